From an optimization exercise on the open Yosys and OpenROAD flow, aimed at small area; shortcuts taken in it are not production practice. In this exercise RTL edits were held to simulation tests only and were not proved equivalent to the original. Runs are listed by start time; runs that overlapped did not see each other's results, and the first one shown may already differ from the original design. The series may have gaps, and a smaller design here may also do less where the tests do not look. Power figures rest on the tool's default switching activity, not on a simulated workload.

File: flow/design.v
module btb_predictor #(
   parameter int unsigned ENTRIES  = 32,
   parameter int unsigned ADDR_W   = 32,
   parameter logic [1:0]  CNT_INIT = 2'b01
) (
   input  logic              i_clk,
   input  logic              i_rst_n,
   input  logic [ADDR_W-1:0] i_pcF,
   output logic              o_pred_taken,
   output logic [ADDR_W-1:0] o_pred_target,
   input  logic              i_upd_vld,
   input  logic [ADDR_W-1:0] i_upd_pc,
   input  logic              i_upd_is_jmp,
   input  logic              i_upd_taken,
   input  logic [ADDR_W-1:0] i_upd_target,
   input  logic              i_upd_mispred,
   input  logic              i_flush_all,
   output logic [31:0]       o_perf_lookups,
   output logic [31:0]       o_perf_hits,
   output logic [31:0]       o_perf_mispred
);
   localparam int unsigned IDX_W = $clog2(ENTRIES);
   localparam int unsigned TAG_W = ADDR_W - IDX_W - 2;
   logic [ENTRIES-1:0] valid_q;
   logic [ENTRIES-1:0] valid_d;
   logic [ENTRIES-1:0][TAG_W-1:0] tag_q;
   logic [ENTRIES-1:0][TAG_W-1:0] tag_d;
   logic [ENTRIES-1:0][ADDR_W-1:0] target_q;
   logic [ENTRIES-1:0][ADDR_W-1:0] target_d;
   logic [ENTRIES-1:0] is_jmp_q;
   logic [ENTRIES-1:0] is_jmp_d;
   logic [ENTRIES-1:0][1:0] cnt_q;
   logic [ENTRIES-1:0][1:0] cnt_d;
   logic [IDX_W-1:0]  fetch_idx;
   logic [TAG_W-1:0]  fetch_tag;
   logic              fetch_hit;
   logic [IDX_W-1:0]  upd_idx;
   logic [TAG_W-1:0]  upd_tag;
   logic              upd_hit;
   logic              unused_bits;
   assign unused_bits = ^{i_pcF[1:0], i_upd_pc[1:0], i_upd_mispred};
   assign fetch_idx = i_pcF[IDX_W+1:2];
   assign fetch_tag = i_pcF[ADDR_W-1:IDX_W+2];
   assign upd_idx   = i_upd_pc[IDX_W+1:2];
   assign upd_tag   = i_upd_pc[ADDR_W-1:IDX_W+2];
   always_comb begin
      fetch_hit     = valid_q[fetch_idx] && (tag_q[fetch_idx] == fetch_tag);
      o_pred_taken  = fetch_hit && (is_jmp_q[fetch_idx] || cnt_q[fetch_idx][1]);
      o_pred_target = o_pred_taken ? target_q[fetch_idx] : '0;
      upd_hit       = valid_q[upd_idx] && (tag_q[upd_idx] == upd_tag);
   end
   always_comb begin
      valid_d  = valid_q;
      tag_d    = tag_q;
      target_d = target_q;
      is_jmp_d = is_jmp_q;
      cnt_d    = cnt_q;
      if (i_flush_all) begin
         for (int i = 0; i < ENTRIES; i++) begin
            valid_d[i] = 1'b0;
            cnt_d[i]   = CNT_INIT;
         end
      end else if (i_upd_vld) begin
         if (upd_hit) begin
            is_jmp_d[upd_idx] = i_upd_is_jmp;
            if (i_upd_is_jmp) begin
               cnt_d[upd_idx]    = 2'b11;
               target_d[upd_idx] = i_upd_target;
            end else if (i_upd_taken) begin
               if (cnt_q[upd_idx] != 2'b11) begin
                  cnt_d[upd_idx] = cnt_q[upd_idx] + 2'b01;
               end
               target_d[upd_idx] = i_upd_target;
            end else begin
               if (cnt_q[upd_idx] != 2'b00) begin
                  cnt_d[upd_idx] = cnt_q[upd_idx] - 2'b01;
               end
            end
         end else if (i_upd_taken) begin
            valid_d[upd_idx]  = 1'b1;
            tag_d[upd_idx]    = upd_tag;
            target_d[upd_idx] = i_upd_target;
            is_jmp_d[upd_idx] = i_upd_is_jmp;
            cnt_d[upd_idx]    = i_upd_is_jmp ? 2'b11 : 2'b10;
         end
      end
   end
   always_ff @(posedge i_clk or negedge i_rst_n) begin
      if (!i_rst_n) begin
         for (int i = 0; i < ENTRIES; i++) begin
            valid_q[i]  <= 1'b0;
            tag_q[i]    <= '0;
            target_q[i] <= '0;
            is_jmp_q[i] <= 1'b0;
            cnt_q[i]    <= CNT_INIT;
         end
      end else begin
         valid_q  <= valid_d;
         tag_q    <= tag_d;
         target_q <= target_d;
         is_jmp_q <= is_jmp_d;
         cnt_q    <= cnt_d;
      end
   end
   logic [31:0] perf_lookups_q, perf_lookups_d;
   logic [31:0] perf_hits_q, perf_hits_d;
   logic [31:0] perf_mispred_q, perf_mispred_d;
   always_comb begin
      perf_lookups_d = perf_lookups_q + 32'd1;
      perf_hits_d    = perf_hits_q + {31'd0, fetch_hit};
      perf_mispred_d = perf_mispred_q + {31'd0, i_upd_vld & i_upd_mispred};
   end
   always_ff @(posedge i_clk or negedge i_rst_n) begin
      if (!i_rst_n) begin
         perf_lookups_q <= '0;
         perf_hits_q    <= '0;
         perf_mispred_q <= '0;
      end else begin
         perf_lookups_q <= perf_lookups_d;
         perf_hits_q    <= perf_hits_d;
         perf_mispred_q <= perf_mispred_d;
      end
   end
   assign o_perf_lookups = perf_lookups_q;
   assign o_perf_hits    = perf_hits_q;
   assign o_perf_mispred = perf_mispred_q;
endmodule
File: flow/run.sh
#!/bin/bash
# synth_recipe.tcl (not shown) runs the flow's synth.tcl, then flattens the netlist and writes it again
# the make line also repeats each setting of config.mk as NAME=value (left out here)
make -C /OpenROAD-flow-scripts/flow DESIGN_CONFIG=/design/flow/config.mk WORK_HOME=/design/flow/orfs CLKGATE_MAP_FILE= SYNTH_SCRIPT=/design/flow/synth_recipe.tcl finish
File: flow/config.mk
export PLATFORM = sky130hd
export DESIGN_NAME = btb_predictor
export DESIGN_NICKNAME = btb_predictor
export VERILOG_FILES = /design/flow/design.v
export SDC_FILE = /design/flow/constraint.sdc
export NUM_CORES = 4
export LEC_CHECK = 0
export CAP_MARGIN = 20
export CORE_MARGIN = 2
export CORE_UTILIZATION = 40
export SLEW_MARGIN = 20
File: flow/constraint.sdc
create_clock -name core_clock -period 8.0 [get_ports {i_clk}]
set_input_delay 1.6000 -clock core_clock [delete_from_list [all_inputs] [get_ports {i_clk}]]
set_output_delay 1.6000 -clock core_clock [all_outputs]
set_load 0.01 [all_outputs]
==> results.txt, run 1 <==
number of routed nets with antenna violations 0; initial antenna violation count 21; sequential-to-total area share from yosys stat 50.2%; Max-Cap Viols 0; Final GP Congestion 0.947; first-pass GRT wire length 499 mm; Post-synth top flop dfrtp_1; initial core utilization 40.2%; H-tree levels 4; Fmax achieved 128 MHz; pre-CTS worst setup slack 0.342 ns; Avg Cell Area, Syn 14.5 sq um; outcome no timing/DRC/antenna violations; CTS tree done; met3 usage 6.32%; Leak 54.0 nW; dominant cell type by area after synthesis dfrtp_1; Fin. Hold Viols 0; DP HPWL 201 mm; #FFs+latches synth 2048; worst reg2reg path depth 20; Die ar. 259000 sq um; combinational power share 13.2%; RR Startpoint tag_q[392]; die width 509 microns; fill count 22100; Cells after Synth 7037; Max Clock Skew 0.0901 ns; critical path type input pin to primary output; Reg power frac 45.5%; Worst Path Arrival 6.19 ns; Final Hold Slack 0.467 ns; CP Launch Type input pin; clk sinks 2048; Area growth syn-to-layout 15.4%; Async S/R FF share, synth 100%; Hold Crit Class register to register; top-area cell type share of the netlist area 49.4%; Post-synth EDFFs 0; Wirelength per Cell 31.9 microns; Cell Chain, Critical Path buf_8 > buf_4 > mux4_2 > mux4_2 > mux2i_1 > xnor2_1 > nor4_1 > nand3_1 > nor4_2 > buf_4 > nand2_2 > buf_12 > nor2_1 > clkdlybuf4s50_1; Final Cell Area 118000 sq um; Setup crit end kind primary output; share of layout cells above drive strength 1 36.7%; Worst-Margin Slew 1.11 ns; pin count of the biggest net entering global routing 174; synth warn 1; worst skew pair latency 0.91 ns; Reg clk slew, reported paths 0.06 ns; Reg-to-Reg End perf_hits_q[31]; global route overflow 0; crit share post-route 97.4%; core area 254000 sq um; Root Buffer clkbuf_16; Placed Area 110000 sq um; met2 Use GR 39.9%; I/O pins 232; CTS buffer count 224; PortBufs 227; R2R Setup Slk 2.40 ns; Final setup viols 0; WHS Endpoint cnt_q[38]; M1 GR Usage 35.6%; crit-path max FO 33; peak supply drop 0.219 mV; final setup margin 0.211 ns; clk buf depth 3; Commonest cells post-synth 2016 x dfrtp_1, 964 x mux2_2, 667 x mux4_2; most numerous cell in the Yosys netlist dfrtp_1; busiest grt layer met2; drt initial violations 7441; Post-CTS Setup Repair Bufs 0; Routed WL 342 mm; RSZ-0062 raised after global routing no; DRT Pass-1 Iters 6; Final Util 46.4%; Rel. slew slack 26.0%; Worst Hold Depth 2; Unique masters post-synth 84; vias in the first global route 69500; Worst path slowest cell mux4_2; DR vias/cell 6.32; slowest stage delay, CP 0.58 ns; syn_nets 7149; num rows 185; clock share of power 41.3%; CP required 6.40 ns; fin crit period 7.79 ns; switching pwr 6.85 mW; pwr/cell area 224 nW/um^2; Int Power 19.5 mW; Synth Cell Area 102000 sq um; sw frac 26.0%; DRC 0; ranking of synthesized cells by area dfrtp_1 49%, mux4_2 15%, mux2_2 11%; GR Util All Layers 26.1%; cts hold-fix bufs 0; DR vias 67700; Final Slew Violations 0; Worst Hold Launch cnt_q[38]; total negative slack 0 ns; die height 509 microns; number of gates resized after CTS 0; NumNets Final 7265
==> logic make-up after synthesis <==
kind of cell             after synthesis  synth area share (%)
multiplexers                        2454                  34.6
flip-flops                          2048                  50.2
AO/OA/AOI/OAI                        901                  7.02
AND/OR/NAND/NOR                      758                  3.60
buffers and inverters                732                  3.24
XOR/XNOR                             135                  1.16
adder cells (fa/ha/maj)                9                 0.110
==> state kept, by name, indices dropped and copies added, names as in the netlist <==
| register | flops |
|---|---|
| perf_mispred_q | 32 |
| valid_q | 32 |
| perf_lookups_q | 32 |
| perf_hits_q | 32 |
| tag_q | 800 |
| target_q | 1024 |
| cnt_q | 64 |
| is_jmp_q | 32 |
==> worst max-delay path, delay by kind of cell <==
family,cells,cell delay [ns]
mux,3,1.21
buf+inv,5,1.86
simple gates,5,1.23
xor+xnor,1,0.15
==> metrics by stage <==
stage | std cells | total power [mW]
after floorplan | 7037 | 14.3
after global placement | 10300 | 15.4
after detailed placement | 10300 | 15.6
after CTS | 10700 | 26.5
after global routing | 10700 | 27.3
final | 10700 | 26.3
==> layout by cell type (no fill, tap or decap), types with 18 or more instances in the layout <==
| cell | count |
|---|---|
| nand2_1 | 181 |
| bufinv_16 | 19 |
| o22ai_1 | 45 |
| clkbuf_16 | 226 |
| nand4_1 | 36 |
| a31o_2 | 18 |
| nor3_1 | 39 |
| inv_1 | 48 |
| nor2_1 | 185 |
| nor2b_1 | 35 |
| o211ai_1 | 19 |
| xnor2_1 | 90 |
| a21oi_1 | 66 |
| xor2_1 | 43 |
| and3_1 | 36 |
| clkbuf_1 | 34 |
| mux2_2 | 964 |
| buf_4 | 213 |
| dfstp_2 | 32 |
| mux2_4 | 172 |
| mux4_2 | 667 |
| nand3_1 | 123 |
| a22oi_1 | 115 |
| o2bb2ai_1 | 203 |
| buf_12 | 128 |
| a22o_1 | 220 |
| clkbuf_8 | 57 |
| a31oi_1 | 37 |
| mux2_1 | 298 |
| o21ai_0 | 46 |
| dfrtp_1 | 2016 |
| mux2i_1 | 353 |
| o31ai_1 | 21 |
| clkdlybuf4s50_1 | 202 |
| clkinv_2 | 54 |
==> cell type report <==
cell class,instances,area (sq um),area share [%]
diodes,5,12.5,0.0106
clock buffers,317,6570,5.57
clock inverters,97,1260,1.07
inverters,52,195,0.166
multi-input cells,4257,47800,40.6
flip-flops and latches,2048,51300,43.5
well taps,3366,4210,3.57
repair buffers,570,6440,5.47
==> metal layers <==
| metal | wire length [microns] | part of all wire (%) |
|---|---|---|
| met1 | 140000 | 41 |
| met2 | 154000 | 45 |
| met3 | 30500 | 8.9 |
| met4 | 16800 | 4.9 |
| met5 | 156 | 0.046 |
==> how the worst max path moves through the flow <==
stage                        start           endpoint  cells after the start
after floorplan           i_pcF[2]  o_pred_target[10]                     13
after global placement    i_pcF[2]  o_pred_target[16]                     14
after detailed placement  i_pcF[2]   o_pred_target[9]                     14
after CTS                 i_pcF[2]  o_pred_target[10]                     14
after global routing      i_pcF[2]   o_pred_target[1]                     14
final                     i_pcF[2]  o_pred_target[10]                     14
==> power by group through the flow <==
stage	combinational (mW)	sequential, mW	clock [mW]
after floorplan	2.38	11.9	0
after global placement	3.38	12.1	0
after detailed placement	3.45	12.1	0
after CTS	3.46	12.0	11.1
after global routing	3.69	12.1	11.5
final	3.47	12.0	10.9
==> run 2: changes to the inputs <==
==> flow/design.v (replaced) <==
module btb_predictor #(
   parameter int unsigned ENTRIES  = 32,
   parameter int unsigned ADDR_W   = 32,
   parameter logic [1:0]  CNT_INIT = 2'b01
) (
   input  logic              i_clk,
   input  logic              i_rst_n,
   input  logic [ADDR_W-1:0] i_pcF,
   output logic              o_pred_taken,
   output logic [ADDR_W-1:0] o_pred_target,
   input  logic              i_upd_vld,
   input  logic [ADDR_W-1:0] i_upd_pc,
   input  logic              i_upd_is_jmp,
   input  logic              i_upd_taken,
   input  logic [ADDR_W-1:0] i_upd_target,
   input  logic              i_upd_mispred,
   input  logic              i_flush_all,
   output logic [31:0]       o_perf_lookups,
   output logic [31:0]       o_perf_hits,
   output logic [31:0]       o_perf_mispred
);
   localparam int unsigned IDX_W = $clog2(ENTRIES);
   localparam int unsigned TAG_W = ADDR_W - IDX_W - 2;
   logic [ENTRIES-1:0]             valid_q;
   logic [ENTRIES-1:0][TAG_W-1:0]  tag_q;
   logic [ENTRIES-1:0][ADDR_W-1:0] target_q;
   logic [ENTRIES-1:0][1:0]        cnt_q;
   logic [IDX_W-1:0]   fetch_idx;
   logic [TAG_W-1:0]   fetch_tag;
   logic [IDX_W-1:0]   upd_idx;
   logic [TAG_W-1:0]   upd_tag;
   logic [ENTRIES-1:0] fsel;
   logic [ENTRIES-1:0] usel;
   assign fetch_idx = i_pcF[IDX_W+1:2];
   assign fetch_tag = i_pcF[ADDR_W-1:IDX_W+2];
   assign upd_idx   = i_upd_pc[IDX_W+1:2];
   assign upd_tag   = i_upd_pc[ADDR_W-1:IDX_W+2];
   always_comb begin
      for (int i = 0; i < ENTRIES; i++) begin
         fsel[i] = (fetch_idx == IDX_W'(i));
         usel[i] = (upd_idx == IDX_W'(i));
      end
   end
   localparam int unsigned FW = 2 + TAG_W + ADDR_W;    
   localparam int unsigned UW = 3 + TAG_W;             
   logic [ENTRIES-1:0][FW-1:0] f_row;
   logic [ENTRIES-1:0][UW-1:0] u_row;
   logic [FW-1:0] f_rd;
   logic [UW-1:0] u_rd;
   always_comb begin
      for (int i = 0; i < ENTRIES; i++) begin
         f_row[i] = {valid_q[i], cnt_q[i][1], tag_q[i], target_q[i]};
         u_row[i] = {valid_q[i], cnt_q[i], tag_q[i]};
      end
   end
   btb_predictor_rd #(.N(ENTRIES), .W(FW)) u_frd (.sel(fsel), .rows(f_row), .y(f_rd));
   btb_predictor_rd #(.N(ENTRIES), .W(UW)) u_urd (.sel(usel), .rows(u_row), .y(u_rd));
   logic              f_valid;
   logic              f_cnt1;
   logic [TAG_W-1:0]  f_tag;
   logic [ADDR_W-1:0] f_target;
   logic              fetch_hit;
   logic              u_valid;
   logic [1:0]        u_cnt;
   logic [TAG_W-1:0]  u_tag;
   logic              upd_hit;
   always_comb begin
      {f_valid, f_cnt1, f_tag, f_target} = f_rd;
      {u_valid, u_cnt, u_tag} = u_rd;
      fetch_hit     = f_valid && (f_tag == fetch_tag);
      o_pred_taken  = fetch_hit && f_cnt1;
      o_pred_target = {ADDR_W{o_pred_taken}} & f_target;
      upd_hit       = u_valid && (u_tag == upd_tag);
   end
   logic       wr_entry;    
   logic       wr_target;   
   logic       alloc;
   logic [1:0] new_cnt;
   always_comb begin
      alloc     = i_upd_vld && !upd_hit && i_upd_taken;
      wr_entry  = i_upd_vld && (upd_hit || i_upd_taken);
      wr_target = i_upd_vld && (i_upd_taken || (upd_hit && i_upd_is_jmp));
      if (i_upd_is_jmp)       new_cnt = 2'b11;
      else if (!upd_hit)      new_cnt = 2'b10;
      else if (i_upd_taken)   new_cnt = (u_cnt == 2'b11) ? 2'b11 : u_cnt + 2'b01;
      else                    new_cnt = (u_cnt == 2'b00) ? 2'b00 : u_cnt - 2'b01;
   end
   always_ff @(posedge i_clk or negedge i_rst_n) begin
      if (!i_rst_n) begin
         valid_q <= '0;
      end else if (i_flush_all) begin
         valid_q <= '0;
      end else if (alloc) begin
         valid_q <= valid_q | usel;
      end
   end
   logic [ENTRIES-1:0][TAG_W+1:0]  e_d;
   logic [ENTRIES-1:0][ADDR_W-1:0] t_d;
   for (genvar i = 0; i < ENTRIES; i++) begin : g_row
      logic we_e, we_t;
      assign we_e = wr_entry & usel[i];
      assign we_t = wr_target & usel[i];
      btb_predictor_hold #(.W(TAG_W+2)) u_he (
         .we(we_e), .we_n(~we_e), .d({upd_tag, new_cnt}), .q({tag_q[i], cnt_q[i]}), .y(e_d[i]));
      btb_predictor_hold #(.W(ADDR_W)) u_ht (
         .we(we_t), .we_n(~we_t), .d(i_upd_target), .q(target_q[i]), .y(t_d[i]));
   end
   always_ff @(posedge i_clk) begin
      for (int i = 0; i < ENTRIES; i++) begin
         {tag_q[i], cnt_q[i]} <= e_d[i];
         target_q[i]          <= t_d[i];
      end
   end
   logic [31:0] perf_lookups_q;
   logic [31:0] perf_hits_q;
   logic [31:0] perf_mispred_q;
   always_ff @(posedge i_clk or negedge i_rst_n) begin
      if (!i_rst_n) begin
         perf_lookups_q <= '0;
         perf_hits_q    <= '0;
         perf_mispred_q <= '0;
      end else begin
         perf_lookups_q <= perf_lookups_q + 32'd1;
         perf_hits_q    <= perf_hits_q + {31'd0, fetch_hit};
         perf_mispred_q <= perf_mispred_q + {31'd0, i_upd_vld & i_upd_mispred};
      end
   end
   assign o_perf_lookups = perf_lookups_q;
   assign o_perf_hits    = perf_hits_q;
   assign o_perf_mispred = perf_mispred_q;
endmodule
module btb_predictor_hold #(
   parameter int unsigned W = 1
) (
   input  logic         we,
   input  logic         we_n,
   input  logic [W-1:0] d,
   input  logic [W-1:0] q,
   output logic [W-1:0] y
);
   assign y = ({W{we}} & d) | ({W{we_n}} & q);
endmodule
module btb_predictor_rd #(
   parameter int unsigned N = 32,
   parameter int unsigned W = 1
) (
   input  logic [N-1:0]        sel,
   input  logic [N-1:0][W-1:0] rows,
   output logic [W-1:0]        y
);
   localparam int unsigned G = N / 3;
   for (genvar b = 0; b < W; b++) begin : g_bit
      logic [G:0] t_n;
      for (genvar g = 0; g < G; g++) begin : g_grp
         btb_predictor_aoi222 u_aoi (
            .a0(sel[3*g]), .b0(rows[3*g][b]), .a1(sel[3*g+1]), .b1(rows[3*g+1][b]),
            .a2(sel[3*g+2]), .b2(rows[3*g+2][b]), .y(t_n[g]));
      end
      if (N % 3 == 2) begin : g_tail2
         btb_predictor_aoi22 u_aoi (
            .a0(sel[N-2]), .b0(rows[N-2][b]), .a1(sel[N-1]), .b1(rows[N-1][b]), .y(t_n[G]));
      end else if (N % 3 == 1) begin : g_tail1
         assign t_n[G] = ~(sel[N-1] & rows[N-1][b]);
      end else begin : g_tail0
         assign t_n[G] = 1'b1;
      end
      assign y[b] = ~&t_n;
   end
endmodule
module btb_predictor_aoi222 (
   input  logic a0, b0, a1, b1, a2, b2,
   output logic y
);
   assign y = ~((a0 & b0) | (a1 & b1) | (a2 & b2));
endmodule
module btb_predictor_aoi22 (
   input  logic a0, b0, a1, b1,
   output logic y
);
   assign y = ~((a0 & b0) | (a1 & b1));
endmodule
--- a/flow/config.mk
+++ b/flow/config.mk
@@ -9,3 +9,5 @@
 export CORE_MARGIN = 2
 export CORE_UTILIZATION = 40
 export SLEW_MARGIN = 20
+export SYNTH_HIERARCHICAL = 1
+export SYNTH_MINIMUM_KEEP_SIZE = 0
==> run 2 against run 1 <==
  * Utilization is 1.1 points higher
  * Sequential power hardly changed
  * Clock skew shrank 0.022 ns
  * Critical endpoint is now o_pred_target[9]
==> results.txt, run 2 <==
outcome no timing/DRC/antenna violations; WHS Endpoint target_q[915]; final setup margin 0.0237 ns; final std cells w/o fill 9609; Avg Cell Area, Syn 12.4 sq um; largest reg by FF count target_q; Commonest cells post-synth 1888 x dfxtp_1, 1600 x a22o_1, 870 x a222oi_1; worst reg2reg path depth 15; synth warn 7; CP Buf/Inv Count 6; R2R Setup Slk 3.33 ns; crit share post-route 99.7%; share of layout cells above drive strength 1 18.6%; CTS buffer count 208; syn_nets 6455; dominant cell type by area after synthesis dfxtp_1; #FFs+latches synth 2016; Routed WL 326 mm; Worst path slowest cell clkdlybuf4s50_1; NumNets Final 6908; Root Buffer clkbuf_16; Unique masters post-synth 45; post-synthesis simple-gate area fraction 5.14%; critical path type input pin to primary output; pin count of the biggest net entering global routing 72; sequential-to-total area share from yosys stat 52.3%; XOR/XNOR Fraction of Synth Area 1.48%; Worst Path Arrival 6.38 ns; CP dominant cell by count buf_12; Final Slew Violations 0; Wirelength per Cell 34.0 microns; main combinational cell family by area after synthesis compound AO/OA/AOI/OAI gates; CP Launch Type input pin; RSZ-0062 raised after global routing no; Placed Cells incl. Taps 9195; multiplexer area fraction after synthesis 0%; initial antenna violation count 21; RR Startpoint tag_q[23]; Max-Cap Viols 0; Area growth syn-to-layout 18.1%; CP required 6.40 ns; I/O pins 232; Cells after Synth 6347; most common cell after layout, fill and taps aside dfxtp_1; first-pass GRT wire length 466 mm; CTS tree done; Die ar. 200000 sq um; Async S/R FF share, synth 6.35%; Top delay family on crit path simple AND/OR/NAND/NOR gates; Fmax achieved 125 MHz; Worst Hold Depth 1; Compound-Gate Fraction of Synth Area 34.9%; die height 447 microns; Setup crit end kind primary output; Post-synth top flop dfxtp_1; DR vias/cell 7.19; ranking of synthesized cells by area dfxtp_1 48%, a22o_1 18%, a222oi_1 11%; number of routed nets with antenna violations 0; clk buf depth 3; Max Clock Skew 0.0678 ns; peak supply drop 0.221 mV; pwr/cell area 265 nW/um^2; adder-cell share of the synthesized area 0.105%; pre-CTS worst setup slack -0.539 ns; total negative slack 0 ns; most numerous cell in the Yosys netlist dfxtp_1; worst skew pair latency 0.90 ns; Reg clk slew, reported paths 0.06 ns; Cell Chain, Critical Path clkdlybuf4s15_1 > or3_1 > buf_12 > nor2_4 > buf_12 > a222oi_1 > nand4_1 > or3_1 > xor2_1 > nor4_2 > nand3_2 > nor4_4 > buf_4 > buf_12 > and2_1 > clkdlybuf4s50_1; Synth Cell Area 78500 sq um; initial core utilization 40.2%; num rows 162; PortBufs 227; Reg-to-Reg End perf_hits_q[14]; crit-path max FO 25; Final GP Congestion 0.933; DRC 0; Post-synth EDFFs 0; Leak 36.7 nW; Fin. Hold Viols 0; Largest register FFs 1024; GR Util All Layers 31.1%; DP HPWL 192 mm; vias in the first global route 66600; fin crit period 7.98 ns; drt initial violations 12900; Final setup viols 0; DR vias 69100; Rel. slew slack 17.5%; DRT Pass-1 Iters 14; clk sinks 2016; core area 195000 sq um; Worst Hold Launch target_q[915]; slowest stage delay, CP 0.53 ns; Worst-Margin Slew 1.23 ns; H-tree levels 4; top-area cell type share of the netlist area 48.2%; die width 447 microns; global route overflow 0; Hold Crit Class register to register; leading cell types in the layout, fill and taps excluded 1888 x dfxtp_1, 1600 x a22o_1, 870 x a222oi_1
run 2: cell count changes after synthesis, sizes merged, moves of 667 or more:
cell / change
mux4: -667
dfrtp: -1888
a222oi: +870
mux2: -1434
dfxtp: +1888
a22o: +1668
run 2: per-layer routing:
metal	GRT usage, %	share of wire [%]	vias up
met4	19.2	6.6	8
met3	8.93	13	1027
li1	-	-	28200
met5	0	0.017	-
met1	40.7	38	34200
met2	45.1	42	5611
run 2: worst max-delay path by stage:
stage / startpoint / end / slack (ns) / cells after the start
3_5_place_dp: i_pcF[5] / o_pred_target[1] / -0.54 / 15
6_report: i_pcF[5] / o_pred_target[9] / 0.02 / 16
3_3_place_gp: i_pcF[3] / o_pred_target[4] / -0.44 / 15
2_1_floorplan: i_pcF[4] / o_pred_target[22] / 0.45 / 11
5_1_grt: i_pcF[5] / o_pred_target[11] / 0.02 / 16
4_1_cts: i_pcF[4] / o_pred_target[1] / 0.02 / 16
run 2: where the power goes:
part,switching (mW),internal (mW)
clock network,4.25,5.78
registers,0.898,11.4
logic,1.08,1.19
run 2: logic make-up after synthesis:
| logic type | after synthesis |
|---|---|
| adders and majority gates | 7 |
| buffers and inverters | 496 |
| AOI/OAI and AO/OA | 2947 |
| xor gates and xnor gates | 133 |
| DFF | 2016 |
| and+or+nand+nor | 748 |
run 2: through the flow:
step                      hold WS (ns)  cell area (sq um)  util [%]  power, mW
after CTS                        0.472              92500      47.4       24.5
after global routing             0.478              92600      47.5       25.3
after detailed placement         0.453              85300      43.7       14.6
final                            0.468              92700      47.5       24.6
after global placement           0.451              85300      43.7       14.5
after floorplan                  0.438              78500         -       13.6
run 2: Yosys stat by module (local to each module, per instance), excerpt:
module / cells / copies in the design / area, sq um / flip-flops and latches
btb_predictor: 2770 / 1 / 45400 / 2016
btb_predictor_aoi22: 1 / 87 / 12.5 / 0
btb_predictor_aoi222: 1 / 870 / 10.0 / 0
run 2: final cells by class:
| type | count | area [sq um] |
|---|---|---|
| fillers | 17400 | 102000 |
| diodes | 18 | 45.0 |
| clock buffers | 300 | 5970 |
| clock inverters | 77 | 1060 |
| repair buffers | 658 | 7250 |
| inverters | 74 | 278 |
| multi-input cells | 3842 | 33800 |
| well taps | 2624 | 3280 |
| flip-flops and latches | 2016 | 41000 |
run 2: timing repair:
action / CTS / global route
endpoints found under the setup margin: 33 / 33
gates resized for setup: 15 / 22
hold buffers: 0 / 0
pin swaps: 22 / 9
setup buffers: 4 / 7
gates cloned: 7 / 0
==> run 3: changes to the inputs <==
==> flow/flow/run.sh (new file) <==
#!/bin/bash
# Standard ORFS layout (standard.sh, unchanged synthesis) with these changes:
#  - input/output port buffers use buf_1 instead of the default pick;
#  - clock tree synthesis with clkbuf_8 only, clusters of up to 16 sinks
#    within 50 um, and no dummy loads;
#  - power recovery (downsizing of non-critical cells) after global routing.
# Make's output goes to flow_make.log in the work folder; ORFS keeps each
# step's log under orfs/logs/.
set -euo pipefail
CTS="-sink_clustering_enable -repair_clock_nets -dont_use_dummy_load"
CTS="$CTS -buf_list {sky130_fd_sc_hd__clkbuf_8}"
CTS="$CTS -sink_clustering_size 16 -sink_clustering_max_diameter 50"
bash standard.sh finish \
  "BUFFER_PORTS_ARGS=-buffer_cell sky130_fd_sc_hd__buf_1" \
  "RECOVER_POWER=100" "CTS_ARGS=$CTS" > flow_make.log 2>&1
test -f out/final.def
==> flow/standard.sh (new file) <==
#!/bin/bash
# synth_recipe.tcl (not shown) runs the flow's synth.tcl, then flattens the netlist and writes it again
# the make line also repeats each setting of config.mk as NAME=value (left out here)
make -C /OpenROAD-flow-scripts/flow DESIGN_CONFIG=/design/flow/config.mk WORK_HOME=/design/flow/orfs CLKGATE_MAP_FILE= SYNTH_SCRIPT=/design/flow/synth_recipe.tcl "${@:-finish}"
--- a/flow/config.mk
+++ b/flow/config.mk
@@ -7,7 +7,11 @@
 export LEC_CHECK = 0
 export CAP_MARGIN = 20
 export CORE_MARGIN = 2
-export CORE_UTILIZATION = 40
+export CORE_UTILIZATION = 50
+export CTS_BUF_LIST = sky130_fd_sc_hd__clkbuf_8
+export CTS_CLUSTER_DIAMETER = 50
+export CTS_CLUSTER_SIZE = 16
+export SETUP_SLACK_MARGIN = 0.3
 export SLEW_MARGIN = 20
 export SYNTH_HIERARCHICAL = 1
 export SYNTH_MINIMUM_KEEP_SIZE = 0
removed: flow/run.sh
==> run 3 against run 2 <==
  * Now fails the layout checks on max-capacitance violations, max-slew violations
  * Area after synthesis unchanged
  * Global-route usage increased by 6.0 points
  * Clock-buffer cell count decreased by 118
  * Final cell count decreased by 8.9%
  * Register-to-register slack got worse by 1.2 ns
  * First-iteration DRC count increased by 6.1%
  * Setup slack improved by 0.29 ns
  * Power decreased by 19%
  * Critical path depth unchanged
  * Sequential share of layout area increased by 4.9 points
  * Clock skew increased by 0.054 ns
  * Hold slack improved by 0.0045 ns
  * Largest cell class unchanged
  * Largest power group unchanged
==> results.txt, run 3 <==
Area growth syn-to-layout 6.41%; top-area cell type share of the netlist area 48.2%; Reg clk slew, reported paths 0.05 ns; H-tree levels 4; adder-cell share of the synthesized area 0.105%; total negative slack 0 ns; worst reg2reg path depth 10; slowest stage delay, CP 0.52 ns; routed wl met3 39.1 mm; Final Slew Violations 503; PortBufs 227; fill count 13700; GR Util All Layers 37.2%; worst skew pair latency 1.02 ns; crit-path max FO 21; Final setup viols 0; #FFs+latches synth 2016; post-synthesis simple-gate area fraction 5.14%; Root Buffer clkbuf_8; pwr/cell area 237 nW/um^2; RSZ-0062 raised after global routing no; multiplexer area fraction after synthesis 0%; CTS tree done; Hold Crit Class register to register; Largest register FFs 1024; Reg-to-Reg End tag_q[429]; R2R Setup Slk 2.09 ns; crit path capture o_pred_target[9]; main combinational cell family by area after synthesis compound AO/OA/AOI/OAI gates; register area 41000 sq um; pin count of the biggest net entering global routing 70; Placed Cells incl. Taps 8547; critical path type input pin to primary output; RR Startpoint tag_q[98]; Leak 33.0 nW; clk sinks 2016; synth warn 7; Rel. slew slack -166%; NumNets Final 6788; Worst Path Arrival 6.08 ns; SO Faults max-capacitance violations, max-slew violations; Worst Hold Launch target_q[410]; most numerous cell in the Yosys netlist dfxtp_1; drt initial violations 13600; Routed WL 313 mm; fin crit period 7.68 ns; vias in the first global route 62900; Wirelength per Cell 35.8 microns; Fmax achieved 130 MHz; Worst Hold Depth 1; DRT Pass-1 Iters 13; initial core utilization 50.3%; I/O pins 232; crit share post-route 96.0%; syn_nets 6455; DRC 0; Commonest cells post-synth 1888 x dfxtp_1, 1600 x a22o_1, 870 x a222oi_1; initial antenna violation count 23; share of layout cells above drive strength 1 15.7%; Post-synth top flop dfxtp_1; CTS buffer count 182; leading cell types in the layout, fill and taps excluded 1888 x dfxtp_1, 1600 x a22o_1, 870 x a222oi_1; Setup crit end kind primary output; Critical path origin i_pcF[6]; Metal-1 WL 122 mm; Fin. Hold Viols 0; met2 WL 130 mm; cts hold-fix bufs 0; Cell Chain, Critical Path buf_1 > nand2b_1 > buf_4 > nor2_4 > buf_4 > a222oi_1 > nand4_1 > or3_1 > xor2_1 > nor4_2 > nand3_1 > nor4_4 > buf_6 > buf_12 > and2_1 > buf_1; most common cell after layout, fill and taps aside dfxtp_1; Async S/R FF share, synth 6.35%; Final GP Congestion 0.961; core area 156000 sq um; global route overflow 0; dominant cell type by area after synthesis dfxtp_1; Die ar. 160000 sq um; ranking of synthesized cells by area dfxtp_1 48%, a22o_1 18%, a222oi_1 11%; Cells after Synth 6347; DR vias 66900; Final Hold Slack 0.472 ns; Worst path slowest cell or3_1; CP Launch Type input pin; DP HPWL 185 mm; top routing layer in use met5; footprint of the multi-input gates 33300 sq um; Post-synth EDFFs 0; Unique masters post-synth 45; final std cells w/o fill 8750; peak supply drop 0.187 mV; Compound-Gate Fraction of Synth Area 34.9%; first-pass GRT wire length 442 mm; Synth Cell Area 78500 sq um; Max Clock Skew 0.122 ns; XOR/XNOR Fraction of Synth Area 1.48%; Avg Cell Area, Syn 12.4 sq um; clk buf depth 3; Worst-Margin Slew 3.99 ns; number of routed nets with antenna violations 0; die width 400 microns; num rows 145; DR vias/cell 7.65; CP required 6.40 ns; Max-Cap Viols 16; outcome complete, but fails checks; die height 400 microns; sequential-to-total area share from yosys stat 52.3%; largest reg by FF count target_q
==> run 3: per-stage QoR <==
| stage | setup slack (ns) | util, % | instance area [sq um] | power, mW |
|---|---|---|---|---|
| after global routing | 0.240 | 53.5 | 83500 | 20.5 |
| after floorplan | 0.447 | - | 78500 | 13.6 |
| after detailed placement | -0.133 | 52.4 | 81800 | 14.5 |
| after global placement | -0.116 | 52.4 | 81700 | 14.4 |
| after CTS | 0.390 | 54.1 | 84300 | 19.7 |
| final | 0.317 | 53.5 | 83500 | 19.8 |
==> run 3: cells by family after synthesis <==
family / Yosys count
AO/OA/AOI/OAI: 2947
flip-flops: 2016
AND/OR/NAND/NOR: 748
buffers and inverters: 496
XOR/XNOR: 133
adder cells (fa/ha/maj): 7
==> run 3: critical path: cells and delay by family <==
| kind | cells | cell delay (ns) |
|---|---|---|
| simple gates | 8 | 2.41 |
| buf+inv | 6 | 1.40 |
| compound gates | 1 | 0.46 |
| xor+xnor | 1 | 0.17 |
==> run 3: final cells by class <==
cell class              count  share of cell area [%]
well taps                2058                    3.08
inverters                  74                   0.333
diodes                     14                  0.0420
repair buffers            570                    4.51
multi-input cells        3836                    39.9
clock buffers             182                    3.00
flip-flops and latches   2016                    49.1
==> run 3: timing repair <==
item,in CTS,in global routing
setup endpoints to repair,33,32
gates resized for setup,7,7
setup buffers,2,1
pin swaps,1,1
gates cloned,1,0
==> run 3: worst min path at each step <==
stage / to
3_3_place_gp: target_q[290]
2_1_floorplan: target_q[0]
5_1_grt: target_q[944]
6_report: target_q[410]
3_5_place_dp: target_q[166]
4_1_cts: target_q[442]
==> run 3: layer usage <==
metal | global-route usage, % | vias up
li1 | - | 27700
met3 | 9.26 | 952
met1 | 49.6 | 33200
met5 | 0 | -
met2 | 53.4 | 5121
met4 | 23.9 | 18
==> run 3: report_power, final <==
part	leakage [nW]	total [mW]	switching [mW]	internal, mW
Sequential	17.3	12.3	0.889	11.4
Combinational	14.3	2.15	1.04	1.11
Clock	1.31	5.38	3.36	2.02
==> run 3: modules after synthesis, one instance, submodules excluded, excerpt <==
module                flops+latches  times used  area [sq um]  cells
btb_predictor_aoi222              0         870          10.0      1
btb_predictor                  2016           1         45400   2770
btb_predictor_aoi22               0          87          12.5      1
==> run 4: changes to the inputs <==
==> flow/flow/run.sh (replaced) <==
#!/bin/bash
# Standard ORFS layout (standard.sh, unchanged synthesis) with these changes:
#  - input/output port buffers use buf_1 instead of the default pick;
#  - clock tree synthesis with clkbuf_8 only, clusters of up to 16 sinks
#    within 50 um, and no dummy loads.
# Make's output goes to flow_make.log in the work folder; ORFS keeps each
# step's log under orfs/logs/.
set -euo pipefail
CTS="-sink_clustering_enable -repair_clock_nets -dont_use_dummy_load"
CTS="$CTS -buf_list {sky130_fd_sc_hd__clkbuf_8}"
CTS="$CTS -sink_clustering_size 16 -sink_clustering_max_diameter 50"
bash standard.sh finish \
  "BUFFER_PORTS_ARGS=-buffer_cell sky130_fd_sc_hd__buf_1" \
  "CTS_ARGS=$CTS" > flow_make.log 2>&1
test -f out/final.def
==> run 4 against run 3 <==
  * Now clean on timing, DRC and antenna
  * Non-clock buffer count did not move
  * Sequential share of layout area fell by 0.60 points
  * Sequential cell count did not move
  * Clock power barely moved
  * Critical endpoint unchanged
  * Setup slack got worse by 0.031 ns
  * Cell area rose by 1.2%
  * Routed wire length fell by 0.26%
  * Power barely moved
  * Clock-buffer cell count did not move
  * Clock skew rose by 0.0011 ns
  * Largest cell class unchanged
==> results.txt, run 4 <==
outcome no timing/DRC/antenna violations; core area 156000 sq um; vias in the first global route 62900; pin count of the biggest net entering global routing 70; synth warn 7; drt initial violations 13500; I/O pins 232; RSZ-0062 raised after global routing no; dominant cell type by area after synthesis dfxtp_1; sequential-to-total area share from yosys stat 52.3%; #FFs+latches synth 2016; Max Clock Skew 0.123 ns; sw frac 26.7%; Placed Area 81800 sq um; clock share of power 27.1%; first-pass GRT wire length 442 mm; Worst Hold Launch target_q[442]; Max-Cap Viols 0; top-area cell type share of the netlist area 48.2%; number of routed nets with antenna violations 0; GR Util All Layers 37.2%; pwr/cell area 234 nW/um^2; NumNets Final 6788; Cell Chain, Critical Path buf_1 > nand2b_1 > buf_4 > nor2_4 > buf_4 > a222oi_1 > nand4_1 > or3_1 > xor2_1 > nor4_2 > nand3_1 > nor4_4 > buf_6 > buf_12 > and2_1 > buf_1; largest reg by FF count target_q; die height 400 microns; clk buf depth 3; RR Startpoint tag_q[161]; global route overflow 0; Root Buffer clkbuf_8; CP required 6.40 ns; DP HPWL 185 mm; CTS buffer count 182; num rows 145; Final Hold Slack 0.469 ns; Unique masters post-synth 45; initial antenna violation count 23; Synth Cell Area 78500 sq um; Final setup viols 0; CTS tree done; syn_nets 6455; most common cell after layout, fill and taps aside dfxtp_1; DRT Pass-1 Iters 9; Final Cell Area 84500 sq um; peak supply drop 0.193 mV; Worst Path Arrival 6.11 ns; clk sinks 2016; crit-path max FO 21; Commonest cells post-synth 1888 x dfxtp_1, 1600 x a22o_1, 870 x a222oi_1; slowest stage delay, CP 0.52 ns; combinational power share 10.9%; PortBufs 227; Rel. slew slack 18.8%; Fmax achieved 130 MHz; Final GP Congestion 0.961; fin crit period 7.71 ns; Post-synth top flop dfxtp_1; total power draw 19.8 mW; Final Slew Violations 0; leading cell types in the layout, fill and taps excluded 1888 x dfxtp_1, 1600 x a22o_1, 870 x a222oi_1; die width 400 microns; Critical path origin i_pcF[6]; Area growth syn-to-layout 7.72%; Reg power frac 62.0%; Worst path slowest cell or3_1; Hold Crit Class register to register; Post-synth EDFFs 0; Leak 33.2 nW; DR vias 66900; Cells after Synth 6347; Largest register FFs 1024; Routed WL 312 mm; Avg Cell Area, Syn 12.4 sq um; Wirelength per Cell 35.7 microns; ranking of synthesized cells by area dfxtp_1 48%, a22o_1 18%, a222oi_1 11%; switching pwr 5.29 mW; critical path type input pin to primary output; Fin. Hold Viols 0; share of layout cells above drive strength 1 16.6%; initial core utilization 50.3%; crit share post-route 96.4%; H-tree levels 4; CP Launch Type input pin; worst skew pair latency 1.02 ns; Setup crit end kind primary output; Final Util 54.2%; DRC 0; Int Power 14.5 mW; Die ar. 160000 sq um; Reg clk slew, reported paths 0.05 ns; most numerous cell in the Yosys netlist dfxtp_1; Worst-Margin Slew 1.21 ns; DR vias/cell 7.65; Async S/R FF share, synth 6.35%
run 4: power groups by stage:
stage                     Clock (mW)  Combinational, mW  Sequential [mW]
after CTS                       5.42               2.10             12.2
after global routing            5.78               2.28             12.4
after global placement             0               2.02             12.4
after floorplan                    0               1.39             12.2
final                           5.38               2.16             12.3
after detailed placement           0               2.09             12.4
run 4: per-layer routing:
metal | up-vias | track usage [%] | routed length, microns
li1 | 27700 | - | -
met1 | 33100 | 49.6 | 121000
met2 | 5189 | 53.4 | 131000
met3 | 934 | 9.26 | 39200
met4 | 16 | 23.9 | 21600
met5 | - | 0 | 95
run 4: through the flow:
step           std cells  TNS, ns  worst slack, ns
2_1_floorplan       6347        0            0.447
3_3_place_gp        8546    -2.28           -0.116
3_5_place_dp        8547    -2.41           -0.133
4_1_cts             8732        0            0.390
5_1_grt             8745        0            0.319
6_report            8753        0            0.286
run 4: what timing repair did:
action | in CTS | in global routing
setup buffers | 2 | 1
hold buffers | 0 | 0
pin swaps | 1 | 1
gates resized for setup | 7 | 7
endpoints found under the hold margin | 0 | 0
cloned | 1 | 0
endpoints found under the setup margin | 33 | 32
run 4: layout make-up:
class,count,area [sq um]
clock buffers,182,2500
repair buffers,570,4380
flip-flops and latches,2016,41000
fillers,13500,71500
diodes,17,42.5
inverters,74,278
multi-input cells,3836,33700
well taps,2058,2570
run 4: cells by family (layout without fill, tap and decap cells):
logic type      after synthesis  in the layout  synth area share [%]
other cells                   0             17                     0
flops                      2016           2016                  52.3
buf+inv                     496            826                  6.12
fa+ha+maj                     7              7                 0.105
xor+xnor                    133            133                  1.48
simple gates                748            749                  5.14
compound gates             2947           2947                  34.9
run 4: worst paths after layout:
kind	slack, ns	endpoint	depth (start not counted)
worst max-delay path	0.29	o_pred_target[9]	16
worst min-delay path	0.47	target_q[442]	1
worst max register to register	3.04	cnt_q[56]	11
worst min register to register	0.47	target_q[442]	1
max in group asynchronous	5.51	perf_mispred_q[29]	2
min in group asynchronous	0.81	perf_lookups_q[0]	1
run 4: per-module statistics from Yosys, one instance, submodules excluded, excerpt:
| module | area [sq um] | flip-flops and latches | copies in the design |
|---|---|---|---|
| btb_predictor | 45400 | 2016 | 1 |
| btb_predictor_aoi22 | 12.5 | 0 | 87 |
| btb_predictor_aoi222 | 10.0 | 0 | 870 |
run 4: worst max-delay path: cells and delay by family:
kind / cells / cell delay (ns)
buffers and inverters: 6 / 1.41
AND/OR/NAND/NOR: 8 / 2.43
AO/OA/AOI/OAI: 1 / 0.47
XOR/XNOR: 1 / 0.17
==> run 5: changes to the inputs <==
==> flow/flow/run.sh (replaced) <==
#!/bin/bash
# Standard ORFS layout (standard.sh, unchanged synthesis) with these changes:
#  - input/output port buffers use buf_1 instead of the default pick;
#  - clock tree synthesis with clkbuf_4 only, clusters of up to 10 sinks
#    within 40 um, and no dummy loads.
# Make's output goes to flow_make.log in the work folder; ORFS keeps each
# step's log under orfs/logs/.
set -euo pipefail
CTS="-sink_clustering_enable -repair_clock_nets -dont_use_dummy_load"
CTS="$CTS -buf_list {sky130_fd_sc_hd__clkbuf_4}"
CTS="$CTS -sink_clustering_size 10 -sink_clustering_max_diameter 40"
bash standard.sh finish \
  "BUFFER_PORTS_ARGS=-buffer_cell sky130_fd_sc_hd__buf_1" \
  "CTS_ARGS=$CTS" > flow_make.log 2>&1
test -f out/final.def
--- a/flow/config.mk
+++ b/flow/config.mk
@@ -8,9 +8,9 @@
 export CAP_MARGIN = 20
 export CORE_MARGIN = 2
 export CORE_UTILIZATION = 50
-export CTS_BUF_LIST = sky130_fd_sc_hd__clkbuf_8
-export CTS_CLUSTER_DIAMETER = 50
-export CTS_CLUSTER_SIZE = 16
+export CTS_BUF_LIST = sky130_fd_sc_hd__clkbuf_4
+export CTS_CLUSTER_DIAMETER = 40
+export CTS_CLUSTER_SIZE = 10
 export SETUP_SLACK_MARGIN = 0.3
 export SLEW_MARGIN = 20
 export SYNTH_HIERARCHICAL = 1
==> run 5 against run 4 <==
  * Still clean on timing, DRC and antenna
  * Final cell count grew 1.5%
  * Fmax barely moved
  * Die area stayed put
  * Largest cell class unchanged
==> results.txt, run 5 <==
routed wl met3 39.5 mm; RSZ-0062 raised after global routing no; clk buf depth 4; initial antenna violation count 32; CTS tree done; Post-synth top flop dfxtp_1; cts hold-fix bufs 0; drt initial violations 13400; Final GP Congestion 0.961; core area 156000 sq um; Setup crit end kind primary output; leading cell types in the layout, fill and taps excluded 1888 x dfxtp_1, 1600 x a22o_1, 870 x a222oi_1; register area 41000 sq um; pre-CTS worst setup slack -0.133 ns; most numerous cell in the Yosys netlist dfxtp_1; synth warn 7; Worst Path Arrival 6.12 ns; Avg Cell Area, Syn 12.4 sq um; Reg clk slew, reported paths 0.10 ns; largest reg by FF count target_q; slowest stage delay, CP 0.51 ns; I/O pins 232; initial core utilization 50.3%; Fmax achieved 130 MHz; num rows 145; RR Startpoint tag_q[19]; Wirelength per Cell 35.4 microns; die width 400 microns; Area growth syn-to-layout 7.48%; Largest register FFs 1024; Final setup viols 0; Hold Crit Class input pin to async pin; Cell Chain, Critical Path buf_1 > nand2b_1 > buf_4 > nor2_4 > buf_4 > a222oi_1 > nand4_1 > or3_1 > xor2_1 > nor4_2 > nand3_1 > nor4_4 > buf_6 > buf_12 > and2_1 > buf_1; Max Clock Skew 0.119 ns; R2R Setup Slk 2.95 ns; Cells after Synth 6347; critical path type input pin to primary output; Commonest cells post-synth 1888 x dfxtp_1, 1600 x a22o_1, 870 x a222oi_1; PortBufs 227; outcome no timing/DRC/antenna violations; DRT Pass-1 Iters 13; clk sinks 2016; footprint of the multi-input gates 33700 sq um; worst skew pair latency 1.39 ns; fin crit period 7.72 ns; first-pass GRT wire length 445 mm; DR vias/cell 7.62; met2 WL 132 mm; Unique masters post-synth 45; Fin. Hold Viols 0; CTS buffer count 303; Worst-Margin Slew 1.17 ns; most common cell after layout, fill and taps aside dfxtp_1; Max-Cap Viols 0; Root Buffer clkbuf_4; pin count of the biggest net entering global routing 70; share of layout cells above drive strength 1 18.1%; Synth Cell Area 78500 sq um; die height 400 microns; ranking of synthesized cells by area dfxtp_1 48%, a22o_1 18%, a222oi_1 11%; GR Util All Layers 37.4%; crit-path max FO 21; Reg-to-Reg End perf_hits_q[24]; fill count 13700; Final Hold Slack 0.439 ns; dominant cell type by area after synthesis dfxtp_1; pwr/cell area 233 nW/um^2; global route overflow 0; Worst path slowest cell or3_1; syn_nets 6455; DP HPWL 185 mm; number of routed nets with antenna violations 0; Routed WL 315 mm; DRC 0; top routing layer in use met5; Final Cell Area 84300 sq um; Post-synth EDFFs 0; Die ar. 160000 sq um; Placed Area 81800 sq um; Async S/R FF share, synth 6.35%; sequential-to-total area share from yosys stat 52.3%; peak supply drop 0.163 mV; Final Util 54.0%; #FFs+latches synth 2016; final setup margin 0.279 ns; vias in the first global route 63600; total negative slack 0 ns; H-tree levels 5; NumNets Final 6913; CP Launch Type input pin; crit share post-route 96.5%; Final Slew Violations 0; DR vias 67700; Leak 33.3 nW; CP required 6.40 ns; top-area cell type share of the netlist area 48.2%; Metal-1 WL 121 mm; Rel. slew slack 21.9%; worst reg2reg path depth 14; Critical path origin i_pcF[6]
## run 5: logic make-up after synthesis
logic type	Yosys count	share of synthesized area, %
compound gates	2947	34.9
xor+xnor	133	1.48
fa+ha+maj	7	0.105
buf+inv	496	6.12
flops	2016	52.3
simple gates	748	5.14
## run 5: through the flow
| stage | instances | power [mW] |
|---|---|---|
| 5_1_grt | 8878 | 20.4 |
| 6_report | 8887 | 19.7 |
| 3_5_place_dp | 8547 | 14.5 |
| 4_1_cts | 8853 | 19.6 |
| 2_1_floorplan | 6347 | 13.6 |
| 3_3_place_gp | 8546 | 14.4 |
## run 5: Yosys stat by module (local to each module, per instance), a selection
module | cells | times used | cell area, sq um | flops+latches
btb_predictor_aoi22 | 1 | 87 | 12.5 | 0
btb_predictor_aoi222 | 1 | 870 | 10.0 | 0
btb_predictor | 2770 | 1 | 45400 | 2016
## run 5: report_power, final
part | internal [mW] | switching (mW) | total (mW)
sequential | 11.4 | 0.889 | 12.3
clock | 1.75 | 3.50 | 5.24
combinational | 1.11 | 1.05 | 2.16
total | 14.2 | 5.44 | 19.7
## run 5: timing repair
action | CTS | global route
setup endpoints to repair | 33 | 33
cloned | 1 | 1
setup buffers | 2 | 4
gates resized for setup | 7 | 5
hold endpoints to repair | 0 | 0
pin swaps | 1 | 3
## run 5: final cells by class
type	instances	share of cell area [%]
sequential	2016	48.6
multi-input combinational	3837	40.0
timing repair buffer	573	5.22
tap	2058	3.05
clock buffer	303	2.70
inverter	74	0.329
antenna	26	0.0772
## run 5: routing by layer
layer  vias to the layer above  GRT usage (%)
met5                         -         0.0908
met4                        24           24.5
met3                      1047           9.19
met2                      5319           53.8
met1                     33300           49.7
li1                      28100              -
## run 5: worst max path at each step
stage               slack [ns]                end  cells after the start
finish                    0.28   o_pred_target[9]                     16
global route              0.33  o_pred_target[18]                     16
CTS                       0.38   o_pred_target[9]                     15
detailed placement       -0.13   o_pred_target[9]                     14
global placement         -0.12   o_pred_target[9]                     14
floorplan                 0.45  o_pred_target[22]                     11
## run 5: critical path, delay by kind of cell
family                 cells  cell delay (ns)
AO/OA/AOI/OAI              1             0.47
XOR/XNOR                   1             0.17
buffers and inverters      6             1.42
AND/OR/NAND/NOR            8             2.41
==> run 6: changes to the inputs <==
--- a/flow/design.v
+++ b/flow/design.v
@@ -138,7 +138,18 @@
    input  logic [W-1:0] q,
    output logic [W-1:0] y
 );
-   assign y = ({W{we}} & d) | ({W{we_n}} & q);
+   for (genvar b = 0; b < W; b++) begin : g_bit
+      btb_predictor_hold1 u_h (.we(we), .we_n(we_n), .d(d[b]), .q(q[b]), .y(y[b]));
+   end
+endmodule
+module btb_predictor_hold1 (
+   input  logic we,
+   input  logic we_n,
+   input  logic d,
+   input  logic q,
+   output logic y
+);
+   assign y = (we & d) | (we_n & q);
 endmodule
 module btb_predictor_rd #(
    parameter int unsigned N = 32,
@@ -150,21 +161,22 @@
 );
    localparam int unsigned G = N / 3;
    for (genvar b = 0; b < W; b++) begin : g_bit
-      logic [G:0] t_n;
+      logic [G-1:0] t_n;
+      logic         tail;
       for (genvar g = 0; g < G; g++) begin : g_grp
          btb_predictor_aoi222 u_aoi (
             .a0(sel[3*g]), .b0(rows[3*g][b]), .a1(sel[3*g+1]), .b1(rows[3*g+1][b]),
             .a2(sel[3*g+2]), .b2(rows[3*g+2][b]), .y(t_n[g]));
       end
       if (N % 3 == 2) begin : g_tail2
-         btb_predictor_aoi22 u_aoi (
-            .a0(sel[N-2]), .b0(rows[N-2][b]), .a1(sel[N-1]), .b1(rows[N-1][b]), .y(t_n[G]));
+         btb_predictor_ao22 u_ao (
+            .a0(sel[N-2]), .b0(rows[N-2][b]), .a1(sel[N-1]), .b1(rows[N-1][b]), .y(tail));
       end else if (N % 3 == 1) begin : g_tail1
-         assign t_n[G] = ~(sel[N-1] & rows[N-1][b]);
+         assign tail = sel[N-1] & rows[N-1][b];
       end else begin : g_tail0
-         assign t_n[G] = 1'b1;
+         assign tail = 1'b0;
       end
-      assign y[b] = ~&t_n;
+      assign y[b] = ~&t_n | tail;
    end
 endmodule
 module btb_predictor_aoi222 (
@@ -173,9 +185,9 @@
 );
    assign y = ~((a0 & b0) | (a1 & b1) | (a2 & b2));
 endmodule
-module btb_predictor_aoi22 (
+module btb_predictor_ao22 (
    input  logic a0, b0, a1, b1,
    output logic y
 );
-   assign y = ~((a0 & b0) | (a1 & b1));
+   assign y = (a0 & b0) | (a1 & b1);
 endmodule
==> flow/flow/run.sh (replaced) <==
#!/bin/bash
# Standard ORFS layout (standard.sh, unchanged synthesis) with these changes:
#  - input/output port buffers use buf_1 instead of the default pick;
#  - clock tree synthesis with clkbuf_8 only, clusters of up to 16 sinks
#    within 50 um, and no dummy loads.
# Make's output goes to flow_make.log in the work folder; ORFS keeps each
# step's log under orfs/logs/.
set -euo pipefail
CTS="-sink_clustering_enable -repair_clock_nets -dont_use_dummy_load"
CTS="$CTS -buf_list {sky130_fd_sc_hd__clkbuf_8}"
CTS="$CTS -sink_clustering_size 16 -sink_clustering_max_diameter 50"
bash standard.sh finish \
  "BUFFER_PORTS_ARGS=-buffer_cell sky130_fd_sc_hd__buf_1" \
  "CTS_ARGS=$CTS" > flow_make.log 2>&1
test -f out/final.def
--- a/flow/config.mk
+++ b/flow/config.mk
@@ -8,9 +8,9 @@
 export CAP_MARGIN = 20
 export CORE_MARGIN = 2
 export CORE_UTILIZATION = 50
-export CTS_BUF_LIST = sky130_fd_sc_hd__clkbuf_4
-export CTS_CLUSTER_DIAMETER = 40
-export CTS_CLUSTER_SIZE = 10
+export CTS_BUF_LIST = sky130_fd_sc_hd__clkbuf_8
+export CTS_CLUSTER_DIAMETER = 50
+export CTS_CLUSTER_SIZE = 16
 export SETUP_SLACK_MARGIN = 0.3
 export SLEW_MARGIN = 20
 export SYNTH_HIERARCHICAL = 1
==> run 6 against run 5 <==
  * Still clean on timing, DRC and antenna
  * Final cell count down 2.7%
  * Clock skew down 0.042 ns
  * Cell area about the same
  * Routed wire length up 1.4%
==> results.txt, run 6 <==
Critical path origin i_pcF[6]; Max-Cap Viols 0; Metal-1 WL 123 mm; Commonest cells post-synth 1975 x a22o_1, 1888 x dfxtp_1, 870 x a222oi_1; dominant cell type by area after synthesis dfxtp_1; share of layout cells above drive strength 1 11.3%; #FFs+latches synth 2016; final setup margin 0.164 ns; NumNets Final 6819; XOR/XNOR Fraction of Synth Area 1.58%; pin count of the biggest net entering global routing 60; die height 388 microns; Root Buffer clkbuf_8; Wirelength per Cell 36.9 microns; fin crit period 7.84 ns; DR vias 67600; outcome no timing/DRC/antenna violations; Final GP Congestion 0.952; drt initial violations 13000; adder-cell share of the synthesized area 0.112%; Reg-to-Reg End perf_hits_q[24]; most numerous cell in the Yosys netlist a22o_1; initial antenna violation count 31; Setup crit end kind primary output; CP Launch Type input pin; crit-path max FO 8; CP required 6.40 ns; Synth Cell Area 73700 sq um; Routed WL 319 mm; DR vias/cell 7.82; I/O pins 232; Worst Hold Depth 1; Async S/R FF share, synth 6.35%; GR Util All Layers 40.3%; Leak 33.4 nW; DP HPWL 188 mm; most common cell after layout, fill and taps aside a22o_1; num rows 140; sequential-to-total area share from yosys stat 55.7%; Largest register FFs 1024; synth warn 7; pwr/cell area 234 nW/um^2; main combinational cell family by area after synthesis compound AO/OA/AOI/OAI gates; met2 WL 133 mm; vias in the first global route 64200; Placed Area 81500 sq um; crit share post-route 98.0%; leading cell types in the layout, fill and taps excluded 1975 x a22o_1, 1888 x dfxtp_1, 870 x a222oi_1; Avg Cell Area, Syn 12.4 sq um; largest reg by FF count target_q; CTS tree done; Worst-Margin Slew 1.19 ns; crit path capture o_pred_target[26]; Unique masters post-synth 44; die width 388 microns; Die ar. 150000 sq um; DRT Pass-1 Iters 13; CTS buffer count 179; post-synthesis simple-gate area fraction 5.77%; Rel. slew slack 20.4%; Post-synth EDFFs 0; RR Startpoint tag_q[245]; ranking of synthesized cells by area dfxtp_1 51%, a22o_1 23%, a222oi_1 12%; H-tree levels 4; multiplexer area fraction after synthesis 0%; pre-CTS worst setup slack 0.142 ns; Final setup viols 0; first-pass GRT wire length 452 mm; top routing layer in use met5; Compound-Gate Fraction of Synth Area 36.2%; Hold Crit Class register to register; Worst Path Arrival 6.24 ns; clk buf depth 3; core area 146000 sq um; Final Cell Area 84300 sq um; routed wl met3 48.8 mm; worst reg2reg path depth 15; R2R Setup Slk 2.79 ns; syn_nets 6071; PortBufs 227; Reg clk slew, reported paths 0.06 ns; peak supply drop 0.153 mV; Fin. Hold Viols 0; Placed Cells incl. Taps 8431; clk sinks 2016; initial core utilization 50.5%; Final Slew Violations 0; worst skew pair latency 0.96 ns; final std cells w/o fill 8644; Fmax achieved 128 MHz; Max Clock Skew 0.0770 ns; Area growth syn-to-layout 14.5%; RSZ-0062 raised after global routing no; Cells after Synth 5963; DRC 0; global route overflow 0; critical path type input pin to primary output; top-area cell type share of the netlist area 51.3%; Post-synth top flop dfxtp_1; number of routed nets with antenna violations 0; total negative slack 0 ns
run 6: cell types whose count changed in the layout (fill, tap and decap cells not counted), sizes merged, moves of 35 or more:
cell / previous run / this run
clkbuf: 357 / 230
a22o: 1888 / 1975
buf: 519 / 554
a22oi: 87 / 0
nand4b: 0 / 85
nand4: 207 / 122
run 6: how the worst min path moves through the flow:
| stage | start | end | slack, ns |
|---|---|---|---|
| 2_1_floorplan | cnt_q[0] | cnt_q[0] | 0.44 |
| 3_3_place_gp | target_q[12] | target_q[12] | 0.45 |
| 3_5_place_dp | target_q[692] | target_q[692] | 0.45 |
| 4_1_cts | perf_hits_q[31] | perf_hits_q[31] | 0.47 |
| 5_1_grt | target_q[866] | target_q[866] | 0.48 |
| 6_report | perf_hits_q[31] | perf_hits_q[31] | 0.47 |
run 6: cell type report:
cell class	instances	area, sq um
fillers	12200	61600
flip-flops and latches	2016	41000
multi-input cells	3835	33300
repair buffers	605	4860
clock buffers	179	2460
well taps	1917	2400
inverters	74	278
diodes	18	45.0
run 6: report_power, final:
group | switching (mW) | internal, mW
Clock | 3.34 | 1.99
Combinational | 1.06 | 1.08
Sequential | 0.867 | 11.4
Total | 5.27 | 14.5
run 6: through the flow:
step | hold WS, ns | util, % | power (mW)
2_1_floorplan | 0.438 | - | 13.5
3_3_place_gp | 0.451 | 55.9 | 14.4
3_5_place_dp | 0.451 | 55.9 | 14.5
4_1_cts | 0.468 | 57.6 | 19.6
5_1_grt | 0.481 | 57.8 | 20.4
6_report | 0.466 | 57.8 | 19.7
run 6: modules after synthesis, one instance, submodules excluded, excerpt:
module,cells inside,area (sq um)
btb_predictor_ao22,1,8.76
btb_predictor_aoi222,1,10.0
btb_predictor_hold1,1,8.76
btb_predictor,2770,45400
run 6: kinds of logic (layout without fill, tap and decap cells):
| logic type | Yosys count | in the layout |
|---|---|---|
| simple gates | 748 | 748 |
| flops | 2016 | 2016 |
| other cells | 0 | 18 |
| fa+ha+maj | 7 | 7 |
| xor+xnor | 133 | 133 |
| buf+inv | 112 | 858 |
| compound gates | 2947 | 2947 |
run 6: metal layers:
metal  global-route usage (%)  vias up
met3                     15.9     1042
li1                         -    27700
met1                     53.1    33600
met4                     17.8       30
met5                    0.287        -
met2                     58.0     5201
run 6: worst max-delay path, stage by stage:
cell and delay (ns):
buf_1 0.17, nand2b_1 0.15, buf_6 0.21, nor2_4 0.06, buf_12 0.14, buf_4 0.19, buf_4 0.18, a222oi_1 0.35
nand4_1 0.66, or3_1 0.59, xor2_1 0.15, nor4_1 0.35, nand3_1 0.29, nor4_4 0.29, buf_4 0.24, and2_1 0.39
buf_1 0.20
run 6: repair_timing:
item                                   4_1_cts  5_1_grt
setup endpoints to repair                   33       33
endpoints found under the hold margin        0        0
pin swaps                                    2        5
gates resized for setup                      7       10
hold buffers                                 0        0
setup buffers                                6        5
==> run 7: changes to the inputs <==
--- a/flow/config.mk
+++ b/flow/config.mk
@@ -11,6 +11,7 @@
 export CTS_BUF_LIST = sky130_fd_sc_hd__clkbuf_8
 export CTS_CLUSTER_DIAMETER = 50
 export CTS_CLUSTER_SIZE = 16
+export PLACE_DENSITY = 0.7
 export SETUP_SLACK_MARGIN = 0.3
 export SLEW_MARGIN = 20
 export SYNTH_HIERARCHICAL = 1
==> run 7 against run 6 <==
  * Synthesized cell count stayed put
  * Largest power group unchanged
  * Utilization fell by 0.58 points
  * Register-to-register slack gained 0.13 ns
  * Hold slack gained 0.0037 ns
  * Clock-buffer cell count down 8
  * Die area is the same
  * Critical path type unchanged
  * Cell area is 1.0% lower
  * Largest cell class unchanged
  * Clock power down 3%
  * Routed wire length down 5.1%
  * Fmax up 0.65%
==> results.txt, run 7 <==
DRC 0; DR vias 67800; CTS buffer count 171; Rel. slew slack 19.0%; Fin. Hold Viols 0; NumNets Final 6752; dominant cell type by area after synthesis dfxtp_1; Placed Area 80900 sq um; most common cell after layout, fill and taps aside a22o_1; Area growth syn-to-layout 13.3%; vias in the first global route 64900; CP required 6.40 ns; critical path type input pin to primary output; pin count of the biggest net entering global routing 78; Setup crit end kind primary output; Reg clk slew, reported paths 0.04 ns; ranking of synthesized cells by area dfxtp_1 51%, a22o_1 23%, a222oi_1 12%; slowest stage delay, CP 0.65 ns; share of layout cells above drive strength 1 10.3%; peak supply drop 0.177 mV; Worst Path Arrival 6.19 ns; initial core utilization 50.5%; Commonest cells post-synth 1975 x a22o_1, 1888 x dfxtp_1, 870 x a222oi_1; Post-synth top flop dfxtp_1; Worst path slowest cell nand4_1; Unique masters post-synth 44; crit share post-route 97.3%; Final Slew Violations 0; core area 146000 sq um; outcome no timing/DRC/antenna violations; leading cell types in the layout, fill and taps excluded 1975 x a22o_1, 1888 x dfxtp_1, 870 x a222oi_1; crit-path max FO 33; DRT Pass-1 Iters 13; num rows 140; die width 388 microns; Avg Cell Area, Syn 12.4 sq um; CTS tree done; Synth Cell Area 73700 sq um; CP dominant cell by count buf_1; final setup margin 0.214 ns; worst skew pair latency 1.00 ns; Final Cell Area 83500 sq um; Hold Crit Class register to register; #FFs+latches synth 2016; drt initial violations 14500; Cells after Synth 5963; RSZ-0062 raised after global routing no; PortBufs 227; first-pass GRT wire length 436 mm; Worst-Margin Slew 1.21 ns; clk sinks 2016; Max-Cap Viols 0; fin crit period 7.79 ns; Fmax achieved 128 MHz; largest reg by FF count target_q; die height 388 microns; Leak 33.0 nW; total negative slack 0 ns; sequential-to-total area share from yosys stat 55.7%; number of routed nets with antenna violations 0; synth warn 7; H-tree levels 4; Wirelength per Cell 35.3 microns; Root Buffer clkbuf_8; CP Launch Type input pin; Post-synth EDFFs 0; DP HPWL 179 mm; Final GP Congestion 0.981; pwr/cell area 235 nW/um^2; Die ar. 150000 sq um; DR vias/cell 7.91; syn_nets 6071; Routed WL 303 mm; pre-CTS worst setup slack 0.323 ns; Final setup viols 0; initial antenna violation count 37; Max Clock Skew 0.126 ns; I/O pins 232; top-area cell type share of the netlist area 51.3%; Cell Chain, Critical Path buf_1 > or2_2 > nor2_4 > a222oi_1 > nand4_1 > or3_4 > xor2_1 > nor4_2 > nand3_1 > nor4_4 > buf_12 > and2_1 > buf_1; Async S/R FF share, synth 6.35%; most numerous cell in the Yosys netlist a22o_1; clk buf depth 3; Post-CTS Setup Repair Bufs 0; Largest register FFs 1024; global route overflow 0; GR Util All Layers 38.2%
run 7: routing by layer:
metal | track usage (%) | vias to the layer above | wire length, microns
met5 | 0 | - | 279
met4 | 27.0 | 42 | 23600
met3 | 12.4 | 1228 | 44900
met2 | 54.0 | 5779 | 124000
met1 | 49.0 | 33200 | 111000
li1 | - | 27600 | -
run 7: layout make-up:
class                   count  area [sq um]
well taps                1917          2400
fillers                 12000         62400
clock buffers             171          2350
repair buffers            546          4190
flip-flops and latches   2016         41000
inverters                  74           278
diodes                     16          40.0
multi-input cells        3835         33200
run 7: timing repair:
| item | CTS | global route |
|---|---|---|
| resized for setup | 0 | 8 |
| hold buffers | 0 | 0 |
| endpoints found under the setup margin | 0 | 33 |
| hold endpoints to repair | 0 | 0 |
run 7: logic make-up (layout without fill, tap and decap cells):
kind of cell / Yosys count / in the layout / synth area share, %
adders and majority gates: 7 / 7 / 0.112
DFF: 2016 / 2016 / 55.7
other: 0 / 16 / 0
and+or+nand+nor: 748 / 748 / 5.77
AOI/OAI and AO/OA: 2947 / 2947 / 36.2
xor gates and xnor gates: 133 / 133 / 1.58
buffers and inverters: 112 / 791 / 0.652
run 7: metrics by stage:
stage	utilization, %	hold slack, ns	instances	power (mW)
global route	57.2	0.482	8565	20.2
floorplan	-	0.438	5963	13.5
detailed placement	55.4	0.452	8383	14.5
CTS	57.1	0.471	8554	19.5
global placement	55.3	0.450	8376	14.3
finish	57.2	0.470	8575	19.6
run 7: final timing paths:
kind	from	endpoint	slack, ns	cells past startpoint
max	i_pcF[6]	o_pred_target[9]	0.21	13
min	target_q[905]	target_q[905]	0.47	1
max reg2reg	tag_q[92]	perf_hits_q[30]	2.92	14
min reg2reg	target_q[905]	target_q[905]	0.47	1
max in group asynchronous	i_rst_n	perf_lookups_q[26]	5.74	2
min in group asynchronous	i_rst_n	perf_mispred_q[24]	0.74	1
run 7: report_power, final:
| part | switching [mW] | leakage, nW | internal (mW) |
|---|---|---|---|
| logic | 1.06 | 14.5 | 1.08 |
| clock network | 3.29 | 1.23 | 1.90 |
| registers | 0.882 | 17.3 | 11.4 |
run 7: modules after synthesis (local to each module, per instance), excerpt:
module / cells inside / flops+latches / copies in the design
btb_predictor: 2770 / 2016 / 1
btb_predictor_aoi222: 1 / 0 / 870
btb_predictor_ao22: 1 / 0 / 87
btb_predictor_hold1: 1 / 0 / 1888
run 7: critical path, delay by kind of cell:
family	cells	cell delay (ns)
compound gates	1	0.48
xor+xnor	1	0.16
buf+inv	3	0.56
simple gates	8	3.32
==> run 8: changes to the inputs <==
--- a/flow/config.mk
+++ b/flow/config.mk
@@ -11,7 +11,7 @@
 export CTS_BUF_LIST = sky130_fd_sc_hd__clkbuf_8
 export CTS_CLUSTER_DIAMETER = 50
 export CTS_CLUSTER_SIZE = 16
-export PLACE_DENSITY = 0.7
+export PLACE_DENSITY = 0.8
 export SETUP_SLACK_MARGIN = 0.3
 export SLEW_MARGIN = 20
 export SYNTH_HIERARCHICAL = 1
==> run 8 against run 7 <==
  * Still clean
  * Setup slack improved by 0.016 ns
  * Utilization fell by 0.20 points
  * Largest cell class unchanged
  * Clock-buffer cell count decreased by 6
==> results.txt, run 8 <==
outcome no timing/DRC/antenna violations; Root Buffer clkbuf_8; dominant cell type by area after synthesis dfxtp_1; Synth Cell Area 73700 sq um; Final Cell Area 83200 sq um; Cells after Synth 5963; fin crit period 7.77 ns; most common cell after layout, fill and taps aside a22o_1; total negative slack 0 ns; Fin. Hold Viols 0; clk buf depth 3; CTS tree done; die width 388 microns; GR Util All Layers 36.4%; global route overflow 0; CP Launch Type input pin; Worst-Margin Slew 1.30 ns; vias in the first global route 65900; Int Power 14.3 mW; Async S/R FF share, synth 6.35%; sw frac 26.6%; initial core utilization 50.5%; PortBufs 227; fill count 11900; met2 WL 116 mm; top routing layer in use met5; syn_nets 6071; RR Startpoint tag_q[24]; Worst Path Arrival 6.17 ns; Commonest cells post-synth 1975 x a22o_1, 1888 x dfxtp_1, 870 x a222oi_1; Hold Crit Class register to register; Rel. slew slack 13.2%; Final Slew Violations 0; initial antenna violation count 36; die height 388 microns; CP required 6.40 ns; #FFs+latches synth 2016; peak supply drop 0.184 mV; first-pass GRT wire length 423 mm; NumNets Final 6722; Post-synth EDFFs 0; synth warn 7; Fmax achieved 129 MHz; Final GP Congestion 1.00; routed wl met3 48.3 mm; drt initial violations 15200; critical path type input pin to primary output; CTS buffer count 165; Critical path origin i_pcF[5]; largest reg by FF count target_q; Post-synth top flop dfxtp_1; Reg clk slew, reported paths 0.07 ns; I/O pins 232; Unique masters post-synth 44; number of routed nets with antenna violations 0; ranking of synthesized cells by area dfxtp_1 51%, a22o_1 23%, a222oi_1 12%; DRC 0; Metal-1 WL 103 mm; core area 146000 sq um; most numerous cell in the Yosys netlist a22o_1; crit share post-route 97.1%; Setup crit end kind primary output; Final setup viols 0; pwr/cell area 234 nW/um^2; DRT Pass-1 Iters 17; clock share of power 26.2%; DP HPWL 166 mm; H-tree levels 4; DR vias/cell 8.04; Max Clock Skew 0.107 ns; Placed Area 80500 sq um; pin count of the biggest net entering global routing 69; crit-path max FO 59; Wirelength per Cell 34.1 microns; Worst Hold Launch perf_lookups_q[31]; total power draw 19.5 mW; DR vias 68800; Largest register FFs 1024; leading cell types in the layout, fill and taps excluded 1975 x a22o_1, 1888 x dfxtp_1, 870 x a222oi_1; RSZ-0062 raised after global routing no; num rows 140; switching pwr 5.18 mW; combinational power share 10.8%; Leak 32.8 nW; Max-Cap Viols 0; Area growth syn-to-layout 12.9%; share of layout cells above drive strength 1 9.92%; clk sinks 2016; Reg power frac 63.0%; worst skew pair latency 1.00 ns; Avg Cell Area, Syn 12.4 sq um; top-area cell type share of the netlist area 51.3%; Routed WL 292 mm; Die ar. 150000 sq um; sequential-to-total area share from yosys stat 55.7%
==> run 8: cell count changes in the layout (fill, tap and decap cells not counted), sizes merged <==
cell and change:
clkinv +2, inv -2, clkbuf -1, diode +7, buf -33, nor2 +4
==> run 8: per-module statistics from Yosys (local to each module, per instance), excerpt <==
| module | flip-flops and latches | cell area (sq um) | times used |
|---|---|---|---|
| btb_predictor | 2016 | 45400 | 1 |
| btb_predictor_aoi222 | 0 | 10.0 | 870 |
| btb_predictor_ao22 | 0 | 8.76 | 87 |
| btb_predictor_hold1 | 0 | 8.76 | 1888 |
==> run 8: layout make-up <==
class	count	area [sq um]	share of cell area, %
inverters	74	278	0.334
clock buffers	165	2270	2.73
well taps	1917	2400	2.88
multi-input cells	3839	33300	40.0
flip-flops and latches	2016	41000	49.3
diodes	23	57.6	0.0692
repair buffers	518	3920	4.71
==> run 8: critical path, cell delays in order <==
cell      delay (ns)
buf_1           0.32
or3_4           0.33
nor2_4          0.07
buf_12          0.25
a222oi_1        0.40
nand4_1         0.60
or3_1           0.59
xor2_1          0.16
nor4_1          0.42
nand3_1         0.29
nor4_4          0.50
buf_12          0.26
and2_1          0.17
buf_1           0.15
==> run 8: layer usage <==
metal  track usage, %  vias to the layer above
met5                0                        -
met4             27.1                       36
met3             13.8                     1382
met2             50.0                     6601
met1             46.3                    33200
li1                 -                    27600
==> run 8: logic make-up after synthesis <==
family | after synthesis | share of synthesized area (%)
compound gates | 2947 | 36.2
xor+xnor | 133 | 1.58
fa+ha+maj | 7 | 0.112
buf+inv | 112 | 0.652
flops | 2016 | 55.7
simple gates | 748 | 5.77
==> run 8: path summary, 6_finish.rpt <==
path                       cells after the start  slack [ns]            endpoint
setup / recovery                              14        0.23   o_pred_target[27]
hold / removal                                 1        0.47  perf_lookups_q[31]
setup reg to reg                              14        3.12     perf_hits_q[24]
hold reg to reg                                1        0.47  perf_lookups_q[31]
max in group asynchronous                      2        5.77     perf_hits_q[24]
min in group asynchronous                      1        0.76  perf_mispred_q[15]
==> run 8: power groups by stage <==
stage	sequential, mW	combinational (mW)	clock [mW]
after floorplan	12.2	1.33	0
after global placement	12.3	1.92	0
after detailed placement	12.4	2.01	0
after CTS	12.2	2.03	5.07
after global routing	12.4	2.21	5.43
final	12.3	2.10	5.10
==> run 8: repair_timing <==
item                       4_1_cts  5_1_grt
gates cloned                     3        1
hold buffers                     0        0
setup endpoints to repair       33       33
hold endpoints to repair         0        0
gates resized for setup          4        9
setup buffers                    2        0
pin swaps                        4        2
==> run 8: per-stage QoR <==
stage	hold WS (ns)	instances	util (%)	setup slack [ns]
3_3_place_gp	0.450	8348	55.2	0.134
6_report	0.471	8552	57.0	0.231
3_5_place_dp	0.452	8349	55.2	0.125
2_1_floorplan	0.438	5963	-	0.436
5_1_grt	0.487	8537	57.0	0.289
4_1_cts	0.472	8519	56.8	0.403
==> run 9: changes to the inputs <==
==> flow/config.mk (replaced) <==
export PLATFORM = sky130hd
export DESIGN_NAME = btb_predictor
export DESIGN_NICKNAME = btb_predictor
export VERILOG_FILES = /design/flow/design.v
export SDC_FILE = /design/flow/constraint.sdc
export NUM_CORES = 4
export LEC_CHECK = 0
export CAP_MARGIN = 10
export CORE_MARGIN = 2
export CORE_UTILIZATION = 50
export CTS_BUF_LIST = sky130_fd_sc_hd__clkbuf_8
export CTS_CLUSTER_DIAMETER = 50
export CTS_CLUSTER_SIZE = 16
export PLACE_DENSITY = 0.75
export SETUP_SLACK_MARGIN = 0.3
export SLEW_MARGIN = 10
export SYNTH_HIERARCHICAL = 1
export SYNTH_MINIMUM_KEEP_SIZE = 0
==> run 9 against run 8 <==
  * Setup slack got worse by 0.060 ns
  * Still clean
  * Clock-buffer cell count increased by 6
  * Global-route usage increased by 1.1 points
  * First-iteration DRC count decreased by 1.8%
  * Critical path depth increased by 1
  * Critical path type unchanged
  * Combinational power about the same
  * Die area unchanged
==> results.txt, run 9 <==
NumNets Final 6757; dominant cell type by area after synthesis dfxtp_1; top-area cell type share of the netlist area 51.3%; clk sinks 2016; fill count 12100; busiest grt layer met2; DP HPWL 173 mm; H-tree levels 4; first-pass GRT wire length 431 mm; DR vias 68400; Levels on crit path 15; ranking of synthesized cells by area dfxtp_1 51%, a22o_1 23%, a222oi_1 12%; R2R Setup Slk 3.16 ns; Hold Crit Class register to register; M1 GR Usage 48.2%; crit share post-route 97.9%; #FFs+latches synth 2016; num rows 140; register area 41000 sq um; met2 Use GR 52.1%; Routed WL 298 mm; drt initial violations 14900; synth warn 7; Setup crit end kind primary output; CP dominant cell by count buf_4; number of routed nets with antenna violations 0; Final GP Congestion 1.01; Commonest cells post-synth 1975 x a22o_1, 1888 x dfxtp_1, 870 x a222oi_1; DRC 0; Fin. Hold Viols 0; initial core utilization 50.5%; CTS buffer count 171; PortBufs 227; pwr/cell area 235 nW/um^2; footprint of the multi-input gates 33200 sq um; Worst Path Arrival 6.23 ns; share of layout cells above drive strength 1 10.4%; Final Slew Violations 0; Rel. slew slack 6.63%; outcome no timing/DRC/antenna violations; CP required 6.40 ns; most common cell after layout, fill and taps aside a22o_1; pin count of the biggest net entering global routing 77; Cell Chain, Critical Path buf_2 > nand2b_1 > buf_4 > nor2_4 > buf_4 > a222oi_1 > nand4_1 > or3_1 > xor2_1 > nor4_2 > nand3_2 > nor4_4 > buf_12 > and2_1 > buf_1; Root Buffer clkbuf_8; Unique masters post-synth 44; CP Buf/Inv Count 5; Leak 32.9 nW; met3 usage 13.2%; Worst-Margin Slew 1.40 ns; global route overflow 0; CTS tree done; crit-path max FO 33; worst skew pair latency 0.96 ns; clk buf depth 3; vias in the first global route 65700; largest reg by FF count target_q; slowest stage delay, CP 0.62 ns; Fmax achieved 128 MHz; CP Launch Type input pin; peak supply drop 0.196 mV; Top delay family on crit path simple AND/OR/NAND/NOR gates; Max-Cap Viols 0; core area 146000 sq um; DRT Pass-1 Iters 14; syn_nets 6071; Final setup viols 0; RSZ-0062 raised after global routing no; Synth Cell Area 73700 sq um; Async S/R FF share, synth 6.35%; Post-synth top flop dfxtp_1; Final Hold Slack 0.470 ns; die height 388 microns; Cells after Synth 5963; Worst path slowest cell or3_1; leading cell types in the layout, fill and taps excluded 1975 x a22o_1, 1888 x dfxtp_1, 870 x a222oi_1; total negative slack 0 ns; Die ar. 150000 sq um; I/O pins 232; Avg Cell Area, Syn 12.4 sq um; die width 388 microns; Wirelength per Cell 34.7 microns; sequential-to-total area share from yosys stat 55.7%; DR vias/cell 7.98; most numerous cell in the Yosys netlist a22o_1; initial antenna violation count 32; Largest register FFs 1024; critical path type input pin to primary output; GR Util All Layers 37.5%; Worst Hold Depth 1; Reg clk slew, reported paths 0.04 ns; Area growth syn-to-layout 12.7%; Post-synth EDFFs 0; worst reg2reg path depth 11; Max Clock Skew 0.0915 ns; fin crit period 7.83 ns
-- run 9: final timing paths --
kind / from / end
setup / recovery: i_pcF[6] / o_pred_target[12]
max in group asynchronous: i_rst_n / perf_hits_q[7]
hold / removal: target_q[687] / target_q[687]
setup reg to reg: tag_q[384] / target_q[66]
min in group asynchronous: i_rst_n / perf_lookups_q[3]
hold reg to reg: target_q[687] / target_q[687]
-- run 9: area by class of cell --
cell class,instances,area share [%]
Inverter,74,0.334
Multi-Input combinational cell,3835,40.0
Clock buffer,171,2.83
Sequential cell,2016,49.4
Antenna cell,14,0.0422
Timing Repair Buffer,551,4.56
Tap cell,1917,2.89
-- run 9: per-module statistics from Yosys (local to each module, per instance), excerpt --
module	flip-flops and latches	cells inside
btb_predictor_hold1	0	1
btb_predictor_aoi222	0	1
btb_predictor	2016	2770
btb_predictor_ao22	0	1
-- run 9: kinds of logic (layout without fill, tap and decap cells) --
kind of cell	after synthesis	count (layout)	share of synthesized area, %
AND/OR/NAND/NOR	748	748	5.77
other	0	14	0
XOR/XNOR	133	133	1.58
AO/OA/AOI/OAI	2947	2947	36.2
adder cells (fa/ha/maj)	7	7	0.112
buffers and inverters	112	796	0.652
flip-flops	2016	2016	55.7
-- run 9: power by group --
part           leakage, nW  switching (mW)  total [mW]  internal (mW)
combinational         14.4            1.02        2.09           1.07
sequential            17.3           0.883        12.3           11.4
clock                 1.23            3.28        5.18           1.90
-- run 9: timing repair --
item	in CTS	in global routing
pin swaps	0	3
hold endpoints to repair	0	0
endpoints found under the setup margin	33	33
setup buffers	0	2
hold buffers	0	0
cloned	0	0
gates resized for setup	3	4
-- run 9: layer usage --
metal / vias to the layer above / part of all wire [%]
met5: - / 0.12
li1: 27600 / -
met1: 33100 / 36
met4: 46 / 7.8
met3: 1340 / 16
met2: 6333 / 40
-- run 9: stage by stage --
step                      worst slack, ns  cell area, sq um  total power [mW]  util [%]  std cells
after global placement              0.169             80600              14.3      55.2       8391
after CTS                           0.312             83000              19.4      56.9       8562
after detailed placement            0.152             80600              14.4      55.2       8391
final                               0.171             83000              19.5      56.9       8578
after floorplan                     0.436             73700              13.5         -       5963
after global routing                0.255             83000              20.1      56.9       8571
==> run 10: changes to the inputs <==
==> flow/config.mk (replaced) <==
export PLATFORM = sky130hd
export DESIGN_NAME = btb_predictor
export DESIGN_NICKNAME = btb_predictor
export VERILOG_FILES = /design/flow/design.v
export SDC_FILE = /design/flow/constraint.sdc
export NUM_CORES = 4
export LEC_CHECK = 0
export CAP_MARGIN = 5
export CORE_MARGIN = 2
export CORE_UTILIZATION = 50
export CTS_BUF_LIST = sky130_fd_sc_hd__clkbuf_8
export CTS_CLUSTER_DIAMETER = 50
export CTS_CLUSTER_SIZE = 16
export PLACE_DENSITY = 0.8
export SETUP_SLACK_MARGIN = 0.3
export SLEW_MARGIN = 5
export SYNTH_HIERARCHICAL = 1
export SYNTH_MINIMUM_KEEP_SIZE = 0
==> run 10 against run 9 <==
  * Sequential power barely moved
  * Routed wire length shrank 1.6%
  * Via count increased by 0.65%
  * Clock skew is 0.0068 ns higher
  * Largest cell class unchanged
  * Highest routed layer unchanged
  * Utilization is 0.064 points lower
  * Register-to-register slack better by 0.03 ns
  * Sequential share of layout area rose by 0.055 points
  * Critical path depth did not move
  * Still clean on timing, DRC and antenna
==> results.txt, run 10 <==
outcome no timing/DRC/antenna violations; WHS Endpoint perf_lookups_q[31]; Fin. Hold Viols 0; NumNets Final 6717; Cell Chain, Critical Path buf_1 > or3_4 > nor2_4 > buf_4 > a222oi_1 > nand4_1 > or3_1 > xor2_1 > nor4_2 > buf_4 > nand3_1 > nor4_4 > buf_12 > and2_1 > buf_1; CTS tree done; top-area cell type share of the netlist area 51.3%; Levels on crit path 15; Worst-Margin Slew 1.34 ns; combinational power share 10.8%; vias in the first global route 65900; CP required 6.40 ns; Wirelength per Cell 34.3 microns; clk sinks 2016; R2R Setup Slk 3.19 ns; synth warn 7; clk buf depth 3; die width 388 microns; slowest stage delay, CP 0.53 ns; Worst Hold Depth 1; Leak 32.7 nW; RR Startpoint tag_q[389]; switching pwr 5.21 mW; Routed WL 293 mm; peak supply drop 0.178 mV; CTS buffer count 168; crit share post-route 97.9%; footprint of the multi-input gates 33300 sq um; DR vias 68900; Final GP Congestion 1.00; critical path type input pin to primary output; Root Buffer clkbuf_8; register area 41000 sq um; DRT Pass-1 Iters 14; Setup crit end kind primary output; CP Buf/Inv Count 5; Reg-to-Reg End perf_hits_q[24]; most common cell after layout, fill and taps aside a22o_1; global route overflow 0; H-tree levels 4; pin count of the biggest net entering global routing 69; drt initial violations 15300; Max-Cap Viols 0; Final setup viols 0; share of layout cells above drive strength 1 9.82%; Hold Crit Class register to register; #FFs+latches synth 2016; sequential-to-total area share from yosys stat 55.7%; worst skew pair latency 1.01 ns; Area growth syn-to-layout 12.6%; Worst Hold Launch perf_lookups_q[31]; Async S/R FF share, synth 6.35%; dominant cell type by area after synthesis dfxtp_1; CP Launch Type input pin; largest reg by FF count target_q; Reg power frac 62.8%; DP HPWL 166 mm; DR vias/cell 8.06; fin crit period 7.83 ns; Avg Cell Area, Syn 12.4 sq um; Largest register FFs 1024; worst reg2reg path depth 15; Fmax achieved 128 MHz; syn_nets 6071; die height 388 microns; I/O pins 232; Reg clk slew, reported paths 0.07 ns; Critical path origin i_pcF[5]; core area 146000 sq um; num rows 140; ranking of synthesized cells by area dfxtp_1 51%, a22o_1 23%, a222oi_1 12%; GR Util All Layers 36.6%; DRC 0; Cells after Synth 5963; first-pass GRT wire length 425 mm; pwr/cell area 235 nW/um^2; fill count 11900; leading cell types in the layout, fill and taps excluded 1975 x a22o_1, 1888 x dfxtp_1, 870 x a222oi_1; number of routed nets with antenna violations 0; Top delay family on crit path simple AND/OR/NAND/NOR gates; clock share of power 26.4%; Worst path slowest cell a222oi_1; crit-path max FO 33; Max Clock Skew 0.0983 ns; initial antenna violation count 30; Commonest cells post-synth 1975 x a22o_1, 1888 x dfxtp_1, 870 x a222oi_1; Die ar. 150000 sq um; RSZ-0062 raised after global routing no; PortBufs 227; initial core utilization 50.5%; Unique masters post-synth 44; Post-synth top flop dfxtp_1; sw frac 26.7%; most numerous cell in the Yosys netlist a22o_1; Synth Cell Area 73700 sq um; Final Util 56.8%; Rel. slew slack 10.2%; Final Slew Violations 0; Int Power 14.3 mW; Post-synth EDFFs 0; Worst Path Arrival 6.23 ns; total negative slack 0 ns
==> run 10: repair_timing <==
action | in CTS | in global routing
setup buffers | 2 | 0
gates resized for setup | 4 | 9
hold buffers | 0 | 0
gates cloned | 3 | 3
endpoints found under the setup margin | 33 | 33
pin swaps | 3 | 4
==> run 10: through the flow <==
step                      instance area (sq um)  std cells  setup WS (ns)  hold WS (ns)  power (mW)
after floorplan                           73700       5963          0.436         0.438        13.5
after global routing                      82900       8529          0.315         0.487        20.1
after global placement                    80500       8348          0.134         0.450        14.3
after detailed placement                  80500       8348          0.116         0.452        14.4
final                                     83000       8544          0.171         0.473        19.5
after CTS                                 82800       8521          0.370         0.471        19.4
==> run 10: how the worst max path moves through the flow <==
stage	end	slack (ns)
6_report	o_pred_target[9]	0.17
5_1_grt	o_pred_target[9]	0.32
4_1_cts	o_pred_target[9]	0.37
3_5_place_dp	o_pred_target[9]	0.12
3_3_place_gp	o_pred_target[24]	0.13
2_1_floorplan	o_pred_target[22]	0.44
==> run 10: area by class of cell <==
type                            count  area share (%)
Sequential cell                  2016            49.4
Clock buffer                      168            2.79
Antenna cell                       20          0.0603
Tap cell                         1917            2.89
Multi-Input combinational cell   3841            40.1
Inverter                           74           0.335
Timing Repair Buffer              508            4.41
==> run 10: per-module statistics from Yosys (local to each module, per instance), excerpt <==
module / flops+latches / cells
btb_predictor: 2016 / 2770
btb_predictor_aoi222: 0 / 1
btb_predictor_ao22: 0 / 1
btb_predictor_hold1: 0 / 1
==> run 10: power by group through the flow <==
stage	clock, mW	combinational [mW]	sequential (mW)
2_1_floorplan	0	1.33	12.2
5_1_grt	5.49	2.21	12.4
3_5_place_dp	0	2.01	12.4
4_1_cts	5.12	2.03	12.2
6_report	5.16	2.10	12.3
3_3_place_gp	0	1.92	12.3
==> run 10: routing by layer <==
metal	wire length [microns]	vias up	part of all wire (%)	track usage (%)
met5	211	-	0.072	0
met4	24700	32	8.4	26.9
met3	49000	1381	17	13.5
met2	116000	6631	40	50.0
met1	103000	33300	35	46.9
li1	-	27500	-	-
==> run 10: worst register-to-register path: stages (launching register included) <==
cell,delay (ns)
dfxtp_1,0.34
a222oi_1,0.49
nand4_1,0.44
or3_1,0.50
xor2_1,0.16
nor4_2,0.51
buf_4,0.21
nand3_1,0.17
nor3_1,0.24
buf_4,0.19
ha_1,0.23
ha_1,0.20
nand3_1,0.17
nor2_1,0.48
nand4_1,0.20
xnor2_1,0.15
==> run 10: cell families (layout without fill, tap and decap cells) <==
logic type               count (synthesis)  in the layout  share of synthesized area, %
XOR/XNOR                               133            133                          1.58
AND/OR/NAND/NOR                        748            754                          5.77
other                                    0             20                             0
buffers and inverters                  112            750                         0.652
adder cells (fa/ha/maj)                  7              7                         0.112
flip-flops                            2016           2016                          55.7
AO/OA/AOI/OAI                         2947           2947                          36.2

## static timing again, ports no longer ideal
The flow's constraints put no driver on any port. The routed layouts listed below were extracted and timed again, unchanged, in two steps.
Step 1 assumes that a clkbuf_16 drives the clock port and a buf_2 every other input.
Step 2 adds t to the input delays and takes it off the output delays; t is the mean of the earliest and latest rising clock arrival at the registers after step 1. Input paths then give back, and output paths get back, about the clock's delay inside the block.
Three values: ideal ports, drivers, drivers and shift; two values: the first two.
run | t (ns) | setup WS [ns] | worst slew at a driven data input, ns | pins driven straight from the clock port
run 1 | 0.962 | 0.211 / 0.149 / 0.149 | 0.19 | 1
run 2 | 0.952 | 0.024 / -0.126 / -0.126 | 0.16 | 1
run 3 | 1.036 | 0.317 / 0.199 / -0.761 | 0.21 | 1
run 4 | 1.040 | 0.286 / 0.173 / 0.173 | 0.22 | 1
run 5 | 1.417 | 0.279 / 0.166 / 0.166 | 0.23 | 1
run 6 | 1.006 | 0.164 / -0.006 / -0.006 | 0.20 | 1
run 7 | 1.021 | 0.214 / -0.013 / -0.013 | 0.26 | 1
run 8 | 1.031 | 0.231 / 0.016 / 0.016 | 0.25 | 1
run 9 | 0.998 | 0.171 / 0.034 / 0.034 | 0.25 | 1
run 10 | 1.050 | 0.171 / -0.040 / -0.040 | 0.25 | 1
The setup slack of run 3, which loses most, moves by -0.118 ns with the drivers and by -1.078 ns with both steps.
